What follows belongs to an exercise in optimizing a design on an open flow for a short achievable clock period and few clock cycles per item; a production flow would make more cautious choices. In this exercise RTL edits were held to simulation tests only and were not proved equivalent to the original. Runs are listed by start time; runs that overlapped did not see each other's results, and the first one shown may already differ from the original design. The series may have gaps, and a smaller design here may also do less where the tests do not look. No driver is modelled on the clock port, so clocking that relies on it looks cheaper here than on a real chip. Power and IR drop assume default switching activity.

`design/flow/run.sh`:
```
#!/bin/bash
# synth_recipe.tcl (not shown) runs the flow's synth.tcl, then flattens the netlist and writes it again
# the make line also repeats each setting of config.mk as NAME=value (left out here)
make -C /OpenROAD-flow-scripts/flow DESIGN_CONFIG=/design/flow/config.mk WORK_HOME=/design/flow/orfs CLKGATE_MAP_FILE= SYNTH_SCRIPT=/design/flow/synth_recipe.tcl finish
```
`design/flow/config.mk`:
```
export PLATFORM = sky130hd
export DESIGN_NAME = cpu_top
export DESIGN_NICKNAME = cpu_top
export VERILOG_FILES = /design/flow/design.v
export SDC_FILE = /design/flow/constraint.sdc
export NUM_CORES = 4
export LEC_CHECK = 0
export CAP_MARGIN = 20
export CORE_MARGIN = 2
export CORE_UTILIZATION = 35
export PLACE_DENSITY = 0.5
export SLEW_MARGIN = 20
export SYNTH_MEMORY_MAX_BITS = 8192
```
`design/flow/constraint.sdc`:
```
create_clock -name core_clock -period 11.0 [get_ports {clk}]
set_input_delay 2.2000 -clock core_clock [delete_from_list [all_inputs] [get_ports {clk}]]
set_output_delay 2.2000 -clock core_clock [all_outputs]
set_load 0.01 [all_outputs]
```
`design/flow/design.v`:
```
package cpu_pkg;
	localparam int DATA_W    = 16;
	localparam int ADDR_W    = 8;
	localparam int REG_IDX_W = 3;
	localparam int FLAGS_W   = 3;
	localparam int IMM_W = DATA_W - 2 - 1 - 2 - REG_IDX_W;
	localparam int FLAG_Z = 2;
	localparam int FLAG_N = 1;
	localparam int FLAG_C = 0;
	typedef enum logic [1:0] {
		R_TYPE = 2'b00,
		I_TYPE = 2'b01,
		P_TYPE = 2'b10,
		J_TYPE = 2'b11
	} itype_t;
	typedef enum logic [1:0] {
		ADD = 2'b00,
		SUB = 2'b01,
		AND = 2'b10,
		XOR = 2'b11
	} alu_op_t;
	typedef struct packed {
		itype_t               itype;
		logic                 wb;
		alu_op_t              op;
		logic [REG_IDX_W-1:0] rd;
		logic [REG_IDX_W-1:0] rs;
		logic [IMM_W-REG_IDX_W-1:0] unused;
	} instr_reg_t;
	typedef struct packed {
		itype_t               itype;
		logic                 wb;
		alu_op_t              op;
		logic [REG_IDX_W-1:0] rd;
		logic [IMM_W-1:0]     imm;
	} instr_imm_t;
	typedef union packed {
		instr_reg_t r;
		instr_imm_t i;
	} instr_u;
endpackage
`timescale 1ns/1ps
import cpu_pkg::*;
module cpu_fsm (
	input  logic            reset,
	input  cpu_pkg::itype_t i_type,
	input  logic            i_wb,
	output logic            o_imm_sel,
	output logic            o_reg_wen,
	output logic            o_flags_en,
	output logic            o_mem_we,
	output logic            o_mem_to_reg,
	output logic            o_link_sel,
	output logic            o_pc_jump,
	output logic            o_retire
);
	always_comb
	begin
		o_imm_sel    = (i_type == I_TYPE);
		o_reg_wen    = 1'b0;
		o_flags_en   = 1'b0;
		o_mem_we     = 1'b0;
		o_mem_to_reg = 1'b0;
		o_link_sel   = 1'b0;
		o_pc_jump    = 1'b0;
		o_retire     = 1'b1;
		case (i_type)
			R_TYPE, I_TYPE:
			begin
				o_reg_wen  = i_wb;
				o_flags_en = 1'b1;
			end
			P_TYPE:
			begin
				o_mem_we     = i_wb;
				o_mem_to_reg = ~i_wb;
				o_reg_wen    = ~i_wb;
			end
			default:
			begin
				o_pc_jump  = 1'b1;
				o_link_sel = i_wb;
				o_reg_wen  = i_wb;
			end
		endcase
		if (reset)
		begin
			o_reg_wen  = 1'b0;
			o_flags_en = 1'b0;
			o_mem_we   = 1'b0;
			o_retire   = 1'b0;
		end
	end
endmodule
`timescale 1ns/1ps
import cpu_pkg::*;
module reg_file #(
	parameter int NUM_REGS = 8
) (
	input  logic                          clk,
	input  logic                          reset,
	input  logic                          i_wen,
	input  logic [cpu_pkg::REG_IDX_W-1:0] i_wr_idx,
	input  logic [cpu_pkg::DATA_W-1:0]    i_wr_data,
	input  logic [cpu_pkg::REG_IDX_W-1:0] i_rd_idx_a,
	input  logic [cpu_pkg::REG_IDX_W-1:0] i_rd_idx_b,
	input  logic [cpu_pkg::REG_IDX_W-1:0] i_dbg_idx,
	output logic [cpu_pkg::DATA_W-1:0]    o_rd_data_a,
	output logic [cpu_pkg::DATA_W-1:0]    o_rd_data_b,
	output logic [cpu_pkg::DATA_W-1:0]    o_dbg_data
);
	logic [DATA_W-1:0] regs [NUM_REGS];
	always_ff @(posedge clk)
	begin
		if (reset)
		begin
			for (int i = 0; i < NUM_REGS; i++)
				regs[i] <= '0;
		end
		else if (i_wen && (i_wr_idx < NUM_REGS))
			regs[i_wr_idx] <= i_wr_data;
	end
	assign o_rd_data_a = (i_rd_idx_a < NUM_REGS) ? regs[i_rd_idx_a] : '0;
	assign o_rd_data_b = (i_rd_idx_b < NUM_REGS) ? regs[i_rd_idx_b] : '0;
	assign o_dbg_data = (i_dbg_idx < NUM_REGS) ? regs[i_dbg_idx] : '0;
endmodule
`timescale 1ns/1ps
import cpu_pkg::*;
module alu (
	input  logic                        clk,
	input  logic                        reset,
	input  cpu_pkg::alu_op_t            i_op,
	input  logic [cpu_pkg::DATA_W-1:0]  i_a,
	input  logic [cpu_pkg::DATA_W-1:0]  i_b,
	input  logic                        i_flags_en,
	output logic [cpu_pkg::DATA_W-1:0]  o_result,
	output logic [cpu_pkg::FLAGS_W-1:0] o_flags
);
	logic [DATA_W:0]    wide;
	logic [FLAGS_W-1:0] flags_d;
	always_comb
	begin
		case (i_op)
			ADD:     wide = {1'b0, i_a} + {1'b0, i_b};
			SUB:     wide = {1'b0, i_a} - {1'b0, i_b};
			AND:     wide = {1'b0, i_a & i_b};
			XOR:     wide = {1'b0, i_a ^ i_b};
			default: wide = '0;
		endcase
	end
	assign o_result = wide[DATA_W-1:0];
	always_comb
	begin
		flags_d         = '0;
		flags_d[FLAG_Z] = (o_result == '0);
		flags_d[FLAG_N] = o_result[DATA_W-1];
		flags_d[FLAG_C] = wide[DATA_W];
	end
	always_ff @(posedge clk)
	begin
		if (reset)
			o_flags <= '0;
		else if (i_flags_en)
			o_flags <= flags_d;
	end
endmodule
`timescale 1ns/1ps
module pc_unit (
	input  logic                       clk,
	input  logic                       reset,
	input  logic                       i_jump,
	input  logic [cpu_pkg::ADDR_W-1:0] i_target,
	output logic [cpu_pkg::ADDR_W-1:0] o_pc,
	output logic [cpu_pkg::ADDR_W-1:0] o_pc_plus1
);
	always_ff @(posedge clk)
	begin
		if (reset)
		begin
			o_pc       <= '0;
			o_pc_plus1 <= 8'd1;
		end
		else if (i_jump)
		begin
			o_pc       <= i_target;
			o_pc_plus1 <= i_target + 1'b1;
		end
		else
		begin
			o_pc       <= o_pc_plus1;
			o_pc_plus1 <= o_pc_plus1 + 1'b1;
		end
	end
endmodule
`timescale 1ns/1ps
import cpu_pkg::*;
module unified_mem #(
	parameter int MEM_DEPTH = 128
) (
	input  logic                       clk,
	input  logic [cpu_pkg::ADDR_W-1:0] i_f_addr,
	input  logic [cpu_pkg::ADDR_W-1:0] i_d_addr,
	input  logic                       i_we,
	input  logic [cpu_pkg::DATA_W-1:0] i_wr_data,
	input  logic                       i_load_en,
	input  logic [cpu_pkg::ADDR_W-1:0] i_load_addr,
	input  logic [cpu_pkg::DATA_W-1:0] i_load_data,
	output logic [cpu_pkg::DATA_W-1:0] o_f_data,
	output logic [cpu_pkg::DATA_W-1:0] o_d_data,
	output logic [cpu_pkg::DATA_W-1:0] o_word0
);
	localparam int IDX_W = $clog2(MEM_DEPTH);
	logic [DATA_W-1:0] mem [MEM_DEPTH];
	assign o_f_data = mem[i_f_addr[IDX_W-1:0]];
	assign o_d_data = mem[i_d_addr[IDX_W-1:0]];
	assign o_word0  = mem[0];
	always_ff @(posedge clk)
	begin
		if (i_load_en)
			mem[i_load_addr[IDX_W-1:0]] <= i_load_data;
		else if (i_we)
			mem[i_d_addr[IDX_W-1:0]] <= i_wr_data;
	end
endmodule
`timescale 1ns/1ps
import cpu_pkg::*;
module cpu_top #(
	parameter int MEM_DEPTH = 128,
	parameter int NUM_REGS  = 8
) (
	input  logic                          clk,
	input  logic                          reset,
	input  logic                          i_load_en,
	input  logic [cpu_pkg::ADDR_W-1:0]    i_load_addr,
	input  logic [cpu_pkg::DATA_W-1:0]    i_load_data,
	input  logic [cpu_pkg::REG_IDX_W-1:0] i_dbg_idx,
	output logic [cpu_pkg::DATA_W-1:0]    o_dbg_data,
	output logic [cpu_pkg::ADDR_W-1:0]    o_pc,
	output logic [cpu_pkg::FLAGS_W-1:0]   o_flags,
	output logic                          o_retire
);
	localparam int IDX_W = $clog2(MEM_DEPTH);
	cpu_pkg::instr_reg_t ir;
	logic [IMM_W-1:0] ir_imm;
	logic [DATA_W-1:0] f_data;
	logic [DATA_W-1:0] d_data;
	logic [DATA_W-1:0] word0;
	logic [DATA_W-1:0] rd_data;
	logic [DATA_W-1:0] rs_data;
	logic [DATA_W-1:0] alu_b;
	logic [DATA_W-1:0] alu_result;
	logic [DATA_W-1:0] wb_data;
	logic [ADDR_W-1:0] pc;
	logic [ADDR_W-1:0] pc_plus1;
	logic imm_sel;
	logic reg_wen;
	logic flags_en;
	logic mem_we;
	logic mem_to_reg;
	logic link_sel;
	logic pc_jump;
	logic fwd_store;
	assign fwd_store = mem_we && (rs_data[IDX_W-1:0] == pc_plus1[IDX_W-1:0]);
	always_ff @(posedge clk)
	begin
		if (reset)
		begin
			if (i_load_en && (i_load_addr[IDX_W-1:0] == '0))
				ir <= i_load_data;
			else
				ir <= word0;
		end
		else if (pc_jump)
			ir <= d_data;
		else if (fwd_store)
			ir <= rd_data;
		else
			ir <= f_data;
	end
	assign ir_imm = ir[IMM_W-1:0];
	assign alu_b = imm_sel ? {{(DATA_W-IMM_W){1'b0}}, ir_imm} : rs_data;
	always_comb
	begin
		if (link_sel)
			wb_data = {{(DATA_W-ADDR_W){1'b0}}, pc_plus1};
		else if (mem_to_reg)
			wb_data = d_data;
		else
			wb_data = alu_result;
	end
	assign o_pc = pc;
	cpu_fsm u_cpu_fsm (
		.reset        (reset),
		.i_type       (ir.itype),
		.i_wb         (ir.wb),
		.o_imm_sel    (imm_sel),
		.o_reg_wen    (reg_wen),
		.o_flags_en   (flags_en),
		.o_mem_we     (mem_we),
		.o_mem_to_reg (mem_to_reg),
		.o_link_sel   (link_sel),
		.o_pc_jump    (pc_jump),
		.o_retire     (o_retire)
	);
	reg_file #(
		.NUM_REGS (NUM_REGS)
	) u_reg_file (
		.clk         (clk),
		.reset       (reset),
		.i_wen       (reg_wen),
		.i_wr_idx    (ir.rd),
		.i_wr_data   (wb_data),
		.i_rd_idx_a  (ir.rd),
		.i_rd_idx_b  (ir.rs),
		.i_dbg_idx   (i_dbg_idx),
		.o_rd_data_a (rd_data),
		.o_rd_data_b (rs_data),
		.o_dbg_data  (o_dbg_data)
	);
	alu u_alu (
		.clk        (clk),
		.reset      (reset),
		.i_op       (ir.op),
		.i_a        (rd_data),
		.i_b        (alu_b),
		.i_flags_en (flags_en),
		.o_result   (alu_result),
		.o_flags    (o_flags)
	);
	pc_unit u_pc_unit (
		.clk        (clk),
		.reset      (reset),
		.i_jump     (pc_jump),
		.i_target   (rs_data[ADDR_W-1:0]),
		.o_pc       (pc),
		.o_pc_plus1 (pc_plus1)
	);
	unified_mem #(
		.MEM_DEPTH (MEM_DEPTH)
	) u_unified_mem (
		.clk         (clk),
		.i_f_addr    (pc_plus1),
		.i_d_addr    (rs_data[ADDR_W-1:0]),
		.i_we        (mem_we),
		.i_wr_data   (rd_data),
		.i_load_en   (i_load_en),
		.i_load_addr (i_load_addr),
		.i_load_data (i_load_data),
		.o_f_data    (f_data),
		.o_d_data    (d_data),
		.o_word0     (word0)
	);
endmodule
```
==> results of run 1 <==
-- kinds of logic after synthesis --
| group | share of synthesized area [%] |
|---|---|
| compound gates | 4.61 |
| xor+xnor | 0.272 |
| fa+ha+maj | 0.443 |
| buf+inv | 1.98 |
| flops | 62.2 |
| mux | 24.9 |
| simple gates | 5.65 |
-- routing by layer --
layer  vias up  wire, µm
li1      26017         -
met1     35212    155000
met2      3397    178000
met3       667     33100
met4         6     19000
met5         -        40
-- flip-flops by register name, indices dropped and copies added, names as in the netlist --
signal	count
ir	16
u_alu.o_flags	3
u_pc_unit.o_pc	8
u_pc_unit.o_pc_plus1	8
u_reg_file.regs	128
u_unified_mem.mem	2048
-- cells in the final DEF, fill, tap and decap left out, drive strengths merged, types with 25 or more instances in the layout --
cell type,n
and4,30
nand2,576
inv,42
nor3,44
mux2i,270
nand4,25
nand3,209
buf,256
a221oi,89
mux4,1027
clkbuf,283
dfxtp,35
ha,36
a31oi,46
o21ai,99
a21oi,116
and3,55
a22oi,161
bufinv,28
clkinv,114
clkdlybuf4s50,54
nor2,326
mux2,54
edfxtp,2176
a32oi,36
-- final cells by class --
cell class                 count  area [µm²]  share of cell area [%]
clock inverter               155        1500                    1.24
multi-input combinational   3468       39100                    32.4
sequential                  2211       66100                    54.7
tap                         3978        4980                    4.12
inverter                      38         143                   0.118
antenna                        6        15.0                  0.0124
clock buffer                 283        6210                    5.15
timing repair buffer         310        2690                    2.23
-- path summary, 6_finish.rpt --
check,start,end,slack (ns),cells past startpoint
worst max-delay path,ir[6],u_reg_file.regs[4][12],3.90,21
worst min-delay path,u_alu.o_flags[2],u_alu.o_flags[2],0.47,2
worst max register to register,ir[6],u_reg_file.regs[4][12],3.90,21
worst min register to register,u_alu.o_flags[2],u_alu.o_flags[2],0.47,2
-- power by group through the flow --
| stage | Combinational, W | Sequential [W] | Clock (W) |
|---|---|---|---|
| floorplan | 0.0117 | 0.0100 | 0 |
| CTS | 0.0189 | 0.00997 | 0.00824 |
| global route | 0.0198 | 0.0100 | 0.00852 |
| global placement | 0.0188 | 0.0101 | 0 |
| detailed placement | 0.0188 | 0.0102 | 0 |
| finish | 0.0191 | 0.00998 | 0.00811 |
-- synthesized netlist by cell type, drive strengths merged, types with 24 or more instances --
| cell type | count |
|---|---|
| a211oi | 24 |
| o21ai | 99 |
| a32oi | 36 |
| buf | 184 |
| dfxtp | 35 |
| and4 | 30 |
| clkbuf | 275 |
| mux2i | 270 |
| a22oi | 161 |
| a221oi | 89 |
| nand3 | 209 |
| and3 | 55 |
| edfxtp | 2176 |
| nand2 | 576 |
| nand4 | 25 |
| nor3 | 44 |
| nor2 | 326 |
| ha | 36 |
| mux4 | 1027 |
| a21oi | 116 |
| mux2 | 54 |
| a31oi | 46 |
| inv | 36 |
-- through the flow --
step	hold slack [ns]	utilization [%]	setup slack (ns)	power (W)	std cells
2_1_floorplan	0.480	-	1.39	0.0217	6176
4_1_cts	0.474	39.9	4.02	0.0371	10440
5_1_grt	0.506	39.9	3.60	0.0383	10448
6_report	0.471	39.9	3.90	0.0372	10449
3_3_place_gp	0.458	37.3	4.06	0.0289	10000
3_5_place_dp	0.465	37.3	4.04	0.0290	10002
-- worst min-delay path: cells and delay by family (launching register included) --
family / cells / cell delay, ns
AO/OA/AOI/OAI: 1 / 0.06
flip-flops: 1 / 0.32
AND/OR/NAND/NOR: 1 / 0.05
==> run summary, run 1 <==
outcome timing/DRC/antenna clean; Worst EP arrival 7.71 ns; cts hold-fix bufs 0; Internal Power 0.0212 W; CP max stage delay 0.64 ns; initial antenna violation count 30; Synth top area share 61.5%; number of library cell types mapped by synthesis 76; Cells after Synth 6176; type of the worst setup path register to register; CP Max Fanout 30; H-tree depth 4; Initial DRC Count 9197; Port Buffers 56; Synth Area per Inst 17.2 µm²; yosys warns 6; Vias/cell 6.25; worst path bufs/invs 3; Post-synth EDFFs 2176; # setup viols final 0; DRT antenna net count 0; # DRC 0; vias in the first global route 64895; Max Clk Rate 141 MHz; clock share of power 21.8%; Worst-Skew Late Latency 0.93 ns; crit end category register; Clock Path Buffers 4; layout cell share with drive strength beyond 1 29.0%; clk sink count 2211; setup skew after layout 0.0572 ns; setup repair after global routing missed its margin no; Cell Pwr Density 308 nW/µm²; worst-margin pin slew 1.14 ns; Final nets 6336; routability-driven placement congestion ratio 0.900; first-pass GRT wire length 530000 µm; met1 Use GR 33.8%; Tmin final 7.10 ns; Synth Flop Type edfxtp_1; Mapped Area 106000 µm²; Initial Utilization 35.1%; Syn Nets 6243; grt met2 use 38.3%; Initial DRT Pass Iterations 5; Die Wd 555 µm; GR Util met3 4.32%; post-synthesis sequential element count 2211; Fin. Hold Viols 0; total setup buffers inserted after CTS 0; final WL 385000 µm; Max Cap Viol 0; Wirelength per Cell 36.9 µm; worst slew margin relative to its limit 22.3%; worst hold path class register to register; fill count 27139; Psw 0.0159 W; Finished Cell Area 121000 µm²; Resized Gates After CTS 0; vias post-DR 65299; critical path, cell by cell buf_4 -> mux4_2 -> mux2i_4 -> buf_4 -> nor2_1 -> a21oi_1 -> ha_1 -> nand2_1 -> nor4_1 -> inv_1 -> o21ai_0 -> xor2_1 -> ha_1 -> a21o_1 -> a21oi_1 -> a21boi_0 -> o21a_1 -> or3_1 -> a31o_2 -> mux2i_1 -> nor2_1; layer with the highest usage met2; part of the power in combinational logic 51.3%; WP data required 11.61 ns; sequential area share after synthesis 62.2%; all-layer global routing usage 24.6%; CTS tree done; CP max stage cell dfxtp_2; dpl cell area 113000 µm²; clk root buf clkbuf_16; leakage 37.7 nW; IO Pins 58; HPWL Detailed 240000 µm; setup tns final 0 ns; Max Slew Vio Count 0; core area 303000 µm²; row cnt 202; Clock transition at path regs 0.07 ns; Synth area leaders edfxtp_1 (61%), mux4_2 (22%), mux2i_1 (2.5%); Sw Ratio 42.9%; CP top delay family compound AO/OA/AOI/OAI gates; cts bufs inserted 240; VDD IR-drop max 0.253 mV; fin crit share 64.5%; startpoint types register; asr flop ratio synth 0%; largest area contributor in the synthesized netlist edfxtp_1; area delta synth->final 13.6%; GR Overflow Total 0; die area 308000 µm²; Sequential Power Share 26.9%; Die Span Y 555 µm; pin count of the biggest net entering global routing 130
Testbench counts, summed over its fixed seeds: cycles 12,800, instructions 12,800.
==> run 2, diff against run 1 <==
==> design/flow/config.mk (replaced) <==
export PLATFORM = sky130hd
export DESIGN_NAME = cpu_top
export DESIGN_NICKNAME = cpu_top
export VERILOG_FILES = /design/flow/design.v
export SDC_FILE = /design/flow/constraint.sdc
export NUM_CORES = 4
export LEC_CHECK = 0
export ABC_CLOCK_PERIOD_IN_PS = 4000
export CAP_MARGIN = 20
export CORE_MARGIN = 2
export CORE_UTILIZATION = 45
export PLACE_DENSITY = 0.6
export SETUP_SLACK_MARGIN = 5
export SLEW_MARGIN = 20
export SYNTH_MEMORY_MAX_BITS = 8192
==> run summary, run 2 <==
pre-CTS setup slack 3.87 ns (-0.165 ns); Initial DRT Pass Iterations 8 (+3); worst path bufs/invs 3 (unchanged); clk sink count 2211 (unchanged); Syn Nets 6243 (unchanged); CP top delay family simple AND/OR/NAND/NOR gates; final WL 363000 µm (-5.8%); H-tree depth 4 (unchanged); CTS tree done; row cnt 178 (-12%); vias in the first global route 63883 (-1.6%); CP max stage cell nor3b_1; DRT antenna net count 0 (unchanged); Hold Crit Start u_alu.o_flags[0]; layout cell share with drive strength beyond 1 29.1% (+0.052 points); Worst Hold Margin 0.459 ns (-0.0123 ns); Tmin final 6.01 ns (-1.09 ns); Cell Pwr Density 306 nW/µm² (-0.68%); worst hold path class register to register; type of the worst setup path register to register; Synth Area per Inst 17.2 µm² (unchanged); commonest non-fill, non-tap cell in the layout edfxtp_1; top post-synthesis cells by count edfxtp_1 (2176), mux4_2 (1027), nand2_1 (576); FF-to-FF Start ir[6]; critical path, cell by cell buf_8 -> mux4_2 -> mux2_8 -> buf_6 -> buf_12 -> mux4_2 -> a211o_1 -> a21oi_1 -> a31oi_1 -> nor3b_1 -> nand2_1 -> and4_1; XOR/XNOR Fraction of Synth Area 0.272% (unchanged); cell mode on critical path mux4_2; Worst-Skew Late Latency 0.90 ns (-0.03 ns); worst setup margin 4.99 ns (+1.09 ns); yosys warns 6 (unchanged); setup skew after layout 0.0395 ns (-0.0177 ns); routability-driven placement congestion ratio 0.966 (+7.2%); Synth top area share 61.5% (unchanged); setup tns final 0 ns (unchanged); CP Max Fanout 74 (+150%); Compound-Gate Fraction of Synth Area 4.61% (unchanged); Fin. Hold Viols 0 (unchanged); cell with the most instances after synthesis edfxtp_1; Initial DRC Count 9774 (+6.3%); startpoint types register; placed cell count 9186 (-8.2%); multiplexer share of the synthesized area 24.9% (unchanged); post-synthesis simple-gate area fraction 5.65% (unchanged); asr flop ratio synth 0% (unchanged); GR Overflow Total 0 (unchanged); Synth Flop Type edfxtp_1; Post-synth EDFFs 2176 (unchanged); outcome timing/DRC/antenna clean; Die Wd 490 µm (-12%); cts bufs inserted 223 (-7.1%); Max Clk Rate 167 MHz (+18%); max FFs per register 2048 (unchanged); crit end category register; Vias/cell 6.87 (+10%); # setup viols final 0 (unchanged); Initial Utilization 45.2% (+10 points); Final Util 51.0% (+11 points); Synth area leaders edfxtp_1 (61%), mux4_2 (22%), mux2i_1 (2.5%); core area 235000 µm² (-22%); WP data required 11.63 ns (+0.02 ns); Wirelength per Cell 37.7 µm (+2.2%); clk root buf clkbuf_16; fin crit share 54.6% (-9.9 points); number of library cell types mapped by synthesis 76 (unchanged); area delta synth->final 12.7%; HPWL Detailed 226000 µm (-5.9%); sequential area share after synthesis 62.2% (unchanged); Mapped Area 106000 µm² (unchanged); Cells after Synth 6176 (unchanged); largest area contributor in the synthesized netlist edfxtp_1; Max Slew Vio Count 0 (unchanged); first-pass GRT wire length 502000 µm (-5.5%); vias post-DR 66189 (+1.4%); all-layer global routing usage 29.6% (+5.0 points); # DRC 0 (unchanged); Clock Path Buffers 3 (-1); Die Span Y 490 µm (-12%); worst-margin pin slew 1.32 ns (+0.181 ns); setup repair after global routing missed its margin no; leakage 37.9 nW (+0.51%); Worst EP arrival 6.63 ns (-1.08 ns); IO Pins 58 (unchanged); most frequent cells in the layout edfxtp_1 (2176), mux4_2 (1027), nand2_1 (570); Max Cap Viol 0 (unchanged); VDD IR-drop max 0.285 mV (+13%); initial antenna violation count 22 (-27%); post-synthesis sequential element count 2211 (unchanged); Port Buffers 56 (unchanged); CP max stage delay 0.79 ns (+0.15 ns); pin count of the biggest net entering global routing 129 (-0.77%); Clock transition at path regs 0.07 ns (about the same); die area 240000 µm² (-22%); Finished Layout Cells 9629 (-7.8%); largest family of logic cells by synthesized area multiplexers; Adder-Cell Fraction of Synth Area 0.443% (unchanged); worst slew margin relative to its limit 11.8% (-10 points); Critical path origin ir[6]; Final nets 6353 (+0.27%)
run 2: cell counts after synthesis:
No cell type changed its count.
run 2: where the power goes:
| part | leakage, nW | switching, W | internal (W) |
|---|---|---|---|
| combinational | 14.3 | 0.0119 | 0.00697 |
| clock | 3.56 | 0.00336 | 0.00439 |
| sequential | 20.0 | 0.000315 | 0.00969 |
run 2: area by class of cell:
class	instances	area [µm²]
fillers	18921	115000
clock buffers	269	5770
inverters	38	143
well taps	3150	3940
clock inverters	144	1560
repair buffers	344	3190
diodes	5	12.5
multi-input cells	3468	39000
flip-flops and latches	2211	66100
run 2: stage by stage:
stage	total power (W)	cell area, µm²
2_1_floorplan	0.0217	106000
3_3_place_gp	0.0282	112000
3_5_place_dp	0.0283	112000
4_1_cts	0.0362	119000
5_1_grt	0.0376	120000
6_report	0.0366	120000
run 2: cell families (layout without fill, tap and decap cells):
| logic type | Yosys count | count (layout) |
|---|---|---|
| adders and majority gates | 37 | 37 |
| other | 0 | 5 |
| buffers and inverters | 497 | 795 |
| AOI/OAI and AO/OA | 695 | 695 |
| muxes | 1351 | 1351 |
| and+or+nand+nor | 1352 | 1352 |
| DFF | 2211 | 2211 |
| xor gates and xnor gates | 33 | 33 |
run 2: worst paths after layout:
path              slack, ns               endpoint  depth (start not counted)
setup reg to reg       4.99  u_reg_file.regs[0][6]                         12
hold reg to reg        0.46       u_alu.o_flags[0]                          2
hold / removal         0.46       u_alu.o_flags[0]                          2
setup / recovery       4.99  u_reg_file.regs[0][6]                         12
run 2: routing by layer:
layer | global-route usage, % | share of wire, %
met5 | 0 | 0.028
met4 | 14.9 | 5.8
met3 | 6.45 | 11
met1 | 40.7 | 37
met2 | 44.9 | 46
run 2: worst register-to-register path, stage by stage (launching register included):
cell and delay (ns):
dfxtp_4 0.50, buf_8 0.30, mux4_2 0.33, mux2_8 0.57
buf_6 0.57, buf_12 0.49, mux4_2 0.60, a211o_1 0.30
a21oi_1 0.19, a31oi_1 0.46, nor3b_1 0.80, nand2_1 0.34
and4_1 0.29
run 2: what timing repair did:
item / CTS / global route
pin swaps: 2 / 0
resized for setup: 40 / 35
setup buffers: 2 / 13
endpoints found under the setup margin: 191 / 108
hold buffers: 0 / 0
cloned: 4 / 2
==> run 3, diff against run 2 <==
--- a/design/flow/design.v
+++ b/design/flow/design.v
@@ -136,25 +136,68 @@
 	output logic [cpu_pkg::DATA_W-1:0]  o_result,
 	output logic [cpu_pkg::FLAGS_W-1:0] o_flags
 );
-	logic [DATA_W:0]    wide;
+	localparam int LEVELS = $clog2(DATA_W);
+	logic              sub;
+	logic [DATA_W-1:0] b_inv;
+	logic [DATA_W-1:0] p0;
+	logic [DATA_W-1:0] g0;
+	logic [DATA_W-1:0] gp [LEVELS+1];
+	logic [DATA_W-1:0] pp [LEVELS+1];
+	logic [DATA_W:0]   carry;
+	logic [DATA_W-1:0] sum;
+	logic              zero_arith;
 	logic [FLAGS_W-1:0] flags_d;
+	assign sub   = (i_op == SUB);
+	assign b_inv = i_b ^ {DATA_W{sub}};
+	assign p0    = i_a ^ b_inv;
+	assign g0    = i_a & b_inv;
+	assign gp[0] = g0;
+	assign pp[0] = p0;
+	for (genvar k = 0; k < LEVELS; k++)
+	begin : g_level
+		for (genvar i = 0; i < DATA_W; i++)
+		begin : g_bit
+			if (i >= (1 << k))
+			begin : g_merge
+				assign gp[k+1][i] = gp[k][i] | (pp[k][i] & gp[k][i - (1 << k)]);
+				assign pp[k+1][i] = pp[k][i] & pp[k][i - (1 << k)];
+			end
+			else
+			begin : g_pass
+				assign gp[k+1][i] = gp[k][i];
+				assign pp[k+1][i] = pp[k][i];
+			end
+		end
+	end
+	assign carry[0] = sub;
+	for (genvar i = 0; i < DATA_W; i++)
+	begin : g_carry
+		assign carry[i+1] = gp[LEVELS][i] | (pp[LEVELS][i] & sub);
+	end
+	assign sum = p0 ^ carry[DATA_W-1:0];
+	assign zero_arith = (p0 == {i_a[DATA_W-2:0] | b_inv[DATA_W-2:0], sub});
 	always_comb
 	begin
+		flags_d = '0;
 		case (i_op)
-			ADD:     wide = {1'b0, i_a} + {1'b0, i_b};
-			SUB:     wide = {1'b0, i_a} - {1'b0, i_b};
-			AND:     wide = {1'b0, i_a & i_b};
-			XOR:     wide = {1'b0, i_a ^ i_b};
-			default: wide = '0;
+			ADD, SUB:
+			begin
+				o_result        = sum;
+				flags_d[FLAG_Z] = zero_arith;
+				flags_d[FLAG_C] = carry[DATA_W] ^ sub;
+			end
+			AND:
+			begin
+				o_result        = i_a & i_b;
+				flags_d[FLAG_Z] = ((i_a & i_b) == '0);
+			end
+			default:
+			begin
+				o_result        = i_a ^ i_b;
+				flags_d[FLAG_Z] = (i_a == i_b);
+			end
 		endcase
-	end
-	assign o_result = wide[DATA_W-1:0];
-	always_comb
-	begin
-		flags_d         = '0;
-		flags_d[FLAG_Z] = (o_result == '0);
 		flags_d[FLAG_N] = o_result[DATA_W-1];
-		flags_d[FLAG_C] = wide[DATA_W];
 	end
 	always_ff @(posedge clk)
 	begin
==> design/flow/flow/run.sh (new file) <==
#!/bin/bash
set -euo pipefail
bash standard.sh SETUP_SLACK_MARGIN=6 finish > orfs_make.log 2>&1
==> design/flow/standard.sh (new file) <==
#!/bin/bash
# synth_recipe.tcl (not shown) runs the flow's synth.tcl, then flattens the netlist and writes it again
# the make line also repeats each setting of config.mk as NAME=value (left out here)
make -C /OpenROAD-flow-scripts/flow DESIGN_CONFIG=/design/flow/config.mk WORK_HOME=/design/flow/orfs CLKGATE_MAP_FILE= SYNTH_SCRIPT=/design/flow/synth_recipe.tcl "${@:-finish}"
removed: design/flow/run.sh
==> run summary, run 3 <==
setup repair after global routing missed its margin yes; WP data required 8.80 ns (-2.83 ns); final WL 389000 µm (+7.4%); core area 238000 µm² (+1.4%); pin count of the biggest net entering global routing 107 (-17%); layout cell share with drive strength beyond 1 31.3% (+2.2 points); vias in the first global route 66653 (+4.3%); Cells after Synth 6255 (+1.3%); clk root buf clkbuf_16; met3 WL 47700 µm (+19%); Post-synth EDFFs 2176 (unchanged); worst slew margin relative to its limit 21.1% (+9.3 points); first-pass GRT wire length 534000 µm (+6.5%); Port Buffers 56 (unchanged); max layer used met5; Clock Path Buffers 3 (unchanged); critical path, cell by cell buf_12 -> buf_16 -> buf_12 -> mux4_2 -> mux2_4 -> buf_6; cts hold-fix bufs 0 (unchanged); Clock transition at path regs 0.06 ns (about the same); Hold Crit Start u_alu.o_flags[1]; Hold Path Depth 2 (unchanged); cts bufs inserted 224 (+0.45%); most frequent cells in the layout edfxtp_1 (2176), mux4_2 (1071), nand2_1 (566); Synth area leaders edfxtp_1 (60%), mux4_2 (22%), mux2i_1 (2.7%); Metal-1 WL 142000 µm (+4.5%); outcome timing/DRC/antenna clean; Initial DRC Count 11199 (+15%); fill count 19101 (+0.95%); Die Span Y 494 µm (+0.85%); worst hold path class register to register; yosys warns 8 (+2); Tot Pwr 0.0386 W (+5.4%); DRT antenna net count 0 (unchanged); top post-synthesis cells by count edfxtp_1 (2176), mux4_2 (1073), nand2_1 (570); Initial Utilization 45.4% (+0.13 points); CP max stage cell mux4_2; Synth Flop Type edfxtp_1; Cell Pwr Density 314 nW/µm² (+2.6%); die area 244000 µm² (+1.7%); Synth top area share 60.5% (-1.0 points); setup tns final 0 ns (unchanged); worst-margin pin slew 1.15 ns (-0.166 ns); setup skew after layout 0.0645 ns (+0.0250 ns); Max Clk Rate 175 MHz (+4.9%); # setup viols final 0 (unchanged); post-synthesis sequential element count 2211 (unchanged); vias post-DR 68829 (+4.0%); Tmin final 5.72 ns (-0.281 ns); Met2 Routed Length 177000 µm (+7.0%); sequential area share after synthesis 61.1% (-1.0 points); Worst-Skew Late Latency 0.91 ns (about the same); HPWL Detailed 235000 µm (+4.1%); number of library cell types mapped by synthesis 84 (+11%); leakage 39.0 nW (+3.1%); type of the worst setup path primary input to output pin; area delta synth->final 13.8%; max FFs per register 2048 (unchanged); routability-driven placement congestion ratio 0.927 (-4.0%); Max Slew Vio Count 0 (unchanged); Synth Area per Inst 17.3 µm² (+0.43%); Wirelength per Cell 39.8 µm (+5.7%); worst hold endpoint u_alu.o_flags[1]; worst r2r path cells 13 (+1); setup slack, reg-to-reg 5.92 ns (+0.93 ns); Mapped Area 108000 µm² (+1.7%); IO Pins 58 (unchanged); area occupied by multi-input gates 41100 µm² (+5.3%); Syn Nets 6335 (+1.5%); asr flop ratio synth 0% (unchanged); GR Overflow Total 0 (unchanged); # DRC 0 (unchanged); cell with the most instances after synthesis edfxtp_1; FF-to-FF Start ir[6]; Worst EP arrival 3.52 ns (-3.11 ns); Worst R2R End u_reg_file.regs[4][5]; VDD IR-drop max 0.268 mV (-6.1%); Vias/cell 7.04 (+2.4%); Initial DRT Pass Iterations 7 (-1); Critical path origin i_dbg_idx[0]; fin crit share 52.0% (-2.6 points); crit end category output pin; Die Wd 494 µm (+0.85%); register area 66100 µm² (unchanged); commonest non-fill, non-tap cell in the layout edfxtp_1; Max Cap Viol 0 (unchanged); startpoint types primary input; CP max stage delay 0.49 ns (-0.30 ns); H-tree depth 4 (unchanged); cell mode on critical path buf_12; CP Max Fanout 6 (-92%); initial antenna violation count 17 (-23%); largest area contributor in the synthesized netlist edfxtp_1; Final nets 6496 (+2.3%); Fin. Hold Viols 0 (unchanged); clk sink count 2211 (unchanged); row cnt 179 (+0.56%); all-layer global routing usage 31.5% (+1.9 points); CTS tree done
==> run 3: per-layer routing <==
layer | vias to the layer above | GRT usage [%]
li1 | 26549 | -
met2 | 5009 | 47.6
met5 | - | 0
met1 | 36426 | 42.6
met3 | 841 | 8.06
met4 | 4 | 16.0
==> run 3: cell families (layout without fill, tap and decap cells) <==
logic type	Yosys count	count (layout)	synth area share, %
adder cells (fa/ha/maj)	50	50	0.579
other	0	13	0
XOR/XNOR	50	50	0.405
buffers and inverters	550	894	2.25
AND/OR/NAND/NOR	1271	1271	5.36
multiplexers	1402	1404	25.5
flip-flops	2211	2211	61.1
AO/OA/AOI/OAI	721	722	4.85
==> run 3: area by class of cell <==
cell class                 count  area share (%)
antenna                       13          0.0264
clock buffer                 278            4.76
clock inverter               134            1.04
inverter                      64           0.197
multi-input combinational   3497            33.4
sequential                  2211            53.7
tap                         3167            3.22
timing repair buffer         418            3.64
==> run 3: worst max path at each step <==
stage / end / slack [ns]
final: o_dbg_data[1] / 5.28
after global routing: o_dbg_data[2] / 5.26
after CTS: o_dbg_data[2] / 5.29
after detailed placement: u_reg_file.regs[7][4] / 4.42
after global placement: u_reg_file.regs[6][4] / 4.45
after floorplan: u_unified_mem.mem[0][1] / 5.27
==> run 3: repair_timing <==
item,CTS,global route
setup buffers,32,23
gates resized for setup,255,44
setup endpoints to repair,2712,737
cloned,19,4
pin swaps,20,8
==> run 3: through the flow <==
step / instances / util, % / setup slack (ns) / hold WS, ns / cell area (µm²)
after global routing: 9772 / 51.6 / 5.26 / 0.535 / 123000
after floorplan: 6255 / - / 5.27 / 0.484 / 108000
final: 9782 / 51.6 / 5.28 / 0.497 / 123000
after CTS: 9741 / 51.4 / 5.29 / 0.505 / 122000
after global placement: 9276 / 47.7 / 4.45 / 0.474 / 114000
after detailed placement: 9278 / 47.7 / 4.42 / 0.491 / 114000
==> run 3: report_power, final <==
part | internal, W | switching [W]
combinational | 0.00798 | 0.0131
sequential | 0.00967 | 0.000256
clock | 0.00420 | 0.00336
total | 0.0218 | 0.0167
==> run 3: critical path: cells and delay by family <==
| family | cells | cell delay [ns] |
|---|---|---|
| muxes | 2 | 0.80 |
| buffers and inverters | 4 | 0.50 |
Testbench counts for the RTL of run 3, summed over its fixed seeds: cycles 12,800, instructions 12,800.
==> run 4, diff against run 3 <==
--- a/design/flow/design.v
+++ b/design/flow/design.v
@@ -122,7 +122,52 @@
 	end
 	assign o_rd_data_a = (i_rd_idx_a < NUM_REGS) ? regs[i_rd_idx_a] : '0;
 	assign o_rd_data_b = (i_rd_idx_b < NUM_REGS) ? regs[i_rd_idx_b] : '0;
-	assign o_dbg_data = (i_dbg_idx < NUM_REGS) ? regs[i_dbg_idx] : '0;
+	logic [NUM_REGS-1:0]        dbg_sel;
+	logic [NUM_REGS*DATA_W-1:0] regs_flat;
+	always_comb
+	begin
+		for (int i = 0; i < NUM_REGS; i++)
+			regs_flat[i*DATA_W +: DATA_W] = regs[i];
+	end
+	dbg_decode #(
+		.NUM_REGS (NUM_REGS)
+	) u_dbg_decode (
+		.i_idx (i_dbg_idx),
+		.o_sel (dbg_sel)
+	);
+	dbg_and_or #(
+		.NUM_REGS (NUM_REGS)
+	) u_dbg_and_or (
+		.i_sel  (dbg_sel),
+		.i_regs (regs_flat),
+		.o_data (o_dbg_data)
+	);
+endmodule
+module dbg_decode #(
+	parameter int NUM_REGS = 8
+) (
+	input  logic [cpu_pkg::REG_IDX_W-1:0] i_idx,
+	output logic [NUM_REGS-1:0]           o_sel
+);
+	always_comb
+	begin
+		for (int i = 0; i < NUM_REGS; i++)
+			o_sel[i] = (i_idx == i);
+	end
+endmodule
+module dbg_and_or #(
+	parameter int NUM_REGS = 8
+) (
+	input  logic [NUM_REGS-1:0]                 i_sel,
+	input  logic [NUM_REGS*cpu_pkg::DATA_W-1:0] i_regs,
+	output logic [cpu_pkg::DATA_W-1:0]          o_data
+);
+	always_comb
+	begin
+		o_data = '0;
+		for (int i = 0; i < NUM_REGS; i++)
+			o_data = o_data | (i_regs[i*cpu_pkg::DATA_W +: cpu_pkg::DATA_W] & {cpu_pkg::DATA_W{i_sel[i]}});
+	end
 endmodule
 `timescale 1ns/1ps
 import cpu_pkg::*;
--- a/design/flow/config.mk
+++ b/design/flow/config.mk
@@ -12,4 +12,5 @@
 export PLACE_DENSITY = 0.6
 export SETUP_SLACK_MARGIN = 5
 export SLEW_MARGIN = 20
+export SYNTH_HIERARCHICAL = 1
 export SYNTH_MEMORY_MAX_BITS = 8192
==> run summary, run 4 <==
outcome timing/DRC/antenna clean; VDD IR-drop max 0.250 mV (-6.8%); Cell Pwr Density 307 nW/µm² (-2.0%); top post-synthesis cells by count edfxtp_1 (2176), mux4_2 (1352), clkbuf_1 (220); critical path, cell by cell buf_12 -> nor3b_4 -> buf_6 -> buf_6 -> a22oi_2 -> nand4_1 -> buf_2; fin crit share 50.9% (-1.1 points); DRT antenna net count 0 (unchanged); Finished Cell Area 122000 µm² (-0.91%); Die Span Y 492 µm (-0.49%); Max Cap Viol 0 (unchanged); all-layer global routing usage 27.7% (-3.9 points); startpoint types primary input; Synth top area share 61.1% (+0.61 points); Adder-Cell Fraction of Synth Area 0.596% (+0.018 points); Final Util 51.4% (-0.23 points); worst slew margin relative to its limit 25.4% (+4.3 points); setup tns final 0 ns (unchanged); Initial Utilization 45.1% (-0.24 points); vias post-DR 59038 (-14%); setup slack, reg-to-reg 6.00 ns (+0.08 ns); asr flop ratio synth 0% (unchanged); Compound-Gate Fraction of Synth Area 1.54% (-3.3 points); row cnt 179 (unchanged); worst hold path class register to register; layout cell share with drive strength beyond 1 43.8% (+12 points); IO Pins 58 (unchanged); post-synthesis simple-gate area fraction 2.37% (-3.0 points); Vias/cell 6.83 (-3.0%); worst path bufs/invs 4 (unchanged); first-pass GRT wire length 466000 µm (-13%); core area 237000 µm² (-0.47%); WP data required 8.80 ns (about the same); Clock transition at path regs 0.06 ns (about the same); final WL 337000 µm (-14%); largest family of logic cells by synthesized area multiplexers; crit end category output pin; setup repair after global routing missed its margin yes; Tmin final 5.60 ns (-0.125 ns); routability-driven placement congestion ratio 0.850 (-8.4%); area delta synth->final 13.9% (about the same); Synth Area per Inst 21.0 µm² (+22%); XOR/XNOR Fraction of Synth Area 0.442% (+0.037 points); Initial DRC Count 8324 (-26%); CP Max Fanout 8 (+2); # setup viols final 0 (unchanged); area occupied by multi-input gates 40000 µm² (-2.7%); multiplexer share of the synthesized area 31.2% (+5.7 points); register area 66100 µm² (about the same); Max Slew Vio Count 0 (unchanged); cell with the most instances after synthesis edfxtp_1; Port Buffers 56 (unchanged); Initial DRT Pass Iterations 5 (-2); CP max stage delay 0.25 ns (-0.24 ns); Hold Crit Start u_alu.o_flags[0]; # DRC 0 (unchanged); Wirelength per Cell 38.9 µm (-2.2%); setup skew after layout 0.0482 ns (-0.0163 ns); Cells after Synth 5088 (-19%); clk sink count 2211 (unchanged); worst hold endpoint u_alu.o_flags[0]; Final nets 5360 (-17%); Max Clk Rate 179 MHz (+2.2%); Synth area leaders edfxtp_1 (61%), mux4_2 (28%), mux4_1 (1.4%); vias in the first global route 59120 (-11%); CP max stage cell nand4_1; clk root buf clkbuf_16; worst r2r path cells 15 (+2); Die Wd 492 µm (-0.49%); worst-margin pin slew 1.12 ns (-0.0341 ns); cts bufs inserted 227 (+1.3%); HPWL Detailed 195000 µm (-17%); Worst R2R End u_reg_file.regs[7][0]; FF-to-FF Start ir[7]; CP top delay family buffers and inverters; initial antenna violation count 39 (+22); most frequent cells in the layout edfxtp_1 (2176), mux4_2 (1358), clkbuf_16 (237); Post-synth EDFFs 2176 (unchanged); GR Overflow Total 0 (unchanged); Syn Nets 5169 (-18%); fill count 18447 (-3.4%); largest area contributor in the synthesized netlist edfxtp_1; post-synthesis sequential element count 2211 (unchanged); Fin. Hold Viols 0 (unchanged); Worst EP arrival 3.40 ns (-0.12 ns); dpl cell area 112000 µm² (-1.4%); Clock Path Buffers 3 (unchanged); Hold Path Depth 2 (unchanged); leakage 37.5 nW (-4.0%); cell mode on critical path buf_6; Mapped Area 107000 µm² (-0.99%); H-tree depth 4 (unchanged); pin count of the biggest net entering global routing 102 (-4.7%); commonest non-fill, non-tap cell in the layout edfxtp_1; number of library cell types mapped by synthesis 81 (-3.6%); Synth Flop Type edfxtp_1; yosys warns 16 (+8); type of the worst setup path primary input to output pin; CTS tree done; Worst-Skew Late Latency 0.90 ns (about the same); die area 242000 µm² (-0.99%); sequential area share after synthesis 61.7% (+0.61 points); max FFs per register 2048 (unchanged)
[run 4: cell count changes in the layout (fill, tap and decap cells not counted), sizes merged, moves of 40 or more]
cell	change
a21oi	-111
a221oi	-65
a22oi	-77
and3	-51
mux2	+62
mux2i	-249
mux4	+333
nand2	-516
nand3	-134
nor2	-60
nor3	+83
o21ai	-40
[run 4: logic make-up after synthesis]
family | count (synthesis)
adders and majority gates | 51
muxes | 1542
AOI/OAI and AO/OA | 228
buffers and inverters | 486
and+or+nand+nor | 516
xor gates and xnor gates | 54
DFF | 2211
[run 4: stage by stage]
step | total power [W] | cells | setup WS (ns) | hold WS (ns)
floorplan | 0.0220 | 5088 | 5.86 | 0.494
global placement | 0.0284 | 8093 | 3.92 | 0.491
detailed placement | 0.0283 | 8094 | 3.90 | 0.489
CTS | 0.0369 | 8618 | 5.41 | 0.498
global route | 0.0385 | 8643 | 5.34 | 0.540
finish | 0.0375 | 8650 | 5.40 | 0.495
[run 4: what timing repair did]
item	4_1_cts	5_1_grt
pin swaps	28	23
gates cloned	22	9
setup buffers	77	13
setup endpoints to repair	1028	430
hold buffers	0	0
resized for setup	234	69
[run 4: worst max-delay path by stage]
stage	from	to	slack, ns	cells after the start
2_1_floorplan	i_dbg_idx[2]	o_dbg_data[10]	5.86	5
3_3_place_gp	i_dbg_idx[0]	o_dbg_data[5]	3.92	5
3_5_place_dp	i_dbg_idx[0]	o_dbg_data[5]	3.90	5
4_1_cts	i_dbg_idx[2]	o_dbg_data[3]	5.41	8
5_1_grt	i_dbg_idx[2]	o_dbg_data[5]	5.34	7
6_report	i_dbg_idx[2]	o_dbg_data[5]	5.40	7
[run 4: modules after synthesis, one instance, submodules excluded, excerpt]
module   cells inside  cell area, µm²  flip-flops and latches  copies in the design
cpu_fsm            11            75.1                       0                     1
pc_unit            63             636                      16                     1
cpu_top           223            1640                      16                     1
alu               300            2320                       3                     1
[run 4: cell type report]
| type | instances | area share (%) |
|---|---|---|
| Antenna cell | 8 | 0.0164 |
| Clock buffer | 268 | 4.80 |
| Sequential cell | 2211 | 54.2 |
| Timing Repair Buffer | 378 | 3.56 |
| Clock inverter | 157 | 1.16 |
| Multi-Input combinational cell | 2399 | 32.8 |
| Inverter | 62 | 0.209 |
| Tap cell | 3167 | 3.25 |
[run 4: layer usage]
layer / GRT usage [%] / up-vias / part of all wire (%)
met3: 5.72 / 546 / 9.3
met1: 38.6 / 32511 / 39
met5: 0 / - / 0.040
met2: 42.9 / 3057 / 47
li1: - / 22906 / -
met4: 11.1 / 18 / 4.3
[run 4: power breakdown]
group / internal (W) / switching [W] / leakage [nW]
registers: 0.00964 / 0.000181 / 20.0
logic: 0.00873 / 0.0113 / 13.9
clock network: 0.00429 / 0.00335 / 3.57
[run 4: worst register-to-register path: stages (launching register included)]
cell and delay, ns:
dfxtp_1 0.36, buf_12 0.24, mux4_2 0.45, buf_12 0.17, mux2_4 0.34, buf_12 0.16, buf_12 0.12, buf_12 0.17
mux4_2 0.62, mux4_2 0.58, mux4_2 0.65, mux2_4 0.33, mux2i_1 0.18, o21ai_2 0.16, inv_4 0.16, nor3_1 0.07
Testbench counts for the RTL of run 4, summed over its fixed seeds: cycles 12,800, instructions 12,800.
==> run 5, diff against run 4 <==
--- a/design/flow/design.v
+++ b/design/flow/design.v
@@ -122,51 +122,108 @@
 	end
 	assign o_rd_data_a = (i_rd_idx_a < NUM_REGS) ? regs[i_rd_idx_a] : '0;
 	assign o_rd_data_b = (i_rd_idx_b < NUM_REGS) ? regs[i_rd_idx_b] : '0;
-	logic [NUM_REGS-1:0]        dbg_sel;
-	logic [NUM_REGS*DATA_W-1:0] regs_flat;
+	dbg_regs #(
+		.NUM_REGS (NUM_REGS)
+	) u_dbg_regs (
+		.clk        (clk),
+		.reset      (reset),
+		.i_wen      (i_wen),
+		.i_wr_idx   (i_wr_idx),
+		.i_wr_data  (i_wr_data),
+		.i_dbg_idx  (i_dbg_idx),
+		.o_dbg_data (o_dbg_data)
+	);
+endmodule
+module dbg_regs #(
+	parameter int NUM_REGS = 8
+) (
+	input  logic                          clk,
+	input  logic                          reset,
+	input  logic                          i_wen,
+	input  logic [cpu_pkg::REG_IDX_W-1:0] i_wr_idx,
+	input  logic [cpu_pkg::DATA_W-1:0]    i_wr_data,
+	input  logic [cpu_pkg::REG_IDX_W-1:0] i_dbg_idx,
+	output logic [cpu_pkg::DATA_W-1:0]    o_dbg_data
+);
+	localparam int W      = cpu_pkg::DATA_W;
+	localparam int HALF_W = W / 2;
+	logic [W-1:0]               copy [NUM_REGS];
+	logic [NUM_REGS-1:0]        sel_lo;
+	logic [NUM_REGS-1:0]        sel_hi;
+	logic [NUM_REGS*HALF_W-1:0] copy_lo;
+	logic [NUM_REGS*HALF_W-1:0] copy_hi;
+	always_ff @(posedge clk)
+	begin
+		if (reset)
+		begin
+			for (int i = 0; i < NUM_REGS; i++)
+				copy[i] <= '0;
+		end
+		else if (i_wen && (i_wr_idx < NUM_REGS))
+			copy[i_wr_idx] <= i_wr_data;
+	end
 	always_comb
 	begin
 		for (int i = 0; i < NUM_REGS; i++)
-			regs_flat[i*DATA_W +: DATA_W] = regs[i];
+		begin
+			copy_lo[i*HALF_W +: HALF_W] = copy[i][HALF_W-1:0];
+			copy_hi[i*HALF_W +: HALF_W] = copy[i][W-1:HALF_W];
+		end
 	end
-	dbg_decode #(
-		.NUM_REGS (NUM_REGS)
-	) u_dbg_decode (
+	onehot_dec #(
+		.IDX_W (cpu_pkg::REG_IDX_W)
+	) u_dec_lo (
 		.i_idx (i_dbg_idx),
-		.o_sel (dbg_sel)
+		.o_sel (sel_lo)
 	);
-	dbg_and_or #(
-		.NUM_REGS (NUM_REGS)
-	) u_dbg_and_or (
-		.i_sel  (dbg_sel),
-		.i_regs (regs_flat),
-		.o_data (o_dbg_data)
+	onehot_dec #(
+		.IDX_W (cpu_pkg::REG_IDX_W)
+	) u_dec_hi (
+		.i_idx (i_dbg_idx),
+		.o_sel (sel_hi)
+	);
+	onehot_mux #(
+		.N (NUM_REGS),
+		.W (HALF_W)
+	) u_mux_lo (
+		.i_sel  (sel_lo),
+		.i_data (copy_lo),
+		.o_data (o_dbg_data[HALF_W-1:0])
+	);
+	onehot_mux #(
+		.N (NUM_REGS),
+		.W (HALF_W)
+	) u_mux_hi (
+		.i_sel  (sel_hi),
+		.i_data (copy_hi),
+		.o_data (o_dbg_data[W-1:HALF_W])
 	);
 endmodule
-module dbg_decode #(
-	parameter int NUM_REGS = 8
+module onehot_dec #(
+	parameter int IDX_W = 3
 ) (
-	input  logic [cpu_pkg::REG_IDX_W-1:0] i_idx,
-	output logic [NUM_REGS-1:0]           o_sel
+	input  logic [IDX_W-1:0]      i_idx,
+	output logic [(1<<IDX_W)-1:0] o_sel
 );
 	always_comb
 	begin
-		for (int i = 0; i < NUM_REGS; i++)
+		for (int i = 0; i < (1 << IDX_W); i++)
 			o_sel[i] = (i_idx == i);
 	end
 endmodule
-module dbg_and_or #(
-	parameter int NUM_REGS = 8
+module onehot_mux #(
+	parameter int N = 8,
+	parameter int W = 16
 ) (
-	input  logic [NUM_REGS-1:0]                 i_sel,
-	input  logic [NUM_REGS*cpu_pkg::DATA_W-1:0] i_regs,
-	output logic [cpu_pkg::DATA_W-1:0]          o_data
+	input  logic [N-1:0]   i_sel,
+	input  logic [N*W-1:0] i_data,
+	output logic [W-1:0]   o_data
 );
 	always_comb
 	begin
 		o_data = '0;
-		for (int i = 0; i < NUM_REGS; i++)
-			o_data = o_data | (i_regs[i*cpu_pkg::DATA_W +: cpu_pkg::DATA_W] & {cpu_pkg::DATA_W{i_sel[i]}});
+		for (int i = 0; i < N; i++)
+			o_data = o_data | (i_data[i*W +: W] & {W{i_sel[i]}});
 	end
 endmodule
 `timescale 1ns/1ps
==> design/flow/flow/run.sh (replaced) <==
#!/bin/bash
set -euo pipefail
bash standard.sh SETUP_SLACK_MARGIN=6 IO_CONSTRAINTS="$PWD/flow/io.tcl" POST_CTS_TCL="$PWD/flow/post_cts.tcl" finish > orfs_make.log 2>&1
==> design/flow/flow/io.tcl (new file) <==
# keep the debug port pins (index in, data out) together on one edge, so the
# combinational path between them stays short
set dbg_pins {}
foreach p [list i_dbg_idx o_dbg_data] {
  foreach bt [[ord::get_db_block] getBTerms] {
    if {[string match "${p}\\\[*" [$bt getName]]} { lappend dbg_pins [$bt getName] }
  }
}
puts "dbg pins: $dbg_pins"
set_io_pin_constraint -pin_names $dbg_pins -region right:* -group
==> design/flow/flow/post_cts.tcl (new file) <==
# After CTS and its timing repair: size the cells on the worst paths greedily, then
# legalize the placement again; a few passes, since legalizing moves cells.
source [file join [file dirname [info script]] size_crit.tcl]
for { set pass 0 } { $pass < 4 } { incr pass } {
  log_cmd estimate_parasitics -placement
  size_critical 300
  detailed_placement
}
check_placement -verbose
estimate_parasitics -placement
report_worst_slack -max
report_checks -path_delay max -fields {fanout cap slew}
==> design/flow/flow/size_crit.tcl (new file) <==
# Greedy sizing of the cells on the worst setup paths: each cell on the worst path is tried
# in every drive strength of its family and kept in the one that gives the best worst slack.
# Registers keep their cell type (only the drive strength may change, as for any resizing).
proc crit_family_cells { master } {
  if { ![regexp {^(.*)_([0-9]+)$} $master -> base strength] } { return {} }
  set out {}
  foreach lc [get_lib_cells ${base}_*] {
    set n [get_name $lc]
    if { ![regexp "^[string map {. \\.} $base]_\[0-9\]+\$" $n] } { continue }
    set skip 0
    if { [info exists ::env(DONT_USE_CELLS)] } {
      foreach pat $::env(DONT_USE_CELLS) {
        if { [string match $pat $n] } { set skip 1 }
      }
    }
    if { !$skip } { lappend out $n }
  }
  return $out
}

proc crit_wns { } {
  return [get_property [lindex [find_timing_paths -path_delay max -group_path_count 1] 0] slack]
}

proc crit_ep_slack { ep } {
  return [get_property [lindex [find_timing_paths -path_delay max -to $ep] 0] slack]
}

proc size_critical { rounds } {
  set block [ord::get_db_block]
  for { set r 0 } { $r < $rounds } { incr r } {
    set start [crit_wns]
    set path [lindex [find_timing_paths -path_delay max -group_path_count 1] 0]
    set ep [get_property $path endpoint]
    set insts {}
    foreach pt [get_property $path points] {
      set pin [get_property $pt pin]
      set cell ""
      foreach c [get_cells -quiet -of_objects $pin] {
        if { [get_property $c liberty_cell] != "" } { set cell $c }
      }
      if { $cell == "" } { continue }
      set name [get_full_name $cell]
      # the clock tree is left as it is
      if { [string match "*clkbuf*" [get_name [get_property $cell liberty_cell]]] } { continue }
      if { [lsearch $insts $name] < 0 } { lappend insts $name }
    }
    set changed 0
    foreach name $insts {
      set inst [get_cells $name]
      set cur [get_name [get_property $inst liberty_cell]]
      set best $cur
      set best_ep [crit_ep_slack $ep]
      foreach cand [crit_family_cells $cur] {
        if { $cand == $cur } { continue }
        replace_cell $inst $cand
        set e [crit_ep_slack $ep]
        if { $e > $best_ep + 1e-4 && [crit_wns] >= $start - 1e-4 } {
          set best $cand
          set best_ep $e
        }
        replace_cell $inst $best
      }
      if { $best != $cur } {
        replace_cell $inst $best
        puts "  $name: $cur -> $best"
        incr changed
      }
    }
    puts "size_critical round $r: wns [format %.4f $start] -> [format %.4f [crit_wns]], $changed cells resized"
    if { $changed == 0 } { break }
  }
}
==> run summary, run 5 <==
Internal Power 0.0249 W (+9.8%); pre-CTS setup slack 3.78 ns (-0.120 ns); all-layer global routing usage 28.1% (+0.43 points); FF-to-FF Start ir[5]; final WL 359000 µm (+6.8%); Sw Ratio 40.1% (+0.55 points); crit end category output pin; setup repair after global routing missed its margin yes; top post-synthesis cells by count edfxtp_1 (2304), mux4_2 (1346), nor2_1 (323); post-synthesis sequential element count 2339 (+5.8%); Cells after Synth 5423 (+6.6%); vias post-DR 63092 (+6.9%); Synth Flop Type edfxtp_1; CTS tree done; multiplexer share of the synthesized area 29.9% (-1.3 points); Die Wd 502 µm (+2.2%); die area 252000 µm² (+4.4%); part of the power in combinational logic 55.1% (+1.7 points); most frequent cells in the layout edfxtp_1 (2304), mux4_2 (1355), clkbuf_16 (256); setup tns final 0 ns (unchanged); VDD IR-drop max 0.270 mV (+8.0%); worst r2r path cells 18 (+3); worst slew margin relative to its limit 14.8% (-11 points); Synth top area share 61.9% (+0.82 points); Final Util 53.1% (+1.7 points); CP Max Fanout 7 (-1); post-synthesis simple-gate area fraction 3.10% (+0.73 points); Hold Path Depth 2 (unchanged); leakage 40.8 nW (+8.7%); cell with the most instances after synthesis edfxtp_1; Max Cap Viol 0 (unchanged); clk sink count 2339 (+5.8%); setup slack, reg-to-reg 5.74 ns (-0.26 ns); worst-margin pin slew 1.28 ns (+0.162 ns); largest area contributor in the synthesized netlist edfxtp_1; outcome timing/DRC/antenna clean; setup skew after layout 0.0347 ns (-0.0135 ns); placed cell count 8538 (+5.5%); worst hold endpoint u_alu.o_flags[0]; Clock transition at path regs 0.06 ns (about the same); asr flop ratio synth 0% (unchanged); XOR/XNOR Fraction of Synth Area 0.423% (-0.019 points); IO Pins 58 (unchanged); worst hold path class register to register; Die Span Y 502 µm (+2.2%); GR Overflow Total 0 (unchanged); Initial DRT Pass Iterations 6 (+1); Worst-Skew Late Latency 0.90 ns (about the same); max FFs per register 2048 (unchanged); HPWL Detailed 200000 µm (+2.8%); fin crit share 50.3% (-0.64 points); Worst EP arrival 3.33 ns (-0.07 ns); Synth area leaders edfxtp_1 (62%), mux4_2 (27%), mux4_1 (1.5%); Wirelength per Cell 39.1 µm (+0.40%); area delta synth->final 17.0%; Sequential Power Share 25.2% (-1.0 points); Initial DRC Count 8819 (+5.9%); Initial Utilization 45.4% (+0.26 points); number of library cell types mapped by synthesis 80 (-1.2%); Hold Crit Start u_alu.o_flags[0]; Final nets 5748 (+7.2%); Cell Pwr Density 318 nW/µm² (+3.3%); layout cell share with drive strength beyond 1 45.7% (+1.9 points); pin count of the biggest net entering global routing 137 (+34%); vias in the first global route 62252 (+5.3%); # DRC 0 (unchanged); row cnt 182 (+1.7%); Tmin final 5.53 ns (-0.0707 ns); register area 69900 µm² (+5.8%); Syn Nets 5504 (+6.5%); Max Slew Vio Count 0 (unchanged); worst setup margin 5.47 ns (+0.0707 ns); Fin. Hold Viols 0 (unchanged); core area 246000 µm² (+3.9%); Vias/cell 6.86 (+0.50%); commonest non-fill, non-tap cell in the layout edfxtp_1; fill count 18897 (+2.4%); Adder-Cell Fraction of Synth Area 0.571% (-0.026 points); Worst R2R End u_reg_file.u_dbg_regs.copy[1][13]; Port Buffers 56 (unchanged); sequential area share after synthesis 62.5% (+0.79 points); Compound-Gate Fraction of Synth Area 1.50% (-0.049 points); routability-driven placement congestion ratio 0.885 (+4.2%); Synth Area per Inst 20.6 µm² (-2.0%); first-pass GRT wire length 491000 µm (+5.3%); clock share of power 19.6% (-0.8 points); area occupied by multi-input gates 42700 µm² (+6.9%); yosys warns 17 (+1); Psw 0.0166 W (+12%); dpl cell area 117000 µm² (+4.5%); Mapped Area 112000 µm² (+4.5%); Finished Layout Cells 9198 (+6.3%); startpoint types primary input; WP data required 8.80 ns (about the same); # setup viols final 0 (unchanged); DRT antenna net count 0 (unchanged); type of the worst setup path primary input to output pin; Finished Cell Area 131000 µm² (+7.3%); Max Clk Rate 181 MHz (+1.3%); largest family of logic cells by synthesized area multiplexers; Post-synth EDFFs 2304 (+5.9%); initial antenna violation count 33 (-15%)
run 5: changes by cell type in the layout (fill, tap and decap cells not counted), moves of 14 or more:
cell / previous run / this run
nand4b_1: 1 / 17
buf_2: 16 / 2
nor2_4: 43 / 69
nor3_1: 130 / 22
nor3_2: 2 / 84
nor3_4: 3 / 30
nand4bb_4: 0 / 16
buf_16: 19 / 47
nor2_1: 64 / 164
buf_6: 28 / 47
clkbuf_16: 237 / 256
edfxtp_1: 2176 / 2304
run 5: per-stage QoR:
step / power [W] / hold slack (ns)
5_1_grt: 0.0426 / 0.544
6_report: 0.0415 / 0.519
2_1_floorplan: 0.0228 / 0.494
3_3_place_gp: 0.0294 / 0.519
3_5_place_dp: 0.0294 / 0.512
run 5: modules after synthesis, one instance, submodules excluded, a selection:
module	flip-flops and latches	cells
alu	3	300
cpu_fsm	0	11
cpu_top	16	223
pc_unit	16	63
run 5: worst max path at each step:
stage          slack (ns)         start                  endpoint
2_1_floorplan        5.93         reset  u_unified_mem.mem[0][10]
3_3_place_gp         3.66  i_dbg_idx[0]            o_dbg_data[13]
3_5_place_dp         3.78  i_dbg_idx[1]             o_dbg_data[1]
5_1_grt              5.46  i_dbg_idx[1]             o_dbg_data[7]
6_report             5.47  i_dbg_idx[2]             o_dbg_data[2]
run 5: layer usage:
layer	wire (µm)	GRT usage, %	vias to the layer above
met5	54	0	-
met2	170000	43.9	3533
li1	-	-	24223
met1	140000	39.7	34730
met3	35800	5.70	598
met4	13200	9.69	8
run 5: cell type report:
type / instances / share of cell area (%)
antenna: 14 / 0.0268
clock buffer: 290 / 4.77
clock inverter: 154 / 1.14
inverter: 62 / 0.253
multi-input combinational: 2581 / 32.7
sequential: 2339 / 53.5
tap: 3312 / 3.17
timing repair buffer: 446 / 4.52
run 5: power by group through the flow:
stage | Combinational (W) | Clock [W] | Sequential (W)
finish | 0.0229 | 0.00816 | 0.0105
global route | 0.0235 | 0.00856 | 0.0105
detailed placement | 0.0188 | 0 | 0.0107
global placement | 0.0187 | 0 | 0.0106
floorplan | 0.0123 | 0 | 0.0105
run 5: kinds of logic after synthesis:
logic type      Yosys count
fa+ha+maj                51
compound gates          236
mux                    1542
xor+xnor                 54
simple gates            690
buf+inv                 511
flops                  2339
run 5: worst max-delay path, stage by stage:
cell	delay, ns
buf_12	0.12
nor3b_4	0.15
buf_6	0.15
buf_6	0.12
buf_6	0.11
a22oi_4	0.19
nand4_2	0.13
buf_6	0.15
Testbench counts for the RTL of run 5, summed over its fixed seeds: cycles 12,800, instructions 12,800.
==> run 6, diff against run 5 <==
==> design/flow/flow/run.sh (replaced) <==
#!/bin/bash
set -euo pipefail
bash standard.sh SETUP_SLACK_MARGIN=6 IO_CONSTRAINTS="$PWD/flow/io.tcl" finish > orfs_make.log 2>&1
--- a/design/flow/config.mk
+++ b/design/flow/config.mk
@@ -8,8 +8,8 @@
 export ABC_CLOCK_PERIOD_IN_PS = 4000
 export CAP_MARGIN = 20
 export CORE_MARGIN = 2
-export CORE_UTILIZATION = 45
-export PLACE_DENSITY = 0.6
+export CORE_UTILIZATION = 50
+export PLACE_DENSITY = 0.72
 export SETUP_SLACK_MARGIN = 5
 export SLEW_MARGIN = 20
 export SYNTH_HIERARCHICAL = 1
removed: design/flow/flow/post_cts.tcl
removed: design/flow/flow/size_crit.tcl
==> run summary, run 6 <==
outcome timing/DRC/antenna clean; Fin. Hold Viols 0 (unchanged); cts bufs inserted 224; Synth Flop Type edfxtp_1; number of library cell types mapped by synthesis 80 (unchanged); pin count of the biggest net entering global routing 131 (-4.4%); HPWL Detailed 193000 µm (-3.4%); Initial DRC Count 10332 (+17%); setup repair after global routing missed its margin yes; DRT antenna net count 0 (unchanged); Synth top area share 61.9% (unchanged); core area 222000 µm² (-9.8%); setup skew after layout 0.0491 ns (+0.0144 ns); WP data required 8.80 ns (about the same); CTS tree done; startpoint types primary input; yosys warns 17 (unchanged); vias post-DR 64771 (+2.7%); leakage 40.4 nW (-0.92%); area occupied by multi-input gates 42400 µm² (-0.77%); register area 69900 µm² (about the same); Max Slew Vio Count 0 (unchanged); asr flop ratio synth 0% (unchanged); Hold Crit Start u_alu.o_flags[0]; setup tns final 0 ns (unchanged); Clock Path Buffers 3; Worst Hold Margin 0.579 ns (+0.0603 ns); commonest non-fill, non-tap cell in the layout edfxtp_1; die area 227000 µm² (-9.9%); Worst-Skew Late Latency 0.90 ns (about the same); Die Wd 477 µm (-5.1%); fill count 15532 (-18%); Mapped Area 112000 µm² (unchanged); Clock transition at path regs 0.06 ns (about the same); IO Pins 58 (unchanged); final WL 351000 µm (-2.5%); crit end category output pin; Wirelength per Cell 39.6 µm (+1.3%); # setup viols final 0 (unchanged); initial antenna violation count 28 (-15%); fin crit share 50.5% (+0.20 points); # DRC 0 (unchanged); routability-driven placement congestion ratio 0.939 (+6.1%); CP Max Fanout 8 (+1); Initial DRT Pass Iterations 6 (unchanged); GR Overflow Total 0 (unchanged); Worst R2R End u_reg_file.regs[3][5]; Worst EP arrival 3.35 ns (+0.02 ns); first-pass GRT wire length 484000 µm (-1.4%); FF-to-FF Start ir[5]; Syn Nets 5504 (unchanged); Tmin final 5.55 ns (+0.0225 ns); Cell Pwr Density 316 nW/µm² (-0.37%); Hold Path Depth 2 (unchanged); worst hold endpoint u_alu.o_flags[0]; largest area contributor in the synthesized netlist edfxtp_1; worst slew margin relative to its limit 4.32% (-10 points); Synth Area per Inst 20.6 µm² (unchanged); sequential area share after synthesis 62.5% (unchanged); Port Buffers 56 (unchanged); cell with the most instances after synthesis edfxtp_1; VDD IR-drop max 0.213 mV (-21%); cts hold-fix bufs 0; clk root buf clkbuf_16; Synth area leaders edfxtp_1 (62%), mux4_2 (27%), mux4_1 (1.5%); row cnt 173 (-4.9%); post-synthesis sequential element count 2339 (unchanged); max FFs per register 2048 (unchanged); Die Span Y 477 µm (-5.1%); clk sink count 2339 (unchanged); worst hold path class register to register; H-tree depth 4; area delta synth->final 15.8%; Vias/cell 7.31 (+6.6%); all-layer global routing usage 30.3% (+2.2 points); Max Cap Viol 0 (unchanged); top post-synthesis cells by count edfxtp_1 (2304), mux4_2 (1346), nor2_1 (323); layout cell share with drive strength beyond 1 45.4% (-0.27 points); worst-margin pin slew 1.44 ns (+0.157 ns); worst r2r path cells 19 (+1); setup slack, reg-to-reg 5.65 ns (-0.09 ns); Max Clk Rate 180 MHz (-0.41%); Post-synth EDFFs 2304 (unchanged); Final nets 5757 (+0.16%); type of the worst setup path primary input to output pin; vias in the first global route 63299 (+1.7%); Cells after Synth 5423 (unchanged); Initial Utilization 50.3% (+4.9 points); most frequent cells in the layout edfxtp_1 (2304), mux4_2 (1356), buf_4 (251)
-- run 6: cell count changes in the layout (fill, tap and decap cells not counted), moves of 18 or more --
cell and delta:
nor3_4 +23, nor2_2 +35, nor3_2 -18, nor2_4 -37
clkinv_2 -25, buf_4 +39, buf_12 -20
-- run 6: worst max-delay path by stage --
stage	startpoint	to	slack (ns)	cells after the start
floorplan	reset	u_unified_mem.mem[0][10]	5.93	7
finish	i_dbg_idx[0]	o_dbg_data[3]	5.45	6
detailed placement	i_dbg_idx[0]	o_dbg_data[3]	3.67	5
global placement	i_dbg_idx[0]	o_dbg_data[3]	3.79	5
CTS	i_dbg_idx[1]	o_dbg_data[3]	5.45	6
global route	i_dbg_idx[0]	o_dbg_data[3]	5.42	6
-- run 6: worst max-delay path, stage by stage --
cell	delay, ns
buf_16	0.12
and3b_2	0.30
buf_6	0.15
a22oi_2	0.10
nand4_1	0.24
buf_2	0.23
-- run 6: per-stage QoR --
stage	instance area, µm²	cells	total power, W	utilization [%]	setup slack [ns]
finish	129000	8857	0.0409	58.2	5.45
global route	129000	8841	0.0418	58.2	5.42
CTS	127000	8792	0.0391	57.3	5.45
detailed placement	117000	8231	0.0290	52.5	3.67
global placement	117000	8229	0.0289	52.5	3.79
floorplan	112000	5423	0.0228	-	5.93
-- run 6: cells by family after synthesis --
| group | synth area share (%) |
|---|---|
| AOI/OAI and AO/OA | 1.50 |
| xor gates and xnor gates | 0.423 |
| adders and majority gates | 0.571 |
| buffers and inverters | 2.02 |
| DFF | 62.5 |
| muxes | 29.9 |
| and+or+nand+nor | 3.10 |
-- run 6: where the power goes --
group / internal, W / switching (W) / leakage (nW)
registers: 0.0103 / 0.000222 / 21.4
clock network: 0.00427 / 0.00342 / 3.46
logic: 0.00994 / 0.0128 / 15.6
total: 0.0245 / 0.0165 / 40.4
-- run 6: layout make-up --
cell class                      count  area share, %
Tap cell                         2975           2.88
Clock inverter                    137          0.990
Multi-Input combinational cell   2583           32.8
Timing Repair Buffer              466           4.47
Clock buffer                      274           4.56
Inverter                           62          0.279
Antenna cell                       21         0.0406
Sequential cell                  2339           54.0
-- run 6: repair_timing --
action                                  4_1_cts  5_1_grt
cloned                                       52       13
setup buffers                                98       27
resized for setup                           415      254
pin swaps                                    89      109
endpoints found under the setup margin     2220      298
-- run 6: modules after synthesis, one instance, submodules excluded, excerpt --
module	cells inside	area, µm²	times used	flops+latches
cpu_top	223	1640	1	16
cpu_fsm	11	75.1	1	0
alu	300	2270	1	3
pc_unit	63	636	1	16
-- run 6: metal layers --
layer | track usage, % | share of wire, %
met2 | 45.8 | 46
met1 | 41.4 | 35
met4 | 14.5 | 5.5
met5 | 0 | 0.028
met3 | 8.05 | 13
==> run 7, diff against run 6 <==
--- a/design/flow/design.v
+++ b/design/flow/design.v
@@ -148,10 +148,29 @@
 	localparam int W      = cpu_pkg::DATA_W;
 	localparam int HALF_W = W / 2;
 	logic [W-1:0]               copy [NUM_REGS];
+	logic [W-1:0]               cur  [NUM_REGS];
+	logic [NUM_REGS-1:0]        wr_sel_q;
+	logic [W-1:0]               wr_data_q;
 	logic [NUM_REGS-1:0]        sel_lo;
 	logic [NUM_REGS-1:0]        sel_hi;
-	logic [NUM_REGS*HALF_W-1:0] copy_lo;
-	logic [NUM_REGS*HALF_W-1:0] copy_hi;
+	logic [NUM_REGS*HALF_W-1:0] cur_lo;
+	logic [NUM_REGS*HALF_W-1:0] cur_hi;
+	always_ff @(posedge clk)
+	begin
+		if (reset)
+			wr_sel_q <= '0;
+		else
+		begin
+			for (int i = 0; i < NUM_REGS; i++)
+				wr_sel_q[i] <= i_wen && (i_wr_idx == i);
+		end
+		wr_data_q <= i_wr_data;
+	end
+	always_comb
+	begin
+		for (int i = 0; i < NUM_REGS; i++)
+			cur[i] = wr_sel_q[i] ? wr_data_q : copy[i];
+	end
 	always_ff @(posedge clk)
 	begin
 		if (reset)
@@ -159,15 +178,18 @@
 			for (int i = 0; i < NUM_REGS; i++)
 				copy[i] <= '0;
 		end
-		else if (i_wen && (i_wr_idx < NUM_REGS))
-			copy[i_wr_idx] <= i_wr_data;
+		else
+		begin
+			for (int i = 0; i < NUM_REGS; i++)
+				copy[i] <= cur[i];
+		end
 	end
 	always_comb
 	begin
 		for (int i = 0; i < NUM_REGS; i++)
 		begin
-			copy_lo[i*HALF_W +: HALF_W] = copy[i][HALF_W-1:0];
-			copy_hi[i*HALF_W +: HALF_W] = copy[i][W-1:HALF_W];
+			cur_lo[i*HALF_W +: HALF_W] = cur[i][HALF_W-1:0];
+			cur_hi[i*HALF_W +: HALF_W] = cur[i][W-1:HALF_W];
 		end
 	end
 	onehot_dec #(
@@ -187,7 +209,7 @@
 		.W (HALF_W)
 	) u_mux_lo (
 		.i_sel  (sel_lo),
-		.i_data (copy_lo),
+		.i_data (cur_lo),
 		.o_data (o_dbg_data[HALF_W-1:0])
 	);
 	onehot_mux #(
@@ -195,7 +217,7 @@
 		.W (HALF_W)
 	) u_mux_hi (
 		.i_sel  (sel_hi),
-		.i_data (copy_hi),
+		.i_data (cur_hi),
 		.o_data (o_dbg_data[W-1:HALF_W])
 	);
 endmodule
--- a/design/flow/config.mk
+++ b/design/flow/config.mk
@@ -8,8 +8,8 @@
 export ABC_CLOCK_PERIOD_IN_PS = 4000
 export CAP_MARGIN = 20
 export CORE_MARGIN = 2
-export CORE_UTILIZATION = 50
-export PLACE_DENSITY = 0.72
+export CORE_UTILIZATION = 45
+export PLACE_DENSITY = 0.6
 export SETUP_SLACK_MARGIN = 5
 export SLEW_MARGIN = 20
 export SYNTH_HIERARCHICAL = 1
==> run summary, run 7 <==
outcome timing/DRC/antenna clean; Fin. Hold Viols 0 (unchanged); core area 249000 µm² (+12%); CP max stage delay 0.28 ns (-0.02 ns); cts hold-fix bufs 0 (unchanged); Tmin final 5.64 ns (+0.0881 ns); Clock transition at path regs 0.05 ns (about the same); routability-driven placement congestion ratio 0.876 (-6.7%); first-pass GRT wire length 493000 µm (+1.8%); final WL 359000 µm (+2.3%); Synth top area share 57.9% (-3.9 points); layout cell share with drive strength beyond 1 46.1% (+0.69 points); clk sink count 2363 (+1.0%); Initial Utilization 45.3% (-5.0 points); top post-synthesis cells by count edfxtp_1 (2176), mux4_2 (1352), clkbuf_1 (246); Final Util 52.6% (-5.6 points); Synth area leaders edfxtp_1 (58%), mux4_2 (27%), dfxtp_1 (3.3%); dpl cell area 118000 µm² (+1.1%); Synth Flop Type edfxtp_1; type of the worst setup path primary input to output pin; Initial DRT Pass Iterations 5 (-1); Internal Power 0.0251 W (+2.5%); worst slew margin relative to its limit 11.9% (+7.6 points); Cells after Synth 5550 (+2.3%); crit end category output pin; Vias/cell 6.76 (-7.5%); Final nets 5935 (+3.1%); fin crit share 51.3% (+0.80 points); commonest non-fill, non-tap cell in the layout edfxtp_1; worst-margin pin slew 1.32 ns (-0.114 ns); CP top delay family buffers and inverters; Worst-Skew Late Latency 0.96 ns (+0.06 ns); Post-synth EDFFs 2176 (-5.6%); asr flop ratio synth 0% (unchanged); all-layer global routing usage 27.6% (-2.7 points); Wirelength per Cell 38.2 µm (-3.5%); setup skew after layout 0.0674 ns (+0.0184 ns); Worst Hold Margin 0.479 ns (-0.100 ns); die area 255000 µm² (+12%); worst hold path class register to register; Synth Area per Inst 20.3 µm² (-1.4%); WP data required 8.80 ns (about the same); Die Wd 505 µm (+5.8%); Mapped Area 113000 µm² (+0.87%); Syn Nets 5631 (+2.3%); DRT antenna net count 0 (unchanged); GR Overflow Total 0 (unchanged); area delta synth->final 16.2%; IO Pins 58 (unchanged); vias post-DR 63469 (-2.0%); setup tns final 0 ns (unchanged); # DRC 0 (unchanged); max FFs per register 2048 (unchanged); initial antenna violation count 38 (+36%); most frequent cells in the layout edfxtp_1 (2176), mux4_2 (1361), clkbuf_16 (300); row cnt 183 (+5.8%); Finished Layout Cells 9386 (+6.0%); cell mode on critical path buf_4; sequential area share after synthesis 61.3% (-1.2 points); cts bufs inserted 274 (+22%); yosys warns 19 (+2); clock share of power 21.1% (+2.3 points); Initial DRC Count 9093 (-12%); VDD IR-drop max 0.317 mV (+49%); Port Buffers 56 (unchanged); placed cell count 8699 (+5.7%); setup repair after global routing missed its margin yes; HPWL Detailed 201000 µm (+3.8%); CTS tree done; # setup viols final 0 (unchanged); clk root buf clkbuf_16; Max Cap Viol 0 (unchanged); Finished Cell Area 131000 µm² (+1.2%); critical path, cell by cell buf_12 -> nor3b_1 -> buf_4 -> buf_4 -> a22oi_2 -> nand4_1 -> buf_2; CP max stage cell nand4_1; Clock Path Buffers 4 (+1); Max Slew Vio Count 0 (unchanged); cell with the most instances after synthesis edfxtp_1; startpoint types primary input; largest area contributor in the synthesized netlist edfxtp_1; post-synthesis sequential element count 2363 (+1.0%); fill count 19293 (+24%); H-tree depth 5 (+1); Cell Pwr Density 316 nW/µm² (-0.16%); CP Max Fanout 8 (unchanged); Die Span Y 505 µm (+5.8%); Max Clk Rate 177 MHz (-1.6%); Sequential Power Share 25.4% (-0.2 points); part of the power in combinational logic 53.5% (-2.1 points); Psw 0.0163 W (-1.2%); pin count of the biggest net entering global routing 133 (+1.5%); Worst EP arrival 3.44 ns (+0.09 ns); number of library cell types mapped by synthesis 79 (-1.3%); vias in the first global route 63714 (+0.66%); Sw Ratio 39.4% (-0.88 points); leakage 41.2 nW (+1.9%); worst path bufs/invs 4 (+1)
-- run 7: path summary, 6_finish.rpt --
path                                  startpoint               endpoint  slack (ns)  cells past startpoint
worst max-delay path                i_dbg_idx[1]          o_dbg_data[3]        5.36                      7
worst min-delay path            u_alu.o_flags[0]       u_alu.o_flags[0]        0.48                      2
worst max register to register             ir[5]  u_reg_file.regs[4][0]        5.87                     19
worst min register to register  u_alu.o_flags[0]       u_alu.o_flags[0]        0.48                      2
-- run 7: worst reg2reg max path, stage by stage, from the launching register on --
cell and delay (ns):
dfxtp_4 0.36, buf_6 0.12, buf_16 0.11, buf_6 0.09, buf_6 0.10, mux4_2 0.51, buf_6 0.14, buf_12 0.12
mux2_8 0.38, buf_12 0.19, buf_16 0.16, buf_6 0.11, mux4_2 0.28, mux4_2 0.62, mux4_2 0.64, mux2_4 0.32
mux2i_1 0.18, o21ai_2 0.14, inv_4 0.21, nor3_2 0.05
-- run 7: cell families (layout without fill, tap and decap cells) --
group	Yosys count	in the layout	share of synthesized area, %
buffers and inverters	515	999	2.09
AND/OR/NAND/NOR	674	675	3.10
flip-flops	2363	2363	61.3
multiplexers	1670	1679	31.2
XOR/XNOR	53	53	0.412
adder cells (fa/ha/maj)	51	51	0.566
other	0	12	0
AO/OA/AOI/OAI	224	224	1.40
-- run 7: per-module statistics from Yosys, one instance, submodules excluded, a selection --
| module | cells | area, µm² | copies in the design | flip-flops and latches |
|---|---|---|---|---|
| cpu_top | 223 | 1640 | 1 | 16 |
| pc_unit | 63 | 636 | 1 | 16 |
| alu | 303 | 2260 | 1 | 3 |
| cpu_fsm | 11 | 75.1 | 1 | 0 |
-- run 7: per-stage QoR --
step / total power [W] / setup WS, ns
floorplan: 0.0227 / 5.93
global placement: 0.0293 / 3.60
detailed placement: 0.0294 / 3.52
CTS: 0.0401 / 5.38
global route: 0.0425 / 5.35
finish: 0.0414 / 5.36
-- run 7: cell type report --
class | instances | area (µm²) | area share, %
Inverter | 62 | 298 | 0.227
Clock buffer | 341 | 7280 | 5.56
Clock inverter | 125 | 1090 | 0.830
Antenna cell | 12 | 30.0 | 0.0229
Tap cell | 3330 | 4170 | 3.18
Sequential cell | 2363 | 69100 | 52.8
Multi-Input combinational cell | 2682 | 43500 | 33.2
Timing Repair Buffer | 471 | 5470 | 4.18
-- run 7: power by group through the flow --
stage,registers (W),logic (W),clock network (W)
after global routing,0.0105,0.0228,0.00919
after detailed placement,0.0107,0.0187,0
after global placement,0.0107,0.0187,0
after CTS,0.0105,0.0208,0.00884
after floorplan,0.0105,0.0122,0
final,0.0105,0.0221,0.00873
-- run 7: metal layers --
metal  wire (µm)  vias to the layer above  share of wire [%]  GRT usage [%]
met5         128                        -              0.036              0
met4       13500                       18                3.8           9.58
met3       36300                      677                 10           6.88
met2      168000                     3423                 47           42.8
met1      140000                    34741                 39           38.3
li1            -                    24610                  -              -
-- run 7: what timing repair did --
item / CTS / global route
setup endpoints to repair: 3249 / 163
pin swaps: 51 / 95
setup buffers: 108 / 40
gates cloned: 39 / 20
resized for setup: 336 / 181
Testbench counts for the RTL of run 7, summed over its fixed seeds: cycles 12,800, instructions 12,800.

## separate check: timing with driven ports
How much do the figures lean on ideal ports? The routed layouts below were timed once more, with nothing changed but the port constraints. Step 1: set_driving_cell puts a clkbuf_16 on clk and a buf_2 on each other input, an assumption about the parent block. Step 2, shift: input delay + t, output delay - t, t = (earliest + latest rising clock arrival at the registers) / 2. This alone moves slack from input paths to output paths. Three values: ideal, step 1, step 2; two values: the first two.
run | t, ns | slack for setup (ns) | hold slack, ns | worst setup path after step 2
run 1 | 0.996 | 3.903 / 3.903 / 3.903 | 0.471 / 0.471 / 0.471 | register to register
run 2 | 0.978 | 4.995 / 4.989 / 4.515 | 0.459 / 0.459 / 0.459 | input to register
run 3 | 0.972 | 5.276 / 5.205 / 5.115 | 0.497 / 0.497 / 0.497 | input to register
run 4 | 0.966 | 5.401 / 5.348 / 5.248 | 0.495 / 0.495 / 0.495 | input to register
run 5 | 0.973 | 5.471 / 5.369 / 4.926 | 0.519 / 0.519 / 0.519 | input to register
run 6 | 0.962 | 5.449 / 5.253 / 4.823 | 0.579 / 0.579 / 0.579 | input to register
run 7 | 1.041 | 5.361 / 5.246 / 5.010 | 0.479 / 0.479 / 0.479 | input to register
After both steps setup and hold are still met in every run listed. The setup slack of run 6, which loses most, moves by -0.196 ns with the drivers and by -0.626 ns with both steps.
